This design comes from an exercise in tuning for small area on the open sky130 flow, not from production work.
Only simulation tests tie the RTL to the original design; equivalence was not proved.
Runs are listed by start time; runs that overlapped did not see each other's results, and the first one shown may already differ from the original design.
The series may have gaps, and a smaller design here may also do less where the tests do not look.
Power and IR drop assume default switching activity.

===== flow/run.sh =====
#!/bin/bash
# synth_recipe.tcl (not shown) runs the flow's synth.tcl, then flattens the netlist and writes it again
# the make line also repeats each setting of config.mk as NAME=value (left out here)
make -C /OpenROAD-flow-scripts/flow DESIGN_CONFIG=/design/flow/config.mk WORK_HOME=/design/flow/orfs CLKGATE_MAP_FILE= SYNTH_SCRIPT=/design/flow/synth_recipe.tcl finish

===== flow/config.mk =====
export PLATFORM = sky130hd
export DESIGN_NAME = regfile_ctx
export DESIGN_NICKNAME = regfile_ctx
export VERILOG_FILES = /design/flow/design.v
export SDC_FILE = /design/flow/constraint.sdc
export NUM_CORES = 4
export LEC_CHECK = 0
export CAP_MARGIN = 20
export CORE_MARGIN = 2
export CORE_UTILIZATION = 30
export SLEW_MARGIN = 20

===== flow/constraint.sdc =====
create_clock -name core_clock -period 6.0 [get_ports {clk}]
set_input_delay 1.2000 -clock core_clock [delete_from_list [all_inputs] [get_ports {clk}]]
set_output_delay 1.2000 -clock core_clock [all_outputs]
set_load 0.01 [all_outputs]

===== flow/design.v =====
`default_nettype none
module regfile_ctx #(
  parameter int DATA_W   = 32,
  parameter int NREGS    = 16,
  parameter int NPRED    = 4,
  parameter int CTX_REGS = 8
) (
  input  logic                     clk,
  input  logic                     rst,
  input  logic [$clog2(NREGS)-1:0] rin0,
  output logic [DATA_W-1:0]        rout0,
  input  logic [$clog2(NREGS)-1:0] rin1,
  output logic [DATA_W-1:0]        rout1,
  input  logic                     wen0,
  input  logic [$clog2(NREGS)-1:0] win0,
  input  logic [DATA_W-1:0]        wdata0,
  input  logic [$clog2(NPRED)-1:0] rpred,
  output logic                     predout,
  input  logic                     wpreden,
  input  logic [$clog2(NPRED)-1:0] wpred,
  input  logic                     write_pred_value,
  input  logic                     ctx_load_start,
  input  logic                     ctx_load_valid,
  input  logic [DATA_W-1:0]        ctx_load_data,
  output logic                     ctx_load_ready,
  input  logic                     ctx_save_start,
  output logic                     ctx_save_valid,
  output logic [DATA_W-1:0]        ctx_save_data,
  input  logic                     ctx_save_ready,
  output logic                     busy,
  output logic                     ctx_done
);
  localparam int c_aw = $clog2(NREGS);
  localparam int c_iw = (CTX_REGS > 1) ? $clog2(CTX_REGS) : 1;
  localparam logic [c_iw-1:0] c_last = c_iw'(CTX_REGS - 1);
  typedef enum logic [1:0] {
    S_IDLE = 2'd0,
    S_LOAD = 2'd1,
    S_SAVE = 2'd2
  } state_t;
  state_t              r_state, w_state_next;
  logic [c_iw-1:0]     r_idx, w_idx_next;
  logic                r_done, w_done_next;
  logic [NREGS-1:0][DATA_W-1:0] r_regs, w_regs_next;
  logic [NPRED-1:0]    r_preds, w_preds_next;
  logic [DATA_W-1:0]   r_rout0, r_rout1;
  logic                r_predout;
  logic                w_idle, w_beat, w_last;
  assign w_idle = (r_state == S_IDLE);
  assign w_beat = ((r_state == S_LOAD) && ctx_load_valid) ||
                  ((r_state == S_SAVE) && ctx_save_ready);
  assign w_last = w_beat && (r_idx == c_last);
  always_comb begin
    w_state_next = r_state;
    w_idx_next   = r_idx;
    w_done_next  = 1'b0;
    case (r_state)
      S_IDLE: begin
        if (ctx_save_start) begin
          w_state_next = S_SAVE;
          w_idx_next   = '0;
        end else if (ctx_load_start) begin
          w_state_next = S_LOAD;
          w_idx_next   = '0;
        end
      end
      S_LOAD, S_SAVE: begin
        if (w_last) begin
          w_state_next = S_IDLE;
          w_idx_next   = '0;
          w_done_next  = 1'b1;
        end else if (w_beat) begin
          w_idx_next   = r_idx + c_iw'(1);
        end
      end
      default: begin
        w_state_next = S_IDLE;
        w_idx_next   = '0;
      end
    endcase
  end
  always_comb begin
    w_regs_next  = r_regs;
    w_preds_next = r_preds;
    if ((r_state == S_LOAD) && ctx_load_valid) begin
      w_regs_next[c_aw'(r_idx)] = ctx_load_data;
    end else if (w_idle && wen0) begin
      w_regs_next[win0] = wdata0;
    end
    if ((r_state == S_LOAD) && w_last) begin
      w_preds_next = '1;
    end else if (w_idle && wpreden) begin
      w_preds_next[wpred] = write_pred_value;
    end
  end
  always_ff @(posedge clk) begin
    if (rst) begin
      r_regs    <= '0;
      r_preds   <= '1;
      r_rout0   <= '0;
      r_rout1   <= '0;
      r_predout <= 1'b0;
      r_state   <= S_IDLE;
      r_idx     <= '0;
      r_done    <= 1'b0;
    end else begin
      r_regs    <= w_regs_next;
      r_preds   <= w_preds_next;
      r_rout0   <= w_regs_next[rin0];
      r_rout1   <= w_regs_next[rin1];
      r_predout <= w_preds_next[rpred];
      r_state   <= w_state_next;
      r_idx     <= w_idx_next;
      r_done    <= w_done_next;
    end
  end
  assign rout0          = r_rout0;
  assign rout1          = r_rout1;
  assign predout        = r_predout;
  assign busy           = !w_idle;
  assign ctx_load_ready = (r_state == S_LOAD);
  assign ctx_save_valid = (r_state == S_SAVE);
  assign ctx_save_data  = (r_state == S_SAVE) ? r_regs[c_aw'(r_idx)] : '0;
  assign ctx_done       = r_done;
endmodule
`default_nettype wire

==> results of run 1 <==
[cell usage after synthesis, types with 41 or more instances]
| cell type | count |
|---|---|
| a21oi_1 | 246 |
| a22oi_1 | 126 |
| nor3_1 | 44 |
| mux2i_1 | 140 |
| clkbuf_1 | 301 |
| nand2_1 | 358 |
| and3_1 | 117 |
| o21ai_0 | 144 |
| nand3_1 | 80 |
| a222oi_1 | 41 |
| nor2_1 | 502 |
| buf_2 | 67 |
| a221oi_1 | 100 |
| buf_1 | 54 |
| o22ai_1 | 76 |
| a22o_1 | 60 |
| o211ai_1 | 56 |
| dfxtp_1 | 587 |
| mux4_2 | 104 |
| a221o_1 | 110 |
| nor2b_1 | 176 |
[metrics by stage]
stage                     cell area [um^2]  hold slack [ns]  power, mW  utilization, %
after floorplan                      34500            0.442       6.60               -
after global placement               38400            0.451       8.17            33.6
after detailed placement             38400            0.457       8.17            33.6
after CTS                            40800            0.465       12.8            35.7
after global routing                 40800            0.483       13.2            35.7
final                                40800            0.466       12.9            35.7
[state kept, by name, summed over array words and instances, names as in the netlist]
name       cells
r_predout      1
r_preds        4
r_rout0       32
r_state        2
r_idx          3
r_done         1
r_regs       512
r_rout1       32
[routing by layer]
layer,global-route usage [%],share of wire [%]
met1,40.9,39
met2,44.0,41
met3,10.8,14
met4,16.0,6.1
met5,0,0.061
[layout make-up]
cell class                 count  area (um^2)
antenna                        6         15.0
clock buffer                 107         2120
clock inverter                18          277
fill                       11800        73400
inverter                      21         83.8
multi-input combinational   3038        21000
sequential                   587        11800
tap                         1512         1890
timing repair buffer         420         3710
[cell families after synthesis]
kind of cell | after synthesis | share of synthesized area [%]
flops | 587 | 34.1
simple gates | 1434 | 19.8
buf+inv | 459 | 5.43
fa+ha+maj | 15 | 0.544
mux | 285 | 12.2
compound gates | 1302 | 27.9
xor+xnor | 2 | 0.0508
[worst min-delay path, delay by kind of cell (launching register included)]
family / cells / cell delay (ns)
DFF: 1 / 0.31
AOI/OAI and AO/OA: 1 / 0.05
and+or+nand+nor: 1 / 0.05
[where the power goes]
part	leakage [nW]	internal [mW]	switching, mW
clock	1.18	2.74	1.91
combinational	9.34	1.31	2.66
sequential	4.75	4.14	0.194
[cell usage in the layout (no fill, tap or decap), drive strengths merged, types with 16 or more instances in the layout]
cell	count
a221o	110
a21boi	36
a222oi	41
a211o	25
nor2	507
nor3	51
dfxtp	587
o22ai	76
o211ai	56
a32o	33
clkdlybuf4s50	182
o2bb2ai	16
o221ai	24
nand3	80
or3	23
clkbuf	107
nand2b	34
and3	117
a31oi	35
and2	24
nand2	359
a21o	17
inv	22
a32oi	40
a221oi	102
mux2i	140
mux2	41
a22o	60
a21oi	247
mux4	104
buf	238
o21ai	153
nor2b	176
a211oi	33
a22oi	128
[how the worst max path moves through the flow]
stage | cells after the start | startpoint | end | slack [ns]
global placement | 11 | win0[1] | r_rout0[3]$_SDFF_PP0_ | 0.56
floorplan | 19 | r_idx[0]$_SDFFE_PP0P_ | r_rout1[29]$_SDFF_PP0_ | 1.54
detailed placement | 11 | win0[1] | r_rout0[3]$_SDFF_PP0_ | 0.54
global route | 5 | r_idx[0]$_SDFFE_PP0P_ | ctx_save_data[30] | 0.85
CTS | 5 | r_idx[0]$_SDFFE_PP0P_ | ctx_save_data[26] | 1.06
finish | 15 | r_idx[0]$_SDFFE_PP0P_ | r_rout0[27]$_SDFF_PP0_ | 1.01
==> impl_metrics.csv, run 1 <==
group,metric,value,unit
worst_hold_path,holdCritStartpoint,"r_regs[416]$_SDFF_PP0_",
clock_network,ctsResizeCount,0,
synthesis,synth_nets,4188,
floorplan,rows,124,
floorplan,dieArea,0.118,mm^2
detailed_routing,first_iter_violations,6304,
pwr,pwr_density_cell,317,mW/mm^2
sta,tightest_slew,1.22,ns
grt,grtUsageTotal,30.9,%
synthesis,synth_cell_types,103,
synthesis,syn_inst,4084,
grt,grt_pass1_wl,265000,um
sta,fin_tns_setup,0,ns
pwr,ir_drop,0.240,mV
floorplan,core_area,0.114,mm^2
critical_path,critPathSlowestCell,"a21oi_1",
critical_path,crit_arrival,5.55,ns
critical_path,r2r_start,"r_idx[0]$_SDFFE_PP0P_",
synthesis,synth_flop_cell,"dfxtp_1",
layout,drive_gt1_share,13.2,%
worst_hold_path,hold_class,"flip-flop to flip-flop",
critical_path,path_cells,"inv_1 -> ha_1 -> ha_1 -> clkinv_1 -> buf_4 -> ha_1 -> and3b_1 -> buf_4 -> nand3_1 -> a32o_1 -> o21ai_0 -> a22oi_1 -> a21oi_1 -> o211ai_1 -> buf_4",
sta,relSlewSlack,17.9,%
clock_network,cts.reportedPaths.clkPinSlew,0.06,ns
run,cap_violations,0,
critical_path,worstSetupStartpointType,"flip-flop",
synthesis,avgSynthCellArea,8.45,um^2
critical_path,reg2reg_depth,15,
sta,grt_setup_unrepaired,"false",
sta,setup_viol,0,
detailed_routing,drcViolationCount,0,
critical_path,ff2ff_setup_slack,1.01,ns
synthesis,synth.area.top_cells,"dfxtp_1 (34%), mux4_2 (6.8%), nor2_1 (5.5%)",
clock_network,cts_made_buffers,73,
place,gp_congestion,1.04,
grt,grt_max_degree,130,
synthesis,yosys.area.top_type_share,34.1,%
synthesis,netlist_area,0.0345,mm^2
floorplan,die_h,343,um
detailed_routing,antenna_left,0,
place,dp_worst_setup_slack,0.538,ns
clock_network,htreeDepth,3,
critical_path,end_kind,"flip-flop",
layout,instances_no_fill,5709,
layout,finalNetCount,4245,
critical_path,slowest_delay,0.70,ns
clock_network,worstSkewPairLatency,0.67,ns
sta,drv_slew,0,
critical_path,cp.required,6.55,ns
critical_path,critPathKind,"flip-flop to flip-flop",
sta,finalHoldViolCount,0,
clock_network,cts.sinks,587,
synthesis,ys_ff_latch,587,
clock_network,cts_tree,"built",
clock_network,cts-root-buf,"clkbuf_16",
place,portBuffers,189,
synthesis,yosysWarnings,1,
grt,overflow,0,
sta,fmax,200,MHz
clock_network,cts_hold_buf,0,
sta,setup_ws,1.01,ns
grt,antenna_found_initial,15,
critical_path,cp_num_buf_inv,5,
detailed_routing,wl,190000,um
clock_network,cts_setup_buffers,0,
synthesis,synth-edff-count,0,
sta,period_minus_slack,4.99,ns
detailed_routing,vias,37900,
floorplan,dieWidth,343,um
place,dp_cells,5578,
grt,grt_pass1_vias,34400,
worst_hold_path,hold_end,"r_regs[416]$_SDFF_PP0_",
layout,area_delta_synth_final,18.3,%
detailed_routing,drt_first_pass_iters,10,
critical_path,crit-reg2reg-capture,"r_rout0[27]$_SDFF_PP0_",
critical_path,critical_path.max_fanout,12,
sta,min_period_over_period,83.2,%
synthesis,synth-seq-area-share,34.1,%
worst_hold_path,min_path_cells,2,
pwr,p_leak,15.3,nW
place,hpwl,134000,um
floorplan,io_pins,190,
status,status,"complete, no violations",
detailed_routing,avgRoutedWirePerCell,33.3,um
synthesis,async_flop_share,0,%
critical_path,path_delay_family,"compound AO/OA/AOI/OAI gates",
synthesis,yosysTopAreaCell,"dfxtp_1",
clock_network,cts_buffer_depth,3,
floorplan,initial_utilization,30.2,%
sta,fin_worst_skew,0.0407,ns
detailed_routing,drt-vias-per-instance,6.64,
==> run 2: changes to the inputs <==
==> flow/design.v (replaced) <==
`default_nettype none
module regfile_ctx #(
  parameter int DATA_W   = 32,
  parameter int NREGS    = 16,
  parameter int NPRED    = 4,
  parameter int CTX_REGS = 8
) (
  input  logic                     clk,
  input  logic                     rst,
  input  logic [$clog2(NREGS)-1:0] rin0,
  output logic [DATA_W-1:0]        rout0,
  input  logic [$clog2(NREGS)-1:0] rin1,
  output logic [DATA_W-1:0]        rout1,
  input  logic                     wen0,
  input  logic [$clog2(NREGS)-1:0] win0,
  input  logic [DATA_W-1:0]        wdata0,
  input  logic [$clog2(NPRED)-1:0] rpred,
  output logic                     predout,
  input  logic                     wpreden,
  input  logic [$clog2(NPRED)-1:0] wpred,
  input  logic                     write_pred_value,
  input  logic                     ctx_load_start,
  input  logic                     ctx_load_valid,
  input  logic [DATA_W-1:0]        ctx_load_data,
  output logic                     ctx_load_ready,
  input  logic                     ctx_save_start,
  output logic                     ctx_save_valid,
  output logic [DATA_W-1:0]        ctx_save_data,
  input  logic                     ctx_save_ready,
  output logic                     busy,
  output logic                     ctx_done
);
  localparam int c_aw = $clog2(NREGS);
  localparam int c_pw = $clog2(NPRED);
  localparam int c_iw = (CTX_REGS > 1) ? $clog2(CTX_REGS) : 1;
  localparam logic [c_iw-1:0] c_last = c_iw'(CTX_REGS - 1);
  logic                 r_load, r_save;       
  logic [c_iw-1:0]      r_idx;
  logic                 r_done;
  logic                 r_rstd;               
  logic [NREGS-1:0][DATA_W-1:0] r_regs;
  logic [NPRED-1:0]     r_preds;
  logic [c_aw-1:0]      r_rin0, r_rin1;
  logic [c_pw-1:0]      r_rpred;
  logic                 w_idle, w_lbeat, w_beat, w_last;
  logic                 w_wr;                 
  logic [c_aw-1:0]      w_waddr;
  logic [DATA_W-1:0]    w_wbus;
  assign w_idle  = !(r_load || r_save);
  assign w_lbeat = r_load && ctx_load_valid;
  assign w_beat  = w_lbeat || (r_save && ctx_save_ready);
  assign w_last  = w_beat && (r_idx == c_last);
  assign w_wr    = w_idle && wen0;
  assign w_waddr = r_load ? c_aw'(r_idx) : win0;
  assign w_wbus  = rst ? '0 : (r_load ? ctx_load_data : wdata0);
  for (genvar i = 0; i < NREGS; i++) begin : g_reg
    always_ff @(posedge clk) begin
      if (rst || ((w_lbeat || w_wr) && (w_waddr == c_aw'(i))))
        r_regs[i] <= w_wbus;
    end
  end
  always_ff @(posedge clk) begin
    if (rst) begin
      r_preds <= '1;
    end else if (r_load && w_last) begin
      r_preds <= '1;
    end else if (w_idle && wpreden) begin
      r_preds[wpred] <= write_pred_value;
    end
  end
  always_ff @(posedge clk) begin
    r_rin0  <= rin0;
    r_rin1  <= rin1;
    r_rpred <= rpred;
    r_rstd  <= rst;
  end
  always_ff @(posedge clk) begin
    if (rst) begin
      r_load <= 1'b0;
      r_save <= 1'b0;
      r_idx  <= '0;
      r_done <= 1'b0;
    end else begin
      r_done <= w_last;
      if (w_idle) begin
        r_save <= ctx_save_start;
        r_load <= ctx_load_start && !ctx_save_start;
      end else if (w_last) begin
        r_save <= 1'b0;
        r_load <= 1'b0;
      end
      if (w_beat) r_idx <= r_idx + c_iw'(1);
    end
  end
  always_comb begin
    rout0 = '0;
    rout1 = '0;
    ctx_save_data = '0;
    for (int i = 0; i < NREGS; i++) begin
      rout0 = rout0 | (r_regs[i] & {DATA_W{r_rin0 == c_aw'(i)}});
      rout1 = rout1 | (r_regs[i] & {DATA_W{r_rin1 == c_aw'(i)}});
    end
    for (int i = 0; i < CTX_REGS; i++) begin
      ctx_save_data = ctx_save_data | (r_regs[i] & {DATA_W{r_idx == c_iw'(i)}});
    end
  end
  assign predout        = r_preds[r_rpred] && !r_rstd;
  assign busy           = !w_idle;
  assign ctx_load_ready = r_load;
  assign ctx_save_valid = r_save;
  assign ctx_done       = r_done;
endmodule
`default_nettype wire
--- a/flow/config.mk
+++ b/flow/config.mk
@@ -7,5 +7,5 @@
 export LEC_CHECK = 0
 export CAP_MARGIN = 20
 export CORE_MARGIN = 2
-export CORE_UTILIZATION = 30
+export CORE_UTILIZATION = 60
 export SLEW_MARGIN = 20
==> run 2 against run 1 <==
Still clean on timing, DRC and antenna. Routed wire length decreased by 47%. Total power fell by 27%. Utilization is 36 points higher. Combinational power fell by 59%. Via count is 41% lower. First-iteration DRC count down 1.3%. Global-route usage increased by 14 points. Critical path type is now flip-flop to primary output. Critical endpoint is now rout0[13]. Highest routed layer unchanged.
==> impl_metrics.csv, run 2 <==
group,metric,value,unit
sta,drv_slew,0,
pwr,p_leak,10.4,nW
critical_path,worstSetupStartpointType,"flip-flop",
floorplan,io_pins,190,
place,dp_cells,2542,
floorplan,rows,75,
clock_network,cts_hold_buf,0,
sta,min_period_over_period,89.3,%
synthesis,synth-edff-count,512,
pwr,clkPwrFrac,34.1,%
clock_network,cts_made_buffers,55,
layout,diodes,0,
critical_path,critPathSlowestCell,"dfxtp_2",
floorplan,dieArea,0.0447,mm^2
grt,grtUsageTotal,44.4,%
run,cap_violations,0,
clock_network,cts_setup_buffers,0,
clock_network,cts.reportedPaths.clkPinSlew,0.06,ns
detailed_routing,vias,22400,
sta,setup_viol,0,
place,portBuffers,189,
synthesis,yosysTopAreaCell,"edfxtp_1",
layout,area_delta_synth_final,16.8,%
layout,final_cell_area,0.0301,mm^2
synthesis,synth_nets,2070,
detailed_routing,drt_first_pass_iters,13,
pwr,seq_power_share,48.9,%
sta,tightest_slew,1.28,ns
layout,final_cell_mix,"edfxtp_1 (512), a22oi_1 (385), clkdlybuf4s50_1 (188)",
synthesis,synth.area.top_cells,"edfxtp_1 (60%), a22oi_1 (11%), a222oi_1 (3.7%)",
pwr,p_switching,2.62,mW
pwr,intPower,6.89,mW
grt,antenna_found_initial,1,
synthesis,synth_flop_cell,"edfxtp_1",
critical_path,ff2ff_setup_slack,2.73,ns
critical_path,slowest_delay,0.92,ns
synthesis,synth_cell_types,43,
critical_path,end_kind,"primary output",
layout,drive_gt1_share,9.61,%
critical_path,cp.required,4.80,ns
layout,instances_no_fill,2642,
detailed_routing,drcViolationCount,0,
clock_network,cts.sinks,533,
synthesis,ys_ff_latch,533,
place,hpwl,56300,um
pwr,comb_power_share,17.0,%
grt,grt_max_degree,65,
pwr,ir_drop,0.264,mV
detailed_routing,drt-vias-per-instance,8.46,
sta,finalHoldViolCount,0,
detailed_routing,avgRoutedWirePerCell,38.2,um
floorplan,die_h,211,um
pwr,pwr_density_cell,316,mW/mm^2
floorplan,core_area,0.0422,mm^2
layout,largest_reg_flops,512,
layout,layout_commonest_cell,"edfxtp_1",
critical_path,critical_path.max_fanout,40,
critical_path,critPathKind,"flip-flop to primary output",
pwr,swShare,27.6,%
sta,period_minus_slack,5.36,ns
status,status,"complete, no violations",
synthesis,netlist_area,0.0258,mm^2
synthesis,avgSynthCellArea,13.1,um^2
synthesis,yosysWarnings,1,
sta,fmax,187,MHz
sta,grt_setup_unrepaired,"false",
detailed_routing,first_iter_violations,6224,
clock_network,cts-root-buf,"clkbuf_16",
floorplan,dieWidth,211,um
clock_network,cts_tree,"built",
floorplan,initial_utilization,61.1,%
detailed_routing,antenna_left,0,
worst_hold_path,hold_class,"flip-flop to flip-flop",
synthesis,synth-seq-area-share,61.2,%
grt,grt_pass1_wl,143000,um
place,gp_congestion,0.936,
clock_network,ctsResizeCount,0,
sta,relSlewSlack,14.5,%
place,placed_area,0.0284,mm^2
layout,top_register,"r_regs",
synthesis,syn_inst,1971,
layout,utilization,71.4,%
synthesis,yosys.area.top_type_share,59.6,%
layout,fill_cells,2898,
layout,finalNetCount,2162,
clock_network,htreeDepth,2,
synthesis,synth_most_common_cell,"edfxtp_1",
synthesis,async_flop_share,0,%
critical_path,crit_arrival,4.16,ns
synthesis,synth_commonest_cells,"edfxtp_1 (512), a22oi_1 (385), clkbuf_1 (168)",
grt,grt_pass1_vias,21600,
clock_network,worstSkewPairLatency,0.62,ns
grt,overflow,0,
clock_network,cts_buffer_depth,3,
critical_path,path_cells,"nor2_4 -> buf_4 -> a22oi_1 -> o22ai_1 -> or4_1 -> clkdlybuf4s50_1",
sta,fin_tns_setup,0,ns
sta,fin_worst_skew,0.0148,ns
detailed_routing,wl,101000,um
[run 2: path summary, 6_finish.rpt]
check,from,to,cells past startpoint
max,r_rin0[3]$_DFF_P_,rout0[13],6
max reg2reg,r_load$_SDFFE_PP0P_,r_regs[252]$_DFFE_PP_,5
min reg2reg,r_preds[0]$_SDFFE_PP1P_,r_preds[0]$_SDFFE_PP1P_,2
min,r_preds[0]$_SDFFE_PP1P_,r_preds[0]$_SDFFE_PP1P_,2
[run 2: metrics by stage]
| stage | hold WS (ns) | power, mW | worst slack, ns |
|---|---|---|---|
| floorplan | 0.448 | 5.45 | 2.35 |
| global placement | 0.481 | 6.20 | 1.48 |
| detailed placement | 0.489 | 6.24 | 1.47 |
| CTS | 0.501 | 9.39 | 0.820 |
| global route | 0.539 | 9.68 | 0.700 |
| finish | 0.501 | 9.51 | 0.644 |
[run 2: worst max-delay path: cells and delay by family, from the launching register on]
family          cells  cell delay [ns]
compound gates      2             0.64
buf+inv             2             0.94
flops               1             0.92
simple gates        2             1.00
[run 2: cell type report]
cell class,instances,area (um^2),share of cell area (%)
flip-flops and latches,533,15800,52.4
multi-input cells,1206,9370,31.1
repair buffers,257,2610,8.64
clock buffers,72,1490,4.95
well taps,539,674,2.24
clock inverters,25,159,0.527
inverters,10,37.5,0.125
[run 2: cell families after synthesis]
kind of cell	share of synthesized area (%)
xor+xnor	0.0339
buf+inv	3.74
compound gates	25.1
mux	2.57
flops	61.2
fa+ha+maj	0.485
simple gates	6.83
[run 2: power by group through the flow]
stage	Sequential (mW)	Clock, mW	Combinational [mW]
finish	4.65	3.24	1.62
global route	4.67	3.36	1.65
CTS	4.63	3.22	1.54
detailed placement	4.71	0	1.54
global placement	4.69	0	1.50
floorplan	4.62	0	0.825
[run 2: layer usage]
metal  global-route usage (%)  vias up  wire [um]
met4                     24.8        2       6110
met3                     15.8      529      17700
li1                         -     8623          -
met2                     64.8     2556      42900
met5                        0        -         16
met1                     58.0    10700      34100
==> run 3: changes to the inputs <==
==> flow/flow/run.sh (new file) <==
#!/bin/bash
# Own layout flow: the standard ORFS flow (standard.sh) with two changes:
#  1. synthesis maps logic with an area-oriented ABC script (flow/abc_area_map.script)
#     instead of ORFS's delay-oriented one; everything before ABC, including the
#     flip-flop mapping and register names, is the standard synthesis. The flow
#     checks that its registers match the standard synthesis's (names and cell
#     types) and falls back to the standard synthesis if they do not.
#  2. extra ORFS make variables for the layout steps (flow/layout_vars).
# Each tool's output goes to a log file in this folder (and ORFS's own logs
# under orfs/logs).
set -euo pipefail
W=$PWD
R=orfs/results/$FLOW_PLATFORM/regfile_ctx/base

flops() {
  # "instance type" for every flip-flop of a synthesized netlist, sorted
  python3 - "$1" <<'PY'
import re, sys
txt = open(sys.argv[1]).read()
out = []
for m in re.finditer(r'^\s*(sky130_fd_sc_hd__(\w+?))\s+(\\\S+|\S+)\s*\(', txt, re.M):
    t = m.group(2)
    if re.match(r'(s?e?df|dl)', t):
        out.append(m.group(3) + ' ' + re.sub(r'_\d+$', '', t))
print('\n'.join(sorted(out)))
PY
}

# 1. standard synthesis, for reference
bash standard.sh synth > log_synth_standard.txt 2>&1
flops $R/1_2_yosys.v > flops_standard.txt
mv orfs orfs_standard

# 2. the same synthesis with the area-oriented ABC script
cp -r "$FLOW_HOME/scripts" "$W/scripts_area"
cp "$W/flow/abc_area_map.script" "$W/scripts_area/abc_speed.script"
if bash standard.sh SCRIPTS_DIR="$W/scripts_area" synth > log_synth_area.txt 2>&1 \
   && flops $R/1_2_yosys.v > flops_area.txt \
   && cmp -s flops_standard.txt flops_area.txt; then
  echo "using area-mapped synthesis" > synth_choice.txt
  rm -rf orfs_standard
else
  echo "registers differ or synthesis failed: using the standard synthesis" > synth_choice.txt
  rm -rf orfs
  mv orfs_standard orfs
fi
rm -rf "$W/scripts_area"

# 3. the rest of the standard flow
mapfile -t VARS < <(grep -v '^\s*#' flow/layout_vars | grep -v '^\s*$' || true)
bash standard.sh "${VARS[@]}" finish > log_layout.txt 2>&1
==> flow/flow/abc_area_map.script (new file) <==
&get -n
&st
&dch
&nf -a
&st
&dch
&nf -a
&put
==> flow/flow/layout_vars (new file) <==
BUFFER_PORTS_ARGS=-buffer_cell sky130_fd_sc_hd__buf_1
CTS_ARGS=-sink_clustering_enable -repair_clock_nets -dont_use_dummy_load -buf_list {sky130_fd_sc_hd__clkbuf_8} -sink_clustering_size 20 -sink_clustering_max_diameter 60
==> flow/standard.sh (new file) <==
#!/bin/bash
# synth_recipe.tcl (not shown) runs the flow's synth.tcl, then flattens the netlist and writes it again
# the make line also repeats each setting of config.mk as NAME=value (left out here)
make -C /OpenROAD-flow-scripts/flow DESIGN_CONFIG=/design/flow/config.mk WORK_HOME=/design/flow/orfs CLKGATE_MAP_FILE= SYNTH_SCRIPT=/design/flow/synth_recipe.tcl "${@:-finish}"
removed: flow/run.sh
==> run 3 against run 2 <==
Total power is 23% lower. First-iteration DRC count is 34% lower. Clock power is 48% lower. Worst hold slack worse by 0.021 ns. Critical path type unchanged. Still clean on timing, DRC and antenna. Highest routed layer is now met4.
==> impl_metrics.csv, run 3 <==
group,metric,value,unit
clock_network,worstSkewPairLatency,0.66,ns
pwr,p_leak,8.16,nW
place,dp_worst_setup_slack,2.14,ns
synthesis,netlist_area,0.0232,mm^2
synthesis,ys_ff_latch,533,
sta,tightest_slew,1.21,ns
layout,utilization,68.7,%
pwr,p_switching,2.04,mW
clock_network,cts_buffer_depth,3,
pwr,swShare,27.8,%
detailed_routing,drcViolationCount,0,
detailed_routing,drt_first_pass_iters,10,
synthesis,yosysWarnings,1,
critical_path,critPathKind,"flip-flop to primary output",
place,placed_area,0.0255,mm^2
place,hpwl,44100,um
floorplan,io_pins,190,
sta,fmax,217,MHz
grt,antenna_found_initial,0,
layout,finalNetCount,1934,
floorplan,die_h,201,um
critical_path,critical_path.max_fanout,23,
synthesis,yosysTopAreaCell,"edfxtp_1",
clock_network,htreeDepth,2,
grt,grtUsageTotal,41.6,%
critical_path,critPathSlowestCell,"nor2_4",
sta,whs,0.480,ns
sta,fin_tns_setup,0,ns
detailed_routing,drt-vias-per-instance,8.21,
critical_path,end_kind,"primary output",
layout,largest_reg_flops,512,
layout,final_cell_mix,"edfxtp_1 (512), a22oi_1 (418), buf_1 (188)",
status,status,"complete, no violations",
grt,grt_pass1_wl,121000,um
layout,layout_commonest_cell,"edfxtp_1",
synthesis,synth_nets,1626,
detailed_routing,first_iter_violations,4082,
layout,drive_gt1_share,9.77,%
clock_network,cts.reportedPaths.clkPinSlew,0.10,ns
floorplan,rows,71,
layout,instances_no_fill,2344,
synthesis,async_flop_share,0,%
critical_path,cp.depth,6,
sta,relSlewSlack,19.2,%
worst_hold_path,hold_class,"flip-flop to flip-flop",
detailed_routing,vias,19300,
pwr,pwr_density_cell,282,mW/mm^2
critical_path,cp.required,4.80,ns
synthesis,synth.area.top_cells,"edfxtp_1 (66%), a22oi_1 (14%), a222oi_1 (2.8%)",
sta,setup_ws,1.39,ns
sta,drv_slew,0,
place,gp_congestion,0.872,
clock_network,cts_made_buffers,37,
detailed_routing,antenna_left,0,
critical_path,path_cells,"nand2_1 -> nor2_4 -> buf_4 -> a22oi_1 -> nand4_1 -> buf_1",
pwr,ir_drop,0.237,mV
synthesis,synth_most_common_cell,"edfxtp_1",
synthesis,synth_flop_cell,"edfxtp_1",
clock_network,cts_setup_buffers,0,
pwr,p_total,7.34,mW
sta,grt_setup_unrepaired,"false",
clock_network,cts-root-buf,"clkbuf_8",
sta,finalHoldViolCount,0,
synthesis,synth-edff-count,512,
pwr,seq_power_share,63.3,%
sta,min_period_over_period,76.8,%
detailed_routing,avgRoutedWirePerCell,36.4,um
clock_network,cts_tree,"built",
synthesis,syn_inst,1527,
worst_hold_path,min_path_cells,2,
critical_path,path_delay_family,"simple AND/OR/NAND/NOR gates",
sta,fin_worst_skew,0.0604,ns
floorplan,dieWidth,201,um
layout,fill_cells,2644,
synthesis,synth_commonest_cells,"edfxtp_1 (512), a22oi_1 (418), nand4_1 (66)",
detailed_routing,wl,85400,um
critical_path,reg2reg_depth,6,
layout,top_register,"r_regs",
clock_network,cts.sinks,533,
layout,area_delta_synth_final,12.2,%
critical_path,crit_arrival,3.41,ns
run,cap_violations,0,
pwr,clkPwrFrac,22.9,%
grt,grt_pass1_vias,18400,
pwr,intPower,5.30,mW
sta,setup_viol,0,
place,dp_cells,2307,
clock_network,cts_hold_buf,0,
floorplan,dieArea,0.0402,mm^2
layout,final_cell_area,0.0260,mm^2
pwr,comb_power_share,13.8,%
critical_path,cp_num_buf_inv,2,
place,portBuffers,189,
clock_network,ctsResizeCount,0,
floorplan,initial_utilization,61.2,%
grt,overflow,0,
layout,diodes,0,
synthesis,synth-seq-area-share,68.2,%
grt,grt_max_degree,41,
sta,period_minus_slack,4.61,ns
synthesis,avgSynthCellArea,15.2,um^2
critical_path,worstSetupStartpointType,"flip-flop",
synthesis,synth_cell_types,34,
synthesis,yosys.area.top_type_share,66.3,%
floorplan,core_area,0.0378,mm^2
critical_path,slowest_delay,0.82,ns
==> run 3: changes by cell type after synthesis, sizes merged, moves of 54 or more <==
cell    change
a221oi     +64
and4       +64
buf        -54
clkbuf    -168
mux2i      -61
nand4      +64
nor2       -64
o22ai     -130
==> run 3: logic make-up (layout without fill, tap and decap cells) <==
kind of cell,after synthesis,in the layout,share of synthesized area (%)
adders and majority gates,10,10,0.540
muxes,4,4,0.227
DFF,533,533,68.2
AOI/OAI and AO/OA,633,633,21.8
and+or+nand+nor,340,340,9.12
buffers and inverters,7,313,0.113
==> run 3: routing by layer <==
metal	GRT usage, %	share of wire [%]	up-vias
met5	0	0	-
met4	20.8	5.7	0
met3	11.5	16	429
met2	63.8	45	1971
met1	55.2	34	9300
li1	-	-	7554
==> run 3: area by class of cell <==
cell class / instances / area [um^2] / share of cell area (%)
Clock buffer: 37 / 509 / 1.96
Inverter: 7 / 26.3 / 0.101
Multi-Input combinational cell: 987 / 7730 / 29.7
Sequential cell: 533 / 15800 / 60.7
Tap cell: 511 / 639 / 2.46
Timing Repair Buffer: 269 / 1310 / 5.04
==> run 3: worst register-to-register path, cell delays in order (launching register included) <==
cell      delay, ns
dfxtp_2        0.33
buf_4          0.37
mux2i_1        0.55
nand2b_1       0.21
nor2_1         0.28
a31o_2         0.72
buf_4          0.51
==> run 3: power by group through the flow <==
stage,combinational (mW),clock (mW),sequential [mW]
3_3_place_gp,0.962,0,4.70
4_1_cts,0.981,1.66,4.63
6_report,1.01,1.68,4.65
2_1_floorplan,0.502,0,4.66
3_5_place_dp,0.977,0,4.72
5_1_grt,1.05,1.79,4.67
==> run 3: final timing paths <==
path	start	to	slack, ns
worst min-delay path	r_preds[3]$_SDFFE_PP1P_	r_preds[3]$_SDFFE_PP1P_	0.48
worst min register to register	r_preds[3]$_SDFFE_PP1P_	r_preds[3]$_SDFFE_PP1P_	0.48
worst max register to register	r_load$_SDFFE_PP0P_	r_regs[460]$_DFFE_PP_	2.70
worst max-delay path	r_rin1[2]$_DFF_P_	rout1[17]	1.39
==> run 4: changes to the inputs <==
==> flow/flow/layout_vars (replaced) <==
BUFFER_PORTS_ARGS=-buffer_cell sky130_fd_sc_hd__buf_1
CTS_ARGS=-sink_clustering_enable -repair_clock_nets -dont_use_dummy_load -buf_list {sky130_fd_sc_hd__clkbuf_8} -sink_clustering_size 16 -sink_clustering_max_diameter 50
==> run 4 against run 3 <==
Combinational power about the same. Count of clock-buffer cells in the layout increased by 12. Utilization rose by 0.44 points. Highest routed layer unchanged.
==> impl_metrics.csv, run 4 <==
group,metric,value,unit
layout,final_cell_area,0.0262,mm^2
sta,fmax,215,MHz
grt,grt_max_degree,41,
sta,drv_slew,0,
sta,setup_ws,1.35,ns
layout,layout_commonest_cell,"edfxtp_1",
clock_network,ctsResizeCount,0,
synthesis,synth-edff-count,512,
synthesis,synth_nets,1626,
clock_network,cts_setup_buffers,0,
synthesis,yosys.area.top_type_share,66.3,%
detailed_routing,vias,19200,
synthesis,syn_inst,1527,
sta,whs,0.478,ns
clock_network,cts_hold_buf,0,
floorplan,rows,71,
worst_hold_path,hold_class,"flip-flop to flip-flop",
critical_path,worstSetupStartpointType,"flip-flop",
layout,largest_reg_flops,512,
detailed_routing,first_iter_violations,3902,
floorplan,io_pins,190,
grt,overflow,0,
layout,utilization,69.2,%
clock_network,cts.sinks,533,
critical_path,path_delay_family,"simple AND/OR/NAND/NOR gates",
detailed_routing,wl,85900,um
sta,fin_tns_setup,0,ns
synthesis,synth_commonest_cells,"edfxtp_1 (512), a22oi_1 (418), nand4_1 (66)",
layout,final_cell_mix,"edfxtp_1 (512), a22oi_1 (418), buf_1 (188)",
place,placed_area,0.0255,mm^2
synthesis,synth_mux_area_share,0.227,%
synthesis,synth_comb_area_leader,"compound AO/OA/AOI/OAI gates",
clock_network,cts_buffer_depth,3,
grt,antenna_found_initial,0,
clock_network,cts-root-buf,"clkbuf_8",
synthesis,yosysWarnings,1,
layout,finalNetCount,1946,
pwr,p_total,7.56,mW
floorplan,initial_utilization,61.2,%
synthesis,synth-seq-area-share,68.2,%
critical_path,critPathKind,"flip-flop to primary output",
synthesis,synth_most_common_cell,"edfxtp_1",
pwr,p_leak,8.25,nW
synthesis,synth_flop_cell,"edfxtp_1",
critical_path,end_kind,"primary output",
sta,fin_worst_skew,0.0328,ns
detailed_routing,antenna_left,0,
clock_network,cts_tree,"built",
critical_path,critPathSlowestCell,"dfxtp_1",
layout,drive_gt1_share,10.4,%
sta,finalHoldViolCount,0,
sta,grt_setup_unrepaired,"false",
status,status,"complete, no violations",
synthesis,async_flop_share,0,%
critical_path,critical_path.max_fanout,17,
synthesis,synth_xor_area_share,0,%
sta,min_period_over_period,77.6,%
synthesis,yosysTopAreaCell,"edfxtp_1",
floorplan,core_area,0.0378,mm^2
floorplan,dieArea,0.0402,mm^2
sta,relSlewSlack,19.8,%
clock_network,cts.reportedPaths.clkPinSlew,0.07,ns
layout,top_register,"r_regs",
grt,grtUsageTotal,41.8,%
place,gp_congestion,0.872,
sta,period_minus_slack,4.65,ns
detailed_routing,drt_first_pass_iters,13,
grt,grt_pass1_wl,122000,um
synthesis,synth.area.top_cells,"edfxtp_1 (66%), a22oi_1 (14%), a222oi_1 (2.8%)",
synthesis,synth_cell_types,34,
synthesis,synth_compound_area_share,21.8,%
clock_network,htreeDepth,2,
place,dp_cells,2307,
pwr,ir_drop,0.227,mV
floorplan,die_h,201,um
clock_network,cts_made_buffers,49,
place,hpwl,44100,um
synthesis,ys_ff_latch,533,
grt,grt_pass1_vias,18500,
layout,instances_no_fill,2357,
layout,area_delta_synth_final,13.0,%
critical_path,crit_arrival,3.45,ns
detailed_routing,avgRoutedWirePerCell,36.4,um
synthesis,netlist_area,0.0232,mm^2
synthesis,synthSimpleGateAreaFrac,9.12,%
synthesis,synthAdderAreaFrac,0.540,%
run,cap_violations,0,
critical_path,cp.required,4.80,ns
detailed_routing,drcViolationCount,0,
floorplan,dieWidth,201,um
place,dp_worst_setup_slack,2.14,ns
detailed_routing,drt-vias-per-instance,8.15,
place,portBuffers,189,
clock_network,worstSkewPairLatency,0.65,ns
critical_path,path_cells,"nand2_1 -> nor2_4 -> buf_4 -> a22oi_1 -> nand4_1 -> buf_1",
critical_path,slowest_delay,0.77,ns
layout,fill_cells,2636,
sta,setup_viol,0,
pwr,pwr_density_cell,289,mW/mm^2
critical_path,cp_num_buf_inv,2,
synthesis,avgSynthCellArea,15.2,um^2
sta,tightest_slew,1.20,ns
run 4: cell counts after synthesis:
No cell type changed its count.
run 4: cell families (layout without fill, tap and decap cells):
kind of cell    count (synthesis)  in the layout
mux                             4              4
flops                         533            533
fa+ha+maj                      10             10
compound gates                633            633
other cells                     0              1
buf+inv                         7            325
simple gates                  340            340
run 4: per-layer routing:
| metal | global-route usage [%] | wire length [um] |
|---|---|---|
| met5 | 0 | 0 |
| met4 | 22.6 | 4940 |
| met3 | 12.4 | 14300 |
| met2 | 63.4 | 38200 |
| met1 | 54.7 | 28500 |
run 4: final cells by class:
class                      instances  area (um^2)  area share, %
sequential                       533        15800           60.3
multi-input combinational        987         7730           29.5
inverter                           7         26.3          0.100
antenna                            1         2.50        0.00956
tap                              511          639           2.44
timing repair buffer             269         1310           5.01
clock buffer                      49          674           2.58
run 4: path summary, 6_finish.rpt:
kind / startpoint / endpoint / slack (ns) / depth (start not counted)
max: r_rin0[3]$_DFF_P_ / rout0[14] / 1.35 / 6
min: r_preds[3]$_SDFFE_PP1P_ / r_preds[3]$_SDFFE_PP1P_ / 0.48 / 2
max reg2reg: r_load$_SDFFE_PP0P_ / r_regs[468]$_DFFE_PP_ / 2.65 / 6
min reg2reg: r_preds[3]$_SDFFE_PP1P_ / r_preds[3]$_SDFFE_PP1P_ / 0.48 / 2
run 4: report_power, final:
group / total [mW] / internal, mW / switching (mW)
Combinational: 1.02 / 0.301 / 0.715
Clock: 1.89 / 0.726 / 1.17
Sequential: 4.65 / 4.44 / 0.212
Total: 7.56 / 5.47 / 2.09
run 4: worst min-delay path: stages, from the launching register on:
cell	delay (ns)
dfxtp_1	0.31
nand2_1	0.06
nand3_1	0.06
==> run 5: changes to the inputs <==
--- a/flow/design.v
+++ b/flow/design.v
@@ -37,11 +37,10 @@
   logic                 r_load, r_save;       
   logic [c_iw-1:0]      r_idx;
   logic                 r_done;
-  logic                 r_rstd;               
+  logic                 r_predout;
   logic [NREGS-1:0][DATA_W-1:0] r_regs;
-  logic [NPRED-1:0]     r_preds;
+  logic [NPRED-1:0]     r_preds, w_preds_next;
   logic [c_aw-1:0]      r_rin0, r_rin1;
-  logic [c_pw-1:0]      r_rpred;
   logic                 w_idle, w_lbeat, w_beat, w_last;
   logic                 w_wr;                 
   logic [c_aw-1:0]      w_waddr;
@@ -59,20 +58,26 @@
         r_regs[i] <= w_wbus;
     end
   end
+  always_comb begin
+    w_preds_next = r_preds;
+    if (r_load && w_last) begin
+      w_preds_next = '1;
+    end else if (w_idle && wpreden) begin
+      w_preds_next[wpred] = write_pred_value;
+    end
+  end
   always_ff @(posedge clk) begin
     if (rst) begin
-      r_preds <= '1;
-    end else if (r_load && w_last) begin
-      r_preds <= '1;
-    end else if (w_idle && wpreden) begin
-      r_preds[wpred] <= write_pred_value;
+      r_preds   <= '1;
+      r_predout <= 1'b0;
+    end else begin
+      r_preds   <= w_preds_next;
+      r_predout <= w_preds_next[rpred];
     end
   end
   always_ff @(posedge clk) begin
     r_rin0  <= rin0;
     r_rin1  <= rin1;
-    r_rpred <= rpred;
-    r_rstd  <= rst;
   end
   always_ff @(posedge clk) begin
     if (rst) begin
@@ -104,7 +109,7 @@
       ctx_save_data = ctx_save_data | (r_regs[i] & {DATA_W{r_idx == c_iw'(i)}});
     end
   end
-  assign predout        = r_preds[r_rpred] && !r_rstd;
+  assign predout        = r_predout;
   assign busy           = !w_idle;
   assign ctx_load_ready = r_load;
   assign ctx_save_valid = r_save;
==> flow/flow/abc_area_map.script (replaced) <==
&get -n
&st
&dch
&nf -a -p -F 8 -A 6 -C 32
&put
==> run 5 against run 4 <==
Via count shrank 2.3%. Synthesized cell count down 4.5%. Total power shrank 1.6%. Highest routed layer is now met5. Largest power group unchanged. Still clean.
==> impl_metrics.csv, run 5 <==
group,metric,value,unit
status,status,"complete, no violations",
synthesis,netlist_area,0.0227,mm^2
synthesis,synth_cell_types,37,
detailed_routing,vias,18800,
worst_hold_path,hold_end,"r_save$_SDFFE_PP0P_",
pwr,intPower,5.40,mW
layout,final_cell_mix,"edfxtp_1 (512), a222oi_1 (269), buf_1 (188)",
layout,finalNetCount,1852,
clock_network,cts-root-buf,"clkbuf_8",
worst_hold_path,min_path_cells,2,
detailed_routing,avgRoutedWirePerCell,37.6,um
pwr,p_leak,8.15,nW
sta,fin_worst_skew,0.0410,ns
sta,drv_slew,0,
sta,min_period_over_period,81.2,%
sta,setup_ws,1.13,ns
critical_path,reg2reg_depth,5,
detailed_routing,antenna_left,0,
pwr,ir_drop,0.207,mV
synthesis,ys_ff_latch,531,
layout,fill_cells,2679,
floorplan,initial_utilization,60.5,%
pwr,seq_power_share,62.0,%
pwr,clkPwrFrac,25.3,%
sta,setup_viol,0,
clock_network,cts_tree,"built",
sta,finalHoldViolCount,0,
clock_network,cts_setup_buffers,0,
sta,grt_setup_unrepaired,"false",
sta,fmax,205,MHz
pwr,swShare,27.4,%
worst_hold_path,hold_class,"flip-flop to flip-flop",
clock_network,cts_buffer_depth,3,
grt,grt_max_degree,44,
critical_path,r2r_start,"r_load$_SDFFE_PP0P_",
grt,grt_pass1_vias,17700,
synthesis,synth-edff-count,512,
synthesis,syn_inst,1458,
critical_path,end_kind,"primary output",
pwr,pwr_density_cell,292,mW/mm^2
sta,period_minus_slack,4.87,ns
synthesis,yosysWarnings,1,
synthesis,async_flop_share,0,%
synthesis,avgSynthCellArea,15.6,um^2
worst_hold_path,holdCritStartpoint,"r_save$_SDFFE_PP0P_",
synthesis,synth_flop_cell,"edfxtp_1",
synthesis,yosys.area.top_type_share,67.8,%
sta,tightest_slew,1.24,ns
layout,largest_reg_flops,512,
synthesis,synth_commonest_cells,"edfxtp_1 (512), a222oi_1 (269), nand2_1 (135)",
synthesis,yosysTopAreaCell,"edfxtp_1",
layout,top_register,"r_regs",
floorplan,dieArea,0.0394,mm^2
layout,utilization,67.9,%
grt,overflow,0,
synthesis,synth_nets,1557,
critical_path,crit-reg2reg-capture,"r_regs[216]$_DFFE_PP_",
sta,relSlewSlack,17.0,%
layout,drive_gt1_share,9.14,%
clock_network,htreeDepth,2,
place,dp_worst_setup_slack,1.89,ns
place,hpwl,44300,um
sta,whs,0.609,ns
clock_network,cts_made_buffers,49,
grt,grt_pass1_wl,119000,um
floorplan,rows,71,
detailed_routing,drt-vias-per-instance,8.29,
pwr,comb_power_share,12.7,%
synthesis,synth-seq-area-share,69.5,%
critical_path,cp.required,4.80,ns
critical_path,ff2ff_setup_slack,2.66,ns
layout,area_delta_synth_final,12.2,%
floorplan,dieWidth,198,um
critical_path,critical_path.max_fanout,13,
clock_network,worstSkewPairLatency,0.67,ns
synthesis,synth.area.top_cells,"edfxtp_1 (68%), a222oi_1 (12%), a22oi_1 (3.4%)",
detailed_routing,first_iter_violations,5153,
place,gp_congestion,0.872,
place,portBuffers,189,
grt,antenna_found_initial,2,
layout,layout_commonest_cell,"edfxtp_1",
floorplan,core_area,0.0375,mm^2
pwr,p_total,7.44,mW
clock_network,cts_hold_buf,0,
critical_path,worstSetupStartpointType,"flip-flop",
detailed_routing,drcViolationCount,0,
clock_network,cts.sinks,531,
floorplan,die_h,198,um
clock_network,cts.reportedPaths.clkPinSlew,0.07,ns
pwr,p_switching,2.04,mW
sta,fin_tns_setup,0,ns
critical_path,critPathKind,"flip-flop to primary output",
detailed_routing,wl,85100,um
critical_path,crit_arrival,3.67,ns
floorplan,io_pins,190,
run,cap_violations,0,
grt,grtUsageTotal,43.1,%
clock_network,ctsResizeCount,0,
synthesis,synth_most_common_cell,"edfxtp_1",
detailed_routing,drt_first_pass_iters,14,
run 5: cell count changes after synthesis, moves of 6 or more:
cell	delta
a221oi_1	-13
a222oi_1	+205
a22o_1	-43
a22oi_1	-316
and4_1	-32
mux2i_1	+32
nand2_1	+121
nand3_1	+23
nand4_1	+6
nor2b_1	-33
nor3_1	-34
run 5: power by group through the flow:
stage                     Sequential [mW]  Clock [mW]  Combinational (mW)
after global routing                 4.64        2.01               0.980
final                                4.61        1.88               0.947
after CTS                            4.60        1.87               0.910
after floorplan                      4.62           0               0.483
after detailed placement             4.68           0               0.907
after global placement               4.67           0               0.898
run 5: cell families (layout without fill, tap and decap cells):
kind of cell | Yosys count | after routing | synth area share, %
buf+inv | 11 | 304 | 0.182
mux | 36 | 36 | 1.64
simple gates | 399 | 399 | 9.21
flops | 531 | 531 | 69.5
xor+xnor | 1 | 1 | 0.0386
compound gates | 470 | 470 | 18.9
other cells | 0 | 3 | 0
fa+ha+maj | 10 | 10 | 0.552
run 5: area by class of cell:
| class | instances | area (um^2) | share of cell area [%] |
|---|---|---|---|
| well taps | 511 | 639 | 2.51 |
| inverters | 11 | 41.3 | 0.162 |
| flip-flops and latches | 531 | 15800 | 61.9 |
| multi-input cells | 916 | 7170 | 28.2 |
| repair buffers | 244 | 1150 | 4.51 |
| clock buffers | 49 | 674 | 2.65 |
| diodes | 3 | 7.51 | 0.0295 |
run 5: layer usage:
layer	vias up	track usage [%]	part of all wire (%)	routed length (um)
li1	7370	-	-	-
met1	8926	58.0	33	28300
met2	2056	63.6	43	37000
met3	413	13.2	18	14900
met4	2	23.2	5.7	4830
met5	-	0	0.015	13
run 5: worst max-delay path by stage:
stage          depth (start not counted)  slack [ns]         to               from
6_report                               6        1.13   rout0[0]  r_rin0[3]$_DFF_P_
5_1_grt                                7        1.05   rout1[0]  r_rin1[3]$_DFF_P_
4_1_cts                                6        1.21  rout0[19]  r_rin0[3]$_DFF_P_
3_5_place_dp                           6        1.89  rout0[19]  r_rin0[3]$_DFF_P_
3_3_place_gp                           6        1.92  rout0[19]  r_rin0[3]$_DFF_P_
2_1_floorplan                          4        0.88  rout1[10]  r_rin1[0]$_DFF_P_
run 5: critical path, stage by stage (launching register included):
cell	delay, ns
dfxtp_1	0.67
nand2_1	0.36
nor3_2	0.99
buf_4	0.44
a222oi_1	0.17
nand4_1	0.17
buf_1	0.21
run 5: per-stage QoR:
stage	instance area, um^2	cells
floorplan	22700	1458
global placement	24700	2212
detailed placement	24700	2212
CTS	25400	2261
global route	25400	2262
finish	25400	2265
==> run 6: changes to the inputs <==
--- a/flow/design.v
+++ b/flow/design.v
@@ -97,17 +97,42 @@
       if (w_beat) r_idx <= r_idx + c_iw'(1);
     end
   end
+  localparam int c_ng = (NREGS + 2) / 3;
+  localparam int c_ns = (CTX_REGS + 2) / 3;
+  logic [NREGS-1:0]    w_sel0, w_sel1;
+  logic [CTX_REGS-1:0] w_sels;
+  logic [c_ng-1:0][DATA_W-1:0] w_g0, w_g1;
+  logic [c_ns-1:0][DATA_W-1:0] w_gs;
   always_comb begin
+    for (int i = 0; i < NREGS; i++) begin
+      w_sel0[i] = (r_rin0 == c_aw'(i));
+      w_sel1[i] = (r_rin1 == c_aw'(i));
+    end
+    for (int i = 0; i < CTX_REGS; i++) w_sels[i] = (r_idx == c_iw'(i));
+    for (int k = 0; k < c_ng; k++) begin
+      w_g0[k] = '0;
+      w_g1[k] = '0;
+      for (int j = 0; j < 3; j++) begin
+        if (3*k+j < NREGS) begin
+          w_g0[k] = w_g0[k] | (r_regs[3*k+j] & {DATA_W{w_sel0[3*k+j]}});
+          w_g1[k] = w_g1[k] | (r_regs[3*k+j] & {DATA_W{w_sel1[3*k+j]}});
+        end
+      end
+    end
+    for (int k = 0; k < c_ns; k++) begin
+      w_gs[k] = '0;
+      for (int j = 0; j < 3; j++)
+        if (3*k+j < CTX_REGS)
+          w_gs[k] = w_gs[k] | (r_regs[3*k+j] & {DATA_W{w_sels[3*k+j]}});
+    end
     rout0 = '0;
     rout1 = '0;
     ctx_save_data = '0;
-    for (int i = 0; i < NREGS; i++) begin
-      rout0 = rout0 | (r_regs[i] & {DATA_W{r_rin0 == c_aw'(i)}});
-      rout1 = rout1 | (r_regs[i] & {DATA_W{r_rin1 == c_aw'(i)}});
+    for (int k = 0; k < c_ng; k++) begin
+      rout0 = rout0 | w_g0[k];
+      rout1 = rout1 | w_g1[k];
     end
-    for (int i = 0; i < CTX_REGS; i++) begin
-      ctx_save_data = ctx_save_data | (r_regs[i] & {DATA_W{r_idx == c_iw'(i)}});
-    end
+    for (int k = 0; k < c_ns; k++) ctx_save_data = ctx_save_data | w_gs[k];
   end
   assign predout        = r_predout;
   assign busy           = !w_idle;
==> flow/flow/abc_area_map.script (replaced) <==
&get -n
&st
&nf -a -p -F 8 -A 6 -C 32
&put
==> run 6 against run 5 <==
Still clean on timing, DRC and antenna. Global-route usage is 2.0 points lower. Setup slack better by 0.30 ns. Combinational power is 8.3% lower. Non-clock buffer count rose by 2. Total power down 1.8%. Synthesized area decreased by 1.2%. Clock skew fell by 0.0020 ns. Critical endpoint is now rout0[22]. Highest routed layer is now met4.
==> impl_metrics.csv, run 6 <==
group,metric,value,unit
synthesis,ys_ff_latch,531,
sta,whs,0.537,ns
layout,top_register,"r_regs",
run,cap_violations,0,
layout,utilization,68.1,%
floorplan,core_area,0.0367,mm^2
sta,finalHoldViolCount,0,
place,dp_cells,2093,
grt,grt_pass1_vias,17700,
critical_path,reg2reg_depth,4,
clock_network,cts_hold_buf,0,
synthesis,netlist_area,0.0224,mm^2
synthesis,yosysWarnings,1,
critical_path,end_kind,"primary output",
clock_network,htreeDepth,2,
floorplan,die_h,197,um
floorplan,initial_utilization,61.0,%
grt,grt_pass1_wl,114000,um
layout,final_cell_area,0.0250,mm^2
detailed_routing,antenna_left,0,
layout,final_cell_mix,"edfxtp_1 (512), a222oi_1 (384), buf_1 (188)",
pwr,ir_drop,0.205,mV
pwr,p_total,7.30,mW
clock_network,cts_made_buffers,47,
pwr,p_leak,7.96,nW
pwr,swShare,26.6,%
synthesis,async_flop_share,0,%
grt,antenna_found_initial,0,
clock_network,worstSkewPairLatency,0.67,ns
critical_path,critical_path.max_fanout,19,
synthesis,synth-seq-area-share,70.3,%
place,portBuffers,189,
floorplan,rows,70,
status,status,"complete, no violations",
synthesis,synth_flop_cell,"edfxtp_1",
detailed_routing,drt-vias-per-instance,8.47,
grt,grt_max_degree,47,
detailed_routing,drcViolationCount,0,
worst_hold_path,hold_class,"flip-flop to flip-flop",
pwr,intPower,5.36,mW
worst_hold_path,min_path_cells,2,
pwr,seq_power_share,63.0,%
detailed_routing,wl,81200,um
sta,setup_ws,1.43,ns
synthesis,yosysTopAreaCell,"edfxtp_1",
pwr,comb_power_share,11.9,%
detailed_routing,avgRoutedWirePerCell,38.0,um
sta,fin_worst_skew,0.0391,ns
sta,grt_setup_unrepaired,"false",
clock_network,cts_tree,"built",
grt,grtUsageTotal,41.1,%
sta,min_period_over_period,76.2,%
detailed_routing,drt_first_pass_iters,13,
layout,drive_gt1_share,9.51,%
sta,setup_viol,0,
layout,largest_reg_flops,512,
critical_path,ff2ff_setup_slack,2.77,ns
sta,drv_slew,0,
sta,fmax,219,MHz
worst_hold_path,hold_end,"r_idx[0]$_SDFFE_PP0P_",
sta,tightest_slew,1.24,ns
sta,relSlewSlack,17.4,%
grt,overflow,0,
synthesis,synth_cell_types,29,
floorplan,dieWidth,197,um
sta,period_minus_slack,4.57,ns
pwr,p_switching,1.94,mW
detailed_routing,vias,18100,
layout,fill_cells,2541,
synthesis,avgSynthCellArea,16.2,um^2
critical_path,crit-reg2reg-capture,"r_regs[93]$_DFFE_PP_",
clock_network,cts.sinks,531,
layout,finalNetCount,1774,
synthesis,synth_most_common_cell,"edfxtp_1",
synthesis,synth_commonest_cells,"edfxtp_1 (512), a222oi_1 (384), nand2_1 (79)",
sta,fin_tns_setup,0,ns
floorplan,dieArea,0.0389,mm^2
clock_network,cts.reportedPaths.clkPinSlew,0.09,ns
critical_path,critPathKind,"flip-flop to primary output",
critical_path,r2r_start,"r_load$_SDFFE_PP0P_",
clock_network,cts_buffer_depth,3,
pwr,clkPwrFrac,25.1,%
layout,area_delta_synth_final,11.7,%
synthesis,synth.area.top_cells,"edfxtp_1 (69%), a222oi_1 (17%), and3_1 (1.8%)",
place,dp_worst_setup_slack,2.19,ns
place,placed_area,0.0244,mm^2
pwr,pwr_density_cell,292,mW/mm^2
synthesis,synth-edff-count,512,
synthesis,synth_nets,1479,
worst_hold_path,holdCritStartpoint,"r_idx[0]$_SDFFE_PP0P_",
clock_network,ctsResizeCount,0,
clock_network,cts_setup_buffers,0,
synthesis,yosys.area.top_type_share,68.6,%
floorplan,io_pins,190,
critical_path,cp.required,4.80,ns
place,hpwl,44100,um
detailed_routing,first_iter_violations,5482,
synthesis,syn_inst,1379,
critical_path,crit_arrival,3.37,ns
layout,instances_no_fill,2140,
place,gp_congestion,0.857,
layout,layout_commonest_cell,"edfxtp_1",
clock_network,cts-root-buf,"clkbuf_8",
layout,diodes,0,
critical_path,worstSetupStartpointType,"flip-flop",
-- run 6: cell types whose count changed in the layout (fill, tap and decap cells not counted), moves of 7 or more --
| cell | delta |
|---|---|
| a21o_2 | -9 |
| a221oi_1 | -51 |
| a222oi_1 | +115 |
| a22o_1 | -20 |
| a22oi_1 | -68 |
| a31o_2 | +10 |
| and3_1 | +62 |
| and4_1 | -32 |
| nand2_1 | -56 |
| nand3_1 | -26 |
| nand4_1 | -8 |
| nor2_4 | +7 |
| nor4b_2 | -7 |
-- run 6: logic make-up (layout without fill, tap and decap cells) --
kind of cell / after synthesis / count (layout) / share of synthesized area, %
AOI/OAI and AO/OA: 448 / 448 / 19.4
adders and majority gates: 11 / 11 / 0.614
buffers and inverters: 11 / 304 / 0.184
DFF: 531 / 531 / 70.3
muxes: 38 / 38 / 1.77
and+or+nand+nor: 340 / 340 / 7.71
-- run 6: final cells by class --
class / count / area [um^2] / area share [%]
Tap cell: 468 / 586 / 2.34
Timing Repair Buffer: 246 / 1160 / 4.63
Multi-Input combinational cell: 837 / 6820 / 27.3
Sequential cell: 531 / 15800 / 63.0
Inverter: 11 / 41.3 / 0.165
Clock buffer: 47 / 647 / 2.59
-- run 6: power groups by stage --
stage               sequential (mW)  combinational, mW  clock, mW
floorplan                      4.62              0.455          0
global placement               4.65              0.829          0
detailed placement             4.67              0.841          0
CTS                            4.59              0.843       1.82
global route                   4.63              0.903       1.95
finish                         4.60              0.868       1.83
-- run 6: worst max-delay path, cell delays in order (launching register included) --
cell,delay (ns)
dfxtp_1,0.58
nand2b_1,0.34
nor2_4,0.53
buf_4,0.51
a222oi_1,0.21
nand4_1,0.33
buf_1,0.20
-- run 6: routing by layer --
| metal | up-vias | wire length [um] | track usage (%) |
|---|---|---|---|
| li1 | 7206 | - | - |
| met1 | 8677 | 26700 | 54.8 |
| met2 | 1946 | 36100 | 62.1 |
| met3 | 287 | 14800 | 13.2 |
| met4 | 0 | 3590 | 19.2 |
| met5 | - | 0 | 0 |
-- run 6: worst max path at each step --
stage	from	endpoint	slack [ns]	depth (start not counted)
2_1_floorplan	r_rin0[0]$_DFF_P_	rout0[0]	1.47	4
3_3_place_gp	r_rin0[2]$_DFF_P_	rout0[3]	2.29	6
3_5_place_dp	r_rin0[3]$_DFF_P_	rout0[9]	2.19	6
4_1_cts	r_rin0[3]$_DFF_P_	rout0[9]	1.49	6
5_1_grt	r_rin0[0]$_DFF_P_	rout0[11]	1.42	6
6_report	r_rin0[1]$_DFF_P_	rout0[22]	1.43	6
==> run 7: changes to the inputs <==
--- a/flow/design.v
+++ b/flow/design.v
@@ -43,6 +43,7 @@
   logic [c_aw-1:0]      r_rin0, r_rin1;
   logic                 w_idle, w_lbeat, w_beat, w_last;
   logic                 w_wr;                 
+  logic                 w_lsel, w_wsel;       
   logic [c_aw-1:0]      w_waddr;
   logic [DATA_W-1:0]    w_wbus;
   assign w_idle  = !(r_load || r_save);
@@ -51,7 +52,9 @@
   assign w_last  = w_beat && (r_idx == c_last);
   assign w_wr    = w_idle && wen0;
   assign w_waddr = r_load ? c_aw'(r_idx) : win0;
-  assign w_wbus  = rst ? '0 : (r_load ? ctx_load_data : wdata0);
+  assign w_lsel  = r_load && !rst;
+  assign w_wsel  = !r_load && !rst;
+  assign w_wbus  = ({DATA_W{w_lsel}} & ctx_load_data) | ({DATA_W{w_wsel}} & wdata0);
   for (genvar i = 0; i < NREGS; i++) begin : g_reg
     always_ff @(posedge clk) begin
       if (rst || ((w_lbeat || w_wr) && (w_waddr == c_aw'(i))))
--- a/flow/flow/run.sh
+++ b/flow/flow/run.sh
@@ -1,13 +1,4 @@
 #!/bin/bash
-# Own layout flow: the standard ORFS flow (standard.sh) with two changes:
-#  1. synthesis maps logic with an area-oriented ABC script (flow/abc_area_map.script)
-#     instead of ORFS's delay-oriented one; everything before ABC, including the
-#     flip-flop mapping and register names, is the standard synthesis. The flow
-#     checks that its registers match the standard synthesis's (names and cell
-#     types) and falls back to the standard synthesis if they do not.
-#  2. extra ORFS make variables for the layout steps (flow/layout_vars).
-# Each tool's output goes to a log file in this folder (and ORFS's own logs
-# under orfs/logs).
 set -euo pipefail
 W=$PWD
 R=orfs/results/$FLOW_PLATFORM/regfile_ctx/base
@@ -34,7 +25,7 @@
 # 2. the same synthesis with the area-oriented ABC script
 cp -r "$FLOW_HOME/scripts" "$W/scripts_area"
 cp "$W/flow/abc_area_map.script" "$W/scripts_area/abc_speed.script"
-if bash standard.sh SCRIPTS_DIR="$W/scripts_area" synth > log_synth_area.txt 2>&1 \
+if bash standard.sh SCRIPTS_DIR="$W/scripts_area" ADDER_MAP_FILE= synth > log_synth_area.txt 2>&1 \
    && flops $R/1_2_yosys.v > flops_area.txt \
    && cmp -s flops_standard.txt flops_area.txt; then
   echo "using area-mapped synthesis" > synth_choice.txt
==> run 7 against run 6 <==
Die area shrank 1.2%. Sequential share of layout area grew 0.30 points. Non-clock buffer count shrank 4. Combinational power grew 3.8%. Cell count shrank 2.1%. Count of clock-buffer cells in the layout is the same. Largest cell class unchanged. Routed wire length shrank 4.5%.
==> impl_metrics.csv, run 7 <==
group,metric,value,unit
clock_network,htreeDepth,2,
sta,fin_tns_setup,0,ns
grt,grt_pass1_vias,17400,
sta,fin_worst_skew,0.0510,ns
clock_network,cts.reportedPaths.clkPinSlew,0.07,ns
status,status,"complete, no violations",
synthesis,async_flop_share,0,%
synthesis,yosys.area.top_type_share,69.5,%
place,dp_worst_setup_slack,2.42,ns
clock_network,cts_tree,"built",
sta,min_period_over_period,72.9,%
critical_path,worstSetupStartpointType,"flip-flop",
critical_path,end_kind,"primary output",
clock_network,cts_hold_buf,0,
floorplan,die_h,196,um
detailed_routing,drcViolationCount,0,
detailed_routing,vias,17700,
layout,top_register,"r_regs",
grt,grt_max_degree,35,
synthesis,synth.area.top_cells,"edfxtp_1 (69%), a222oi_1 (17%), and3_1 (1.8%)",
floorplan,io_pins,190,
floorplan,initial_utilization,60.7,%
sta,tightest_slew,1.24,ns
critical_path,critical_path.max_fanout,23,
clock_network,cts_setup_buffers,0,
pwr,p_leak,7.87,nW
run,cap_violations,0,
floorplan,dieArea,0.0384,mm^2
layout,finalNetCount,1718,
grt,grtUsageTotal,39.4,%
synthesis,syn_inst,1338,
grt,antenna_found_initial,0,
sta,fmax,229,MHz
clock_network,cts.sinks,531,
clock_network,worstSkewPairLatency,0.67,ns
layout,diodes,0,
synthesis,synth_most_common_cell,"edfxtp_1",
layout,layout_commonest_cell,"edfxtp_1",
clock_network,cts_buffer_depth,3,
grt,grt_pass1_wl,109000,um
sta,whs,0.607,ns
detailed_routing,avgRoutedWirePerCell,37.1,um
clock_network,cts_made_buffers,47,
critical_path,critPathKind,"flip-flop to primary output",
sta,relSlewSlack,16.8,%
sta,setup_ws,1.63,ns
synthesis,netlist_area,0.0221,mm^2
synthesis,synth-seq-area-share,71.2,%
detailed_routing,wl,77600,um
critical_path,cp.required,4.80,ns
layout,largest_reg_flops,512,
clock_network,ctsResizeCount,0,
floorplan,dieWidth,196,um
synthesis,synth_flop_cell,"edfxtp_1",
synthesis,synth-edff-count,512,
place,hpwl,40400,um
worst_hold_path,hold_class,"flip-flop to flip-flop",
synthesis,synth_cell_types,32,
layout,drive_gt1_share,9.77,%
floorplan,rows,70,
layout,final_cell_mix,"edfxtp_1 (512), a222oi_1 (384), buf_1 (189)",
detailed_routing,first_iter_violations,5230,
synthesis,yosysWarnings,1,
pwr,pwr_density_cell,296,mW/mm^2
place,portBuffers,189,
clock_network,cts-root-buf,"clkbuf_8",
place,gp_congestion,0.825,
layout,area_delta_synth_final,12.5,%
synthesis,avgSynthCellArea,16.5,um^2
synthesis,synth_commonest_cells,"edfxtp_1 (512), a222oi_1 (384), nand2_1 (75)",
critical_path,crit_arrival,3.17,ns
sta,setup_viol,0,
detailed_routing,drt-vias-per-instance,8.45,
sta,grt_setup_unrepaired,"false",
sta,period_minus_slack,4.37,ns
grt,overflow,0,
sta,drv_slew,0,
sta,finalHoldViolCount,0,
floorplan,core_area,0.0364,mm^2
synthesis,synth_nets,1427,
pwr,ir_drop,0.217,mV
synthesis,yosysTopAreaCell,"edfxtp_1",
detailed_routing,antenna_left,0,
synthesis,ys_ff_latch,531,
detailed_routing,drt_first_pass_iters,12,
[run 7: cell count changes after synthesis, moves of 4 or more]
cell | previous run | this run
clkinv_1 | 11 | 3
mux2i_1 | 35 | 3
ha_1 | 11 | 0
nand2_1 | 79 | 75
a22o_1 | 2 | 34
nor2_1 | 61 | 33
nand2b_1 | 8 | 12
[run 7: through the flow]
step | power, mW | cells | area, um^2 | util, %
3_5_place_dp | 5.57 | 2039 | 24000 | 65.8
4_1_cts | 7.33 | 2086 | 24600 | 67.6
2_1_floorplan | 5.13 | 1338 | 22100 | -
5_1_grt | 7.56 | 2095 | 24900 | 68.3
6_report | 7.38 | 2095 | 24900 | 68.3
3_3_place_gp | 5.54 | 2039 | 24000 | 65.8
[run 7: layer usage]
layer | wire [um] | global-route usage [%]
met1 | 26300 | 53.9
met2 | 34900 | 60.1
met3 | 12900 | 9.37
met4 | 3540 | 19.4
met5 | 0 | 0
[run 7: final timing paths]
| kind | startpoint | to | slack [ns] | cells after the start |
|---|---|---|---|---|
| max reg2reg | r_load$_SDFFE_PP0P_ | r_regs[482]$_DFFE_PP_ | 2.97 | 4 |
| min reg2reg | r_save$_SDFFE_PP0P_ | r_save$_SDFFE_PP0P_ | 0.61 | 2 |
| min | r_save$_SDFFE_PP0P_ | r_save$_SDFFE_PP0P_ | 0.61 | 2 |
| max | r_rin1[1]$_DFF_P_ | rout1[11] | 1.63 | 7 |
[run 7: kinds of logic after synthesis]
logic type / Yosys count / synth area share (%)
xor+xnor: 1 / 0.0396
compound gates: 483 / 20.9
flops: 531 / 71.2
mux: 6 / 0.339
simple gates: 314 / 7.44
buf+inv: 3 / 0.0509
[run 7: final cells by class]
type	count	area [um^2]
Sequential cell	531	15800
Inverter	3	11.3
Tap cell	468	586
Fill cell	2532	11500
Multi-Input combinational cell	804	6600
Timing Repair Buffer	242	1290
Clock buffer	47	647
[run 7: power breakdown]
group	leakage (nW)	internal, mW	switching, mW
Combinational	2.14	0.273	0.628
Clock	0.338	0.698	1.14
Sequential	5.39	4.44	0.197
Total	7.87	5.41	1.96
[run 7: critical path, stage by stage, from the launching register on]
cell,delay (ns)
dfxtp_1,0.48
nand2b_1,0.30
nor2_4,0.50
buf_4,0.53
a222oi_1,0.15
and3_1,0.26
nand4_1,0.12
buf_1,0.17
==> run 8: changes to the inputs <==
==> flow/flow/layout_vars (replaced) <==
BUFFER_PORTS_ARGS=-buffer_cell sky130_fd_sc_hd__buf_1
CTS_ARGS=-sink_clustering_enable -repair_clock_nets -dont_use_dummy_load -buf_list {sky130_fd_sc_hd__clkbuf_8} -sink_clustering_size 16 -sink_clustering_max_diameter 80
==> run 8 against run 7 <==
Sequential share of layout area increased by 0.28 points. Sequential power about the same. Clock skew decreased by 0.019 ns. Still clean on timing, DRC and antenna. First-iteration DRC count increased by 1.8%.
==> impl_metrics.csv, run 8 <==
group,metric,value,unit
status,status,"complete, no violations",
critical_path,critical_path.max_fanout,32,
worst_hold_path,hold_class,"flip-flop to flip-flop",
critical_path,worstSetupStartpointType,"flip-flop",
floorplan,dieArea,0.0384,mm^2
critical_path,crit_start,"r_rin0[0]$_DFF_P_",
detailed_routing,vias,17700,
clock_network,cts.reportedPaths.clkPinSlew,0.10,ns
detailed_routing,first_iter_violations,5322,
synthesis,yosysTopAreaCell,"edfxtp_1",
synthesis,syn_inst,1338,
detailed_routing,drt-vias-per-instance,8.50,
sta,grt_setup_unrepaired,"false",
detailed_routing,drt_first_pass_iters,13,
detailed_routing,wl,77400,um
place,gp_congestion,0.825,
critical_path,path_cells,"nand2_1 -> nor2_4 -> a222oi_1 -> nand4_1 -> buf_1",
clock_network,worstSkewPairLatency,0.64,ns
sta,drv_slew,0,
clock_network,cts.sinks,531,
clock_network,cts_setup_buffers,0,
pwr,ir_drop,0.218,mV
pwr,comb_power_share,12.5,%
sta,fin_tns_setup,0,ns
layout,diodes,0,
layout,drive_gt1_share,9.33,%
synthesis,yosysWarnings,1,
sta,relSlewSlack,16.3,%
sta,fin_worst_skew,0.0315,ns
synthesis,async_flop_share,0,%
critical_path,cp_num_buf_inv,1,
grt,grtUsageTotal,39.3,%
clock_network,cts-root-buf,"clkbuf_8",
pwr,pwr_density_cell,292,mW/mm^2
synthesis,synth.area.top_cells,"edfxtp_1 (69%), a222oi_1 (17%), and3_1 (1.8%)",
sta,finalHoldViolCount,0,
detailed_routing,antenna_left,0,
sta,min_period_over_period,72.7,%
critical_path,critPathSlowestCell,"nor2_4",
synthesis,synth_commonest_cells,"edfxtp_1 (512), a222oi_1 (384), nand2_1 (75)",
pwr,seq_power_share,64.1,%
place,portBuffers,189,
layout,register_area,0.0158,mm^2
floorplan,die_h,196,um
place,hpwl,40400,um
critical_path,path_delay_family,"simple AND/OR/NAND/NOR gates",
grt,grt_pass1_vias,17300,
synthesis,synth_flop_cell,"edfxtp_1",
floorplan,io_pins,190,
clock_network,ctsResizeCount,0,
layout,area_delta_synth_final,12.0,%
sta,period_minus_slack,4.36,ns
synthesis,synth_nets,1427,
grt,grt_max_degree,35,
detailed_routing,avgRoutedWirePerCell,37.1,um
critical_path,end_kind,"primary output",
critical_path,critPathKind,"flip-flop to primary output",
grt,grt_util_met1,55.0,%
synthesis,synth-seq-area-share,71.2,%
critical_path,r2r_start,"r_load$_SDFFE_PP0P_",
floorplan,dieWidth,196,um
critical_path,cp.required,4.80,ns
clock_network,cts_hold_buf,0,
synthesis,ys_ff_latch,531,
layout,layout_commonest_cell,"edfxtp_1",
grt,use_met3,8.15,%
pwr,clkPwrFrac,23.4,%
grt,grt_pass1_wl,109000,um
floorplan,rows,70,
sta,tightest_slew,1.25,ns
critical_path,crit_arrival,3.16,ns
floorplan,core_area,0.0364,mm^2
layout,fill_cells,2553,
pwr,p_leak,7.81,nW
detailed_routing,drcViolationCount,0,
grt,overflow,0,
clock_network,cts_made_buffers,39,
layout,final_cell_mix,"edfxtp_1 (512), a222oi_1 (384), buf_1 (189)",
synthesis,avgSynthCellArea,16.5,um^2
grt,grt-busiest-layer,"met2",
sta,setup_viol,0,
worst_hold_path,holdCritStartpoint,"r_save$_SDFFE_PP0P_",
layout,top_register,"r_regs",
synthesis,synth_most_common_cell,"edfxtp_1",
layout,utilization,68.0,%
clock_network,cts_tree,"built",
pwr,intPower,5.30,mW
floorplan,initial_utilization,60.7,%
layout,largest_reg_flops,512,
run,cap_violations,0,
layout,multi_input_comb_area,0.00660,mm^2
clock_network,cts_buffer_depth,3,
layout,finalNetCount,1710,
pwr,swShare,26.7,%
sta,fmax,229,MHz
synthesis,netlist_area,0.0221,mm^2
grt,use_met2,60.7,%
clock_network,htreeDepth,2,
synthesis,synth-edff-count,512,
synthesis,yosys.area.top_type_share,69.5,%
synthesis,synth_cell_types,32,
critical_path,slowest_delay,1.02,ns
pwr,p_switching,1.94,mW
grt,antenna_found_initial,0,
==> run 8: cell counts after synthesis <==
Identical to the previous run, type by type.
==> run 8: area by class of cell <==
cell class / count / area share, %
Multi-Input combinational cell: 804 / 26.6
Inverter: 3 / 0.0455
Tap cell: 468 / 2.36
Sequential cell: 531 / 63.6
Clock buffer: 39 / 2.17
Timing Repair Buffer: 242 / 5.20
==> run 8: worst reg2reg max path: stages (launching register included) <==
cell     delay, ns
dfxtp_1       0.53
nor2_1        0.35
a22o_1        0.52
a31o_2        0.76
buf_4         0.48
==> run 8: routing by layer <==
layer,wire length [um],share of wire [%],vias to the layer above
met5,0,0,-
met4,3420,4.4,0
met3,12700,16,286
met2,34800,45,1834
met1,26500,34,8536
li1,-,-,7089
==> run 8: logic make-up after synthesis <==
group | share of synthesized area, %
compound gates | 20.9
flops | 71.2
buf+inv | 0.0509
simple gates | 7.44
xor+xnor | 0.0396
mux | 0.339
==> run 8: worst paths after layout <==
check	cells after the start	slack [ns]	end
setup / recovery	5	1.64	rout0[29]
hold / removal	2	0.61	r_save$_SDFFE_PP0P_
setup reg to reg	4	2.98	r_regs[482]$_DFFE_PP_
hold reg to reg	2	0.61	r_save$_SDFFE_PP0P_
==> run 8: power groups by stage <==
stage	registers [mW]	clock network, mW	logic, mW
3_5_place_dp	4.71	0	0.864
3_3_place_gp	4.68	0	0.853
5_1_grt	4.67	1.82	0.939
4_1_cts	4.62	1.70	0.867
6_report	4.64	1.70	0.902
2_1_floorplan	4.66	0	0.473
==> run 8: per-stage QoR <==
step                      std cells  setup WS [ns]  instance area (um^2)  total power, mW  hold slack, ns
final                          2087           1.64                 24800             7.24           0.609
after global routing           2087           1.57                 24800             7.42           0.669
after CTS                      2078           1.74                 24500             7.19           0.611
after detailed placement       2039           2.42                 24000             5.57           0.587
after global placement         2039           2.48                 24000             5.54           0.574
after floorplan                1338           1.47                 22100             5.13           0.516
==> run 9: changes to the inputs <==
--- a/flow/flow/run.sh
+++ b/flow/flow/run.sh
@@ -37,6 +37,10 @@
 fi
 rm -rf "$W/scripts_area"
 
-# 3. the rest of the standard flow
-mapfile -t VARS < <(grep -v '^\s*#' flow/layout_vars | grep -v '^\s*$' || true)
-bash standard.sh "${VARS[@]}" finish > log_layout.txt 2>&1
+# 3. the rest of the standard flow, up to clock tree synthesis
+vars_of() { grep -v '^\s*#' "$1" | grep -v '^\s*$' || true; }
+mapfile -t VARS < <(vars_of flow/layout_vars)
+bash standard.sh "${VARS[@]}" cts > log_layout.txt 2>&1
+# 4. routing and the final steps, with extra settings (flow/route_vars)
+mapfile -t RVARS < <(vars_of flow/route_vars)
+bash standard.sh "${VARS[@]}" "${RVARS[@]}" finish > log_route.txt 2>&1
==> flow/flow/route_vars (new file) <==
# one ORFS make variable per line, added for global routing and later steps
CAP_MARGIN=5
SLEW_MARGIN=5
==> run 9 against run 8 <==
Critical path depth stayed put. Highest routed layer unchanged. Synthesized cell count stayed put. Via count hardly changed. Global-route usage stayed put. Worst hold slack better by 0.0058 ns. Clock power hardly changed. First-iteration DRC count is 0.11% lower. Register-to-register slack worse by 0.02 ns. Sequential share of layout area is 0.64 points higher. Utilization is 0.68 points lower. Sequential power hardly changed. Routed wire length hardly changed.
==> impl_metrics.csv, run 9 <==
group,metric,value,unit
grt,antenna_found_initial,0,
grt,grtUsageTotal,39.3,%
layout,instances_no_fill,2078,
place,gp_congestion,0.825,
layout,area_delta_synth_final,10.8,%
synthesis,syn_inst,1338,
clock_network,cts_setup_buffers,0,
sta,relSlewSlack,13.0,%
critical_path,worstSetupStartpointType,"flip-flop",
synthesis,synth.area.top_cells,"edfxtp_1 (69%), a222oi_1 (17%), and3_1 (1.8%)",
clock_network,ctsResizeCount,0,
sta,fin_tns_setup,0,ns
clock_network,cts_tree,"built",
critical_path,end_kind,"primary output",
sta,finalHoldViolCount,0,
layout,utilization,67.3,%
layout,fill_cells,2583,
grt,grt_max_degree,35,
sta,fin_worst_skew,0.0327,ns
synthesis,yosysWarnings,1,
grt,overflow,0,
synthesis,synth_nets,1427,
place,hpwl,40400,um
critical_path,critPathSlowestCell,"nor2_4",
layout,layout_commonest_cell,"edfxtp_1",
layout,finalNetCount,1701,
synthesis,yosys.area.top_type_share,69.5,%
detailed_routing,avgRoutedWirePerCell,37.2,um
detailed_routing,drcViolationCount,0,
clock_network,htreeDepth,2,
synthesis,netlist_area,0.0221,mm^2
clock_network,worstSkewPairLatency,0.65,ns
critical_path,path_cells,"nand2b_1 -> nor2_4 -> a222oi_1 -> nand4_1 -> buf_1",
place,portBuffers,189,
detailed_routing,vias,17700,
grt,grt_pass1_vias,17300,
pwr,p_total,7.22,mW
critical_path,cp.required,4.80,ns
layout,largest_reg_flops,512,
status,status,"complete, no violations",
detailed_routing,drt-vias-per-instance,8.54,
clock_network,cts-root-buf,"clkbuf_8",
place,dp_cells,2039,
detailed_routing,drt_first_pass_iters,14,
sta,whs,0.615,ns
layout,final_cell_mix,"edfxtp_1 (512), a222oi_1 (384), buf_1 (189)",
layout,final_cell_area,0.0245,mm^2
floorplan,core_area,0.0364,mm^2
sta,grt_setup_unrepaired,"false",
layout,top_register,"r_regs",
synthesis,synth-edff-count,512,
pwr,pwr_density_cell,294,mW/mm^2
place,dp_worst_setup_slack,2.42,ns
clock_network,cts_buffer_depth,3,
synthesis,synth_flop_cell,"edfxtp_1",
floorplan,initial_utilization,60.7,%
floorplan,dieArea,0.0384,mm^2
synthesis,synth_most_common_cell,"edfxtp_1",
place,placed_area,0.0240,mm^2
grt,grt_pass1_wl,109000,um
synthesis,yosysTopAreaCell,"edfxtp_1",
critical_path,critPathKind,"flip-flop to primary output",
critical_path,crit_arrival,3.12,ns
pwr,ir_drop,0.219,mV
detailed_routing,first_iter_violations,5316,
synthesis,synth_commonest_cells,"edfxtp_1 (512), a222oi_1 (384), nand2_1 (75)",
clock_network,cts_hold_buf,0,
sta,period_minus_slack,4.32,ns
synthesis,async_flop_share,0,%
floorplan,io_pins,190,
sta,drv_slew,0,
clock_network,cts.reportedPaths.clkPinSlew,0.10,ns
pwr,p_leak,7.70,nW
floorplan,die_h,196,um
sta,setup_viol,0,
detailed_routing,wl,77400,um
sta,tightest_slew,1.30,ns
synthesis,ys_ff_latch,531,
clock_network,cts.sinks,531,
worst_hold_path,hold_class,"flip-flop to flip-flop",
layout,diodes,0,
synthesis,synth_cell_types,32,
floorplan,dieWidth,196,um
sta,setup_ws,1.68,ns
sta,min_period_over_period,72.1,%
floorplan,rows,70,
critical_path,ff2ff_setup_slack,2.96,ns
run,cap_violations,0,
sta,fmax,231,MHz
detailed_routing,antenna_left,0,
synthesis,avgSynthCellArea,16.5,um^2
layout,drive_gt1_share,8.82,%
critical_path,slowest_delay,1.00,ns
synthesis,synth-seq-area-share,71.2,%
critical_path,critical_path.max_fanout,32,
clock_network,cts_made_buffers,39,
run 9: cell families (layout without fill, tap and decap cells):
family,after synthesis,count (layout),share of synthesized area [%]
AO/OA/AOI/OAI,483,483,20.9
XOR/XNOR,1,1,0.0396
buffers and inverters,3,275,0.0509
flip-flops,531,531,71.2
multiplexers,6,6,0.339
AND/OR/NAND/NOR,314,314,7.44
run 9: worst max-delay path, delay by kind of cell, from the launching register on:
kind	cells	cell delay [ns]
AND/OR/NAND/NOR	3	1.49
buffers and inverters	1	0.17
flip-flops	1	0.51
AO/OA/AOI/OAI	1	0.32
run 9: final cells by class:
cell class / count / area (um^2) / area share [%]
Sequential cell: 531 / 15800 / 64.2
Clock buffer: 39 / 537 / 2.19
Multi-Input combinational cell: 804 / 6600 / 26.9
Timing Repair Buffer: 233 / 1040 / 4.24
Inverter: 3 / 11.3 / 0.0459
Tap cell: 468 / 586 / 2.39
run 9: power by group:
part | leakage [nW] | total [mW] | switching (mW) | internal [mW]
logic | 2.04 | 0.887 | 0.625 | 0.262
clock network | 0.280 | 1.70 | 1.11 | 0.586
registers | 5.39 | 4.64 | 0.197 | 4.44
run 9: worst paths after layout:
path | start | endpoint | cells past startpoint
setup / recovery | r_rin1[3]$_DFF_P_ | rout1[28] | 5
hold / removal | r_save$_SDFFE_PP0P_ | r_save$_SDFFE_PP0P_ | 2
setup reg to reg | r_load$_SDFFE_PP0P_ | r_regs[482]$_DFFE_PP_ | 4
hold reg to reg | r_save$_SDFFE_PP0P_ | r_save$_SDFFE_PP0P_ | 2
run 9: metal layers:
layer	GRT usage, %	part of all wire, %	vias up
li1	-	-	7075
met1	55.0	34	8567
met2	60.7	46	1849
met3	8.15	16	248
met4	17.0	4.0	0
met5	0	0	-

## afterwards: timing with drivers on the ports
The results above use ideal ports. As a check the final layouts listed here were re-extracted and re-timed, cells and wires unchanged. Step 1, drivers: a clkbuf_16 drives clk and a buf_2 each remaining input, both assumed. Step 2 moves the port delays by t, midway between the first and last clock arrival at a register: inputs arrive t later, outputs are due t later. That takes back most of the time a late clock gives input paths. Slacks: ideal ports / drivers / drivers and shift; pairs: ideal ports / drivers.
run | shift t [ns] | slack for setup (ns) | cell pins on the clock port's net
run 1 | 0.730 | 1.006 / 0.965 / 0.376 | 1
run 2 | 0.662 | 0.644 / 0.588 / 1.250 | 1
run 3 | 0.681 | 1.389 / 1.338 / 2.019 | 1
run 4 | 0.706 | 1.345 / 1.291 / 1.997 | 1
run 5 | 0.701 | 1.128 / 1.074 / 1.774 | 1
run 6 | 0.694 | 1.426 / 1.376 / 2.070 | 1
run 7 | 0.691 | 1.627 / 1.573 / 2.264 | 1
run 8 | 0.667 | 1.640 / 1.588 / 2.255 | 1
run 9 | 0.670 | 1.676 / 1.625 / 2.295 | 1
After both steps every run listed still meets setup and hold. The setup slack of run 1, which loses most, moves by -0.041 ns with the drivers and by -0.630 ns with both steps.
